Context: an optimization exercise on an open-source flow, tuned for small area, a short achievable clock period and few clock cycles. The choices shown serve that exercise and are no tape-out recipe.
At most, simulation tests tie the RTL to the original design; equivalence was not proved.
Runs are listed by start time; runs that overlapped did not see each other's results, and the first one shown may already differ from the original design.
Not every run is shown, and edits may drop behaviour that the tests do not exercise.
Only the layout flow was run in runs 3 to 6; the RTL was not checked for function there. The clock port is modelled as an ideal driver; clocking choices that lean on that would not hold on a real chip.

## flow/design.v

```verilog
package emem_pkg;
  localparam int idx_w = 5;
  localparam int addr_w = 7;
  localparam int num_banks = 4;
  localparam int block_bytes = 32;
  localparam int data_bytes = block_bytes - 1;
  localparam logic [7:0] saved_byte = 8'h00;
  localparam logic [7:0] erased_byte = 8'hff;
endpackage
`timescale 1ns/1ps
module emem_program #(
  parameter int NUM_BANKS = emem_pkg::num_banks,
  parameter int CNT_W = $clog2(NUM_BANKS + 1)
) (
  input  logic                                   wr_clk,
  input  logic                                   reset,
  input  logic                                   wr_start,
  input  logic                                   rd_start,
  input  logic [emem_pkg::data_bytes*8-1:0]      em_data,
  input  logic                                   rd_busy,
  input  logic [CNT_W-1:0]                       bank_count,
  output logic                                   prog_we,
  output logic [6:0]                             prog_addr,
  output logic [7:0]                             prog_data,
  output logic                                   save_commit,
  output logic                                   wr_busy,
  output logic                                   wr_done
);
  localparam int BANK_W = emem_pkg::addr_w - emem_pkg::idx_w;
  localparam logic [4:0] MARKER_OFF = 5'(emem_pkg::block_bytes - 1);
  typedef enum logic [1:0] {
    st_idle,
    st_write,
    st_commit,
    st_skip
  } state_t;
  state_t                                state;
  logic                                  wr_accept;
  logic                                  bank_full;
  logic [BANK_W-1:0]                     wr_bank;
  logic [4:0]                            wr_off;
  logic [emem_pkg::data_bytes*8-1:0]     snap;
  assign wr_accept = wr_start && !rd_start && !rd_busy && (state == st_idle);
  assign bank_full = (bank_count == CNT_W'(NUM_BANKS));
  always_ff @(posedge wr_clk or negedge reset)
  begin
    if (!reset)
    begin
      state   <= st_idle;
      wr_bank <= '0;
      wr_off  <= '0;
    end
    else
    begin
      case (state)
        st_idle:
        begin
          if (wr_accept)
          begin
            wr_bank <= bank_count[BANK_W-1:0];
            wr_off  <= '0;
            state   <= bank_full ? st_skip : st_write;
          end
        end
        st_write:
        begin
          if (wr_off == MARKER_OFF)
            state <= st_commit;
          else
            wr_off <= wr_off + 5'd1;
        end
        default:
        begin
          state <= st_idle;
        end
      endcase
    end
  end
  always_ff @(posedge wr_clk)
  begin
    if (wr_accept)
      snap <= em_data;
  end
  assign prog_we   = (state == st_write);
  assign prog_addr = {wr_bank, wr_off};
  assign prog_data = (wr_off == MARKER_OFF) ? emem_pkg::saved_byte : snap[wr_off*8 +: 8];
  assign save_commit = (state == st_commit);
  assign wr_done     = (state == st_commit) || (state == st_skip);
  assign wr_busy     = (state != st_idle);
endmodule
`timescale 1ns/1ps
module emem_array #(
  parameter int NUM_BANKS = emem_pkg::num_banks
) (
  input  logic       wr_clk,
  input  logic       em_clear,
  input  logic       prog_we,
  input  logic [6:0] prog_addr,
  input  logic [7:0] prog_data,
  input  logic [6:0] rd_addr,
  output logic [7:0] rd_data
);
  localparam int DEPTH = NUM_BANKS * emem_pkg::block_bytes;
  logic [7:0] cells [DEPTH];
  always_ff @(posedge wr_clk)
  begin
    if (em_clear)
    begin
      for (int i = 0; i < DEPTH; i++)
        cells[i] <= emem_pkg::erased_byte;
    end
    else if (prog_we)
      cells[prog_addr] <= cells[prog_addr] & prog_data;
  end
  always_ff @(posedge wr_clk)
  begin
    rd_data <= cells[rd_addr];
  end
endmodule
`timescale 1ns/1ps
module emem_restore #(
  parameter int NUM_BANKS = emem_pkg::num_banks,
  parameter int CNT_W = $clog2(NUM_BANKS + 1)
) (
  input  logic             wr_clk,
  input  logic             reset,
  input  logic             rd_start,
  input  logic             wr_busy,
  input  logic             save_commit,
  input  logic [7:0]       rd_data,
  output logic [6:0]       rd_addr,
  output logic [CNT_W-1:0] bank_count,
  output logic             rd_busy,
  output logic             rd_done,
  output logic             init_load,
  output logic [4:0]       init_index,
  output logic [7:0]       init_data,
  output logic [CNT_W-1:0] em_bank,
  output logic             em_full
);
  localparam int BANK_W = emem_pkg::addr_w - emem_pkg::idx_w;
  localparam logic [4:0] MARKER_OFF = 5'(emem_pkg::block_bytes - 1);
  localparam logic [4:0] LAST_OFF = 5'(emem_pkg::data_bytes - 1);
  typedef enum logic [2:0] {
    st_idle,
    st_scan_rd,
    st_scan_chk,
    st_replay,
    st_drain,
    st_done
  } state_t;
  state_t              state;
  logic                rd_accept;
  logic                marker_ok;
  logic                scan_end;
  logic [CNT_W-1:0]    scan_cnt;
  logic [CNT_W-1:0]    scan_next;
  logic [CNT_W-1:0]    found;
  logic [CNT_W-1:0]    found_last;
  logic [BANK_W-1:0]   rep_bank;
  logic [4:0]          rep_off;
  logic                pipe_vld;
  logic [4:0]          pipe_idx;
  assign rd_accept = rd_start && !wr_busy && (state == st_idle);
  assign marker_ok  = (rd_data == emem_pkg::saved_byte);
  assign scan_next  = scan_cnt + CNT_W'(1);
  assign scan_end   = !marker_ok || (scan_next == CNT_W'(NUM_BANKS));
  assign found      = marker_ok ? scan_next : scan_cnt;
  assign found_last = found - CNT_W'(1);
  always_ff @(posedge wr_clk or negedge reset)
  begin
    if (!reset)
    begin
      state    <= st_idle;
      scan_cnt <= '0;
      rep_bank <= '0;
      rep_off  <= '0;
    end
    else
    begin
      case (state)
        st_idle:
        begin
          if (rd_accept)
          begin
            scan_cnt <= '0;
            state    <= st_scan_rd;
          end
        end
        st_scan_rd:
          state <= st_scan_chk;
        st_scan_chk:
        begin
          if (!scan_end)
          begin
            scan_cnt <= scan_next;
            state    <= st_scan_rd;
          end
          else if (found == '0)
            state <= st_done;
          else
          begin
            rep_bank <= found_last[BANK_W-1:0];
            rep_off  <= '0;
            state    <= st_replay;
          end
        end
        st_replay:
        begin
          if (rep_off == LAST_OFF)
            state <= st_drain;
          else
            rep_off <= rep_off + 5'd1;
        end
        st_drain:
        begin
          if (!pipe_vld)
            state <= st_done;
        end
        default:
          state <= st_idle;
      endcase
    end
  end
  always_ff @(posedge wr_clk or negedge reset)
  begin
    if (!reset)
      bank_count <= '0;
    else if ((state == st_scan_chk) && scan_end)
      bank_count <= found;
    else if (save_commit)
      bank_count <= bank_count + CNT_W'(1);
  end
  always_ff @(posedge wr_clk or negedge reset)
  begin
    if (!reset)
    begin
      pipe_vld  <= 1'b0;
      init_load <= 1'b0;
    end
    else
    begin
      pipe_vld  <= (state == st_replay);
      init_load <= pipe_vld;
    end
  end
  always_ff @(posedge wr_clk)
  begin
    pipe_idx   <= rep_off;
    init_index <= pipe_idx;
    init_data  <= rd_data;
  end
  assign rd_addr = (state == st_replay) ? {rep_bank, rep_off} :
                                          {scan_cnt[BANK_W-1:0], MARKER_OFF};
  assign rd_busy = (state != st_idle);
  assign rd_done = (state == st_done);
  assign em_bank = bank_count;
  assign em_full = (bank_count == CNT_W'(NUM_BANKS));
endmodule
`timescale 1ns/1ps
module emem_ctrl #(
  parameter int NUM_BANKS = emem_pkg::num_banks
) (
  input  logic          wr_clk,
  input  logic          reset,
  input  logic          em_clear,
  input  logic          rd_start,
  input  logic          wr_start,
  input  logic [247:0]  em_data,
  output logic          rd_busy,
  output logic          wr_busy,
  output logic          rd_done,
  output logic          wr_done,
  output logic          init_load,
  output logic [4:0]    init_index,
  output logic [7:0]    init_data,
  output logic [2:0]    em_bank,
  output logic          em_full
);
  localparam int CNT_W = $clog2(NUM_BANKS + 1);
  logic               prog_we;
  logic [6:0]         prog_addr;
  logic [7:0]         prog_data;
  logic [6:0]         rd_addr;
  logic [7:0]         rd_data;
  logic [CNT_W-1:0]   bank_count;
  logic               save_commit;
  emem_program #(
    .NUM_BANKS   (NUM_BANKS),
    .CNT_W       (CNT_W)
  ) u_program (
    .wr_clk      (wr_clk),
    .reset       (reset),
    .wr_start    (wr_start),
    .rd_start    (rd_start),
    .em_data     (em_data),
    .rd_busy     (rd_busy),
    .bank_count  (bank_count),
    .prog_we     (prog_we),
    .prog_addr   (prog_addr),
    .prog_data   (prog_data),
    .save_commit (save_commit),
    .wr_busy     (wr_busy),
    .wr_done     (wr_done)
  );
  emem_array #(
    .NUM_BANKS   (NUM_BANKS)
  ) u_array (
    .wr_clk      (wr_clk),
    .em_clear    (em_clear),
    .prog_we     (prog_we),
    .prog_addr   (prog_addr),
    .prog_data   (prog_data),
    .rd_addr     (rd_addr),
    .rd_data     (rd_data)
  );
  emem_restore #(
    .NUM_BANKS   (NUM_BANKS),
    .CNT_W       (CNT_W)
  ) u_restore (
    .wr_clk      (wr_clk),
    .reset       (reset),
    .rd_start    (rd_start),
    .wr_busy     (wr_busy),
    .save_commit (save_commit),
    .rd_data     (rd_data),
    .rd_addr     (rd_addr),
    .bank_count  (bank_count),
    .rd_busy     (rd_busy),
    .rd_done     (rd_done),
    .init_load   (init_load),
    .init_index  (init_index),
    .init_data   (init_data),
    .em_bank     (em_bank),
    .em_full     (em_full)
  );
endmodule
```

## flow/config.mk

```make
export PLATFORM = sky130hd
export DESIGN_NAME = emem_ctrl
export DESIGN_NICKNAME = emem_ctrl
export VERILOG_FILES = /design/flow/design.v
export SDC_FILE = /design/flow/constraint.sdc
export NUM_CORES = 4
export LEC_CHECK = 0
export CAP_MARGIN = 20
export CORE_MARGIN = 2
export CORE_UTILIZATION = 30
export PLACE_DENSITY = 0.5
export SLEW_MARGIN = 20
```

## flow/run.sh

```bash
#!/bin/bash
# synth_recipe.tcl (not shown) runs the flow's synth.tcl, then flattens the netlist and writes it again
# the make line also repeats each setting of config.mk as NAME=value (left out here)
make -C /OpenROAD-flow-scripts/flow DESIGN_CONFIG=/design/flow/config.mk WORK_HOME=/design/flow/orfs CLKGATE_MAP_FILE= SYNTH_SCRIPT=/design/flow/synth_recipe.tcl finish
```

## flow/constraint.sdc

```tcl
create_clock -name core_clock -period 8.0 [get_ports {wr_clk}]
set_input_delay 1.6000 -clock core_clock [delete_from_list [all_inputs] [get_ports {wr_clk}]]
set_output_delay 1.6000 -clock core_clock [all_outputs]
set_load 0.01 [all_outputs]
```

==> qor.csv, run 1 <==
stage;metric;value;unit
final_layout;fillerInstances;21120;
logic_synthesis;synth_nets;5887;
grt;gr-total-overflow;0;
floorplan;coreArea;214000;sq um
final_layout;seq_area;39420;sq um
logic_synthesis;yosysMostFrequentCell;nand2_1;
logic_synthesis;synth.avg_cell_area;11.44;sq um
logic_synthesis;synth_cells;5625;
floorplan;initial_core_util;30.07;%
placed_design;io_buffer_count;274;
routing;drc;0;
final_layout;fin_cells;8765;
logic_synthesis;ys_seq_elements;1325;
timing;rsz0062_at_grt;no;
timing;finalHoldViolCount;0;
logic_synthesis;synth_area_leader_cell;edfxtp_1;
routing;drt-total-wl;308.5;mm
setup_path;path_cells;buf_4, and3b_4, buf_12, a22oi_1, a41oi_1, or4_1, nor3_1, a311o_2, buf_4, nand2_1;
logic_synthesis;synthArstFlopShare;2.038;%
setup_path;start_kind;flip-flop;
logic_synthesis;synth_top_area_share;59.36;%
logic_synthesis;yosys_most_used_dff;edfxtp_1;
timing;min_period;5.869;ns
final_layout;nets;6047;
timing;final_max_slew_viol_count;0;
timing;finalSetupViolCount;0;
setup_path;required;8.52;ns
setup_path;critPathMaxStageDelay;0.84;ns
setup_path;crit_path_top_delay_cell;dfrtp_4;
routing;wire_per_inst;35.20;um
setup_path;timing.critical_path.mode_cell;buf_4;
timing;worst_clock_skew;0.04800;ns
clock_tree;cts_hold_buf;0;
logic_synthesis;synth_area;64350;sq um
clock_tree;cts_setup_buffers;0;
timing;maxClockFrequency;170.4;MHz
status;outcome;complete, no violations;
placed_design;dp.cells;8464;
clock_tree;clk_transition_reported_paths;0.06;ns
floorplan;chipHeight;467.1;um
logic_synthesis;yosysSeqAreaShare;61.22;%
clock_tree;cts-root-buf;clkbuf_16;
logic_synthesis;ys_types;74;
clock_tree;cts_resized;0;
floorplan;io_pins;275;
placed_design;place_ws;2.449;ns
final_layout;area_delta_synth_final;17.92;%
clock_tree;htreeDepth;4;
floorplan;rows;170;
timing;final.setup.worst_slack;2.131;ns
routing;vias_per_cell;6.179;
placed_design;place.gp.congestion;0.9609;
clock_tree;numCtsBuffers;155;
setup_path;crit_path_end_kind;flip-flop;
final_layout;multi_input_area;22960;sq um
logic_synthesis;synthTopCellsByCount;1,484 x nand2_1, 1,272 x edfxtp_1, 314 x a22oi_1;
timing;slew_headroom;10.32;%
setup_path;cp_top_family;simple AND/OR/NAND/NOR gates;
min_path;worstHoldPathType;reg2reg;
routing;antenna_left;0;
grt;grt_max_degree;198;
timing;holdWs;0.3268;ns
logic_synthesis;yosys_warnings;3;
grt;first_global_vias;51370;
routing;num_vias;54160;
clock_tree;cts.sinks;1325;
floorplan;dieArea;218200;sq um
flow_run;maxCapViolCount;0;
setup_path;critical_path_buf_inv_count;3;
floorplan;die_w;467.1;um
grt;grt_antenna_before_repair;26;
logic_synthesis;synth_area_leaders;edfxtp_1 59%, nand2_1 8.7%, a22oi_1 3.7%;
final_layout;drive_above_1_share;13.64;%
setup_path;path_max_fanout;42;
routing;first_pass_iters;9;
setup_path;arrival;6.39;ns
clock_tree;clk_latency;0.85;ns
routing;drt_first_iter_violations;8406;
placed_design;dp_hpwl;199.6;mm
clock_tree;cts_tree;done;
grt;grt_pass1_wl;420.9;mm
setup_path;criticalPathCategory;reg2reg;
grt;track_usage;27.46;%
timing;fin_crit_sh;73.36;%
timing;tns;0;ns
timing;worstMarginPinSlew;1.345;ns
logic_synthesis;synth_edf_count;1272;
clock_tree;max-clock-path-buffers;3;
kinds of logic after synthesis:
logic type	count (synthesis)	synth area share, %
buffers and inverters	525	3.644
and+or+nand+nor	2156	14.17
xor gates and xnor gates	10	0.1361
DFF	1325	61.22
AOI/OAI and AO/OA	1246	14.11
muxes	354	6.547
adders and majority gates	9	0.1750
per-layer routing:
metal / GRT usage [%] / wire length, um / share of wire [%] / vias up
li1: - / - / - / 21680
met1: 33.86 / 112500 / 36 / 27250
met2: 40.87 / 133800 / 43 / 4178
met3: 8.934 / 38630 / 13 / 1038
met4: 18.37 / 23340 / 7.6 / 20
met5: 0.5929 / 303 / 0.098 / -
registers in the layout, indices dropped and copies added (netlist names), 5 cells and up:
name / count
u_restore.pipe_idx: 5
u_program.wr_off: 5
u_restore.rep_off: 5
u_array.cells: 1024
u_restore.init_index: 5
u_program.snap: 248
u_array.rd_data: 8
u_restore.init_data: 8
final timing paths:
check,from,endpoint,slack [ns],depth (start not counted)
max in group asynchronous,reset,u_program.wr_off[2]$_DFFE_PN0P_,6.38,2
min in group asynchronous,reset,u_restore.init_load$_DFF_PN0_,1.20,2
min,u_restore.pipe_idx[1]$_DFF_P_,u_restore.init_index[1]$_DFF_P_,0.33,0
min reg2reg,u_restore.pipe_idx[1]$_DFF_P_,u_restore.init_index[1]$_DFF_P_,0.33,0
max,u_program.wr_off[1]$_DFFE_PN0P_,u_array.cells[108][2]$_SDFFCE_PN1P_,2.13,10
max reg2reg,u_program.wr_off[1]$_DFFE_PN0P_,u_array.cells[108][2]$_SDFFCE_PN1P_,2.13,10
through the flow:
step | instance area, sq um | util [%]
2_1_floorplan | 64360 | -
3_3_place_gp | 70720 | 33.05
3_5_place_dp | 70750 | 33.06
4_1_cts | 75760 | 35.40
5_1_grt | 75860 | 35.45
6_report | 75880 | 35.46
area by class of cell:
cell class	instances	area share [%]
sequential	1325	51.94
timing repair buffer	511	6.371
clock buffer	199	5.468
tap	2838	4.680
clock inverter	83	1.133
multi-input combinational	3775	30.26
inverter	17	0.08574
antenna	17	0.05606
cells in the final DEF, fill, tap and decap left out, types with 14 or more instances in the layout:
cell type           n
mux4_2             43
bufinv_16          14
nor2_1            195
a32oi_1            18
buf_4             214
dfrtp_1            19
o22ai_1            81
mux2_2            103
o21ai_0           144
diode_2            17
nand2_1          1477
a22o_1             24
a41oi_1            50
clkbuf_16         157
a22oi_1           314
a21oi_1           129
a211oi_1           29
nor4_1             17
clkinv_1           33
a221oi_1          105
and3_1             23
clkdlybuf4s50_1   273
dfxtp_1            26
nor2b_1            17
o211ai_1           41
o221ai_1          111
buf_12             22
or2_2             133
edfxtp_1         1272
nand3_1           152
a31oi_1            76
clkbuf_1           34
o2111ai_1          19
a221o_1            23
nand4_1            50
clkinv_2           19
mux2i_1           206
nor3_1             16
Testbench counts, summed over its fixed seeds: cycles 28,409.
Power of run 1 is not shown: the default activity estimate is doubtful for this run.
==> run 2: changes to the inputs <==
==> flow/design.v (replaced) <==
package emem_pkg;
  localparam int idx_w = 5;
  localparam int addr_w = 7;
  localparam int num_banks = 4;
  localparam int block_bytes = 32;
  localparam int data_bytes = block_bytes - 1;
  localparam logic [7:0] saved_byte = 8'h00;
  localparam logic [7:0] erased_byte = 8'hff;
endpackage
`timescale 1ns/1ps
module emem_program #(
  parameter int NUM_BANKS = emem_pkg::num_banks
) (
  input  logic                   wr_clk,
  input  logic                   reset,
  input  logic                   wr_start,
  input  logic                   rd_start,
  input  logic                   rd_busy,
  input  logic [NUM_BANKS-1:0]   bank_sel,
  output logic [NUM_BANKS-1:0]   prog_we,
  output logic                   wr_accept,
  output logic                   wr_busy,
  output logic                   wr_done
);
  logic busy_q;
  assign wr_accept = wr_start && !rd_start && !rd_busy && !busy_q;
  assign prog_we = {NUM_BANKS{wr_start && !rd_start}} & bank_sel;
  always_ff @(posedge wr_clk or negedge reset)
  begin
    if (!reset)
      busy_q <= 1'b0;
    else
      busy_q <= wr_accept;
  end
  assign wr_busy = busy_q;
  assign wr_done = busy_q;
endmodule
`timescale 1ns/1ps
module emem_array #(
  parameter int NUM_BANKS = emem_pkg::num_banks
) (
  input  logic                                   wr_clk,
  input  logic                                   em_clear,
  input  logic [NUM_BANKS-1:0]                   prog_we,
  input  logic [emem_pkg::data_bytes*8-1:0]      prog_data,
  input  logic [NUM_BANKS-1:0]                   rd_bank,
  input  logic [4:0]                             rd_prev,
  output logic [7:0]                             rd_data,
  output logic [NUM_BANKS-1:0]                   lead
);
  localparam int NBYTES = emem_pkg::data_bytes;
  localparam int W      = NBYTES * 8;
  logic [W-1:0]           cells [NUM_BANKS];
  logic [NUM_BANKS-1:0]   mark_erased;
  logic                   clear_q;
  always_ff @(posedge wr_clk)
  begin
    clear_q <= em_clear;
  end
  always_ff @(posedge wr_clk)
  begin
    for (int b = 0; b < NUM_BANKS; b++)
    begin
      cells[b]       <= (cells[b] | {W{clear_q}}) & (prog_data | {W{!prog_we[b]}});
      mark_erased[b] <= (mark_erased[b] | clear_q) & !prog_we[b];
    end
  end
  always_comb
  begin
    for (int b = 0; b < NUM_BANKS; b++)
    begin
      lead[b] = !clear_q && !em_clear;
      for (int k = 0; k <= b; k++)
        lead[b] = lead[b] && !mark_erased[k];
      if (b + 1 < NUM_BANKS)
        lead[b] = lead[b] && mark_erased[b+1];
    end
  end
  logic [NBYTES-1:0] byte_sel;
  always_comb
  begin
    for (int j = 0; j < NBYTES; j++)
      byte_sel[j] = (rd_prev == 5'(j - 1));
  end
  always_comb
  begin
    rd_data = '0;
    for (int b = 0; b < NUM_BANKS; b++)
      for (int j = 0; j < NBYTES; j++)
        rd_data = rd_data | ({8{rd_bank[b] & byte_sel[j]}} & cells[b][j*8 +: 8]);
  end
endmodule
`timescale 1ns/1ps
module emem_restore #(
  parameter int NUM_BANKS = emem_pkg::num_banks,
  parameter int CNT_W = $clog2(NUM_BANKS + 1)
) (
  input  logic                   wr_clk,
  input  logic                   reset,
  input  logic                   rd_start,
  input  logic                   wr_busy,
  input  logic                   wr_accept,
  input  logic [NUM_BANKS-1:0]   lead,
  input  logic [7:0]             rd_data,
  output logic [NUM_BANKS-1:0]   rd_bank,
  output logic [4:0]             rd_prev,
  output logic [NUM_BANKS-1:0]   bank_sel,
  output logic                   rd_busy,
  output logic                   rd_done,
  output logic                   init_load,
  output logic [4:0]             init_index,
  output logic [7:0]             init_data,
  output logic [CNT_W-1:0]       em_bank,
  output logic                   em_full
);
  localparam logic [4:0] LAST_IDX = 5'(emem_pkg::data_bytes - 1);
  logic              rd_accept;
  logic              found;
  logic [CNT_W-1:0]  lead_cnt;
  logic [CNT_W-1:0]  bank_count;
  logic [CNT_W-1:0]  count_next;
  logic              busy_next;
  logic              load_next;
  logic              done_next;
  logic [4:0]        idx;
  assign rd_accept = rd_start && !rd_busy && !wr_busy;
  always_ff @(posedge wr_clk)
  begin
    rd_bank <= lead;
  end
  assign found = |rd_bank;
  always_comb
  begin
    lead_cnt = '0;
    for (int b = 0; b < NUM_BANKS; b++)
      if (rd_bank[b])
        lead_cnt = CNT_W'(b + 1);
  end
  always_comb
  begin
    count_next = bank_count;
    if (rd_accept)
      count_next = lead_cnt;
    else if (wr_accept && (bank_count != CNT_W'(NUM_BANKS)))
      count_next = bank_count + CNT_W'(1);
  end
  assign busy_next = rd_accept || (rd_busy && !rd_done);
  assign load_next = (rd_accept && found) || (init_load && (idx != LAST_IDX));
  assign done_next = (rd_accept && !found) || (init_load && (idx == LAST_IDX - 5'd1));
  always_ff @(posedge wr_clk or negedge reset)
  begin
    if (!reset)
    begin
      bank_count <= '0;
      bank_sel   <= '0;
      rd_busy    <= 1'b0;
      rd_done    <= 1'b0;
      init_load  <= 1'b0;
    end
    else
    begin
      bank_count <= count_next;
      for (int b = 0; b < NUM_BANKS; b++)
        bank_sel[b] <= !busy_next && !wr_accept && (count_next == CNT_W'(b));
      rd_busy    <= busy_next;
      rd_done    <= done_next;
      init_load  <= load_next;
    end
  end
  always_ff @(posedge wr_clk)
  begin
    idx       <= load_next ? idx + 5'd1 : 5'd31;
    init_data <= rd_data;
  end
  assign rd_prev    = idx;
  assign init_index = idx;
  assign em_bank    = bank_count;
  assign em_full    = bank_count[CNT_W-1];
endmodule
`timescale 1ns/1ps
module emem_ctrl #(
  parameter int NUM_BANKS = emem_pkg::num_banks
) (
  input  logic          wr_clk,
  input  logic          reset,
  input  logic          em_clear,
  input  logic          rd_start,
  input  logic          wr_start,
  input  logic [247:0]  em_data,
  output logic          rd_busy,
  output logic          wr_busy,
  output logic          rd_done,
  output logic          wr_done,
  output logic          init_load,
  output logic [4:0]    init_index,
  output logic [7:0]    init_data,
  output logic [2:0]    em_bank,
  output logic          em_full
);
  localparam int CNT_W = $clog2(NUM_BANKS + 1);
  logic [NUM_BANKS-1:0] prog_we;
  logic                 wr_accept;
  logic [NUM_BANKS-1:0] bank_sel;
  logic [NUM_BANKS-1:0] rd_bank;
  logic [4:0]           rd_prev;
  logic [7:0]           rd_data;
  logic [NUM_BANKS-1:0] lead;
  emem_program #(
    .NUM_BANKS   (NUM_BANKS)
  ) u_program (
    .wr_clk      (wr_clk),
    .reset       (reset),
    .wr_start    (wr_start),
    .rd_start    (rd_start),
    .rd_busy     (rd_busy),
    .bank_sel    (bank_sel),
    .prog_we     (prog_we),
    .wr_accept   (wr_accept),
    .wr_busy     (wr_busy),
    .wr_done     (wr_done)
  );
  emem_array #(
    .NUM_BANKS   (NUM_BANKS)
  ) u_array (
    .wr_clk      (wr_clk),
    .em_clear    (em_clear),
    .prog_we     (prog_we),
    .prog_data   (em_data),
    .rd_bank     (rd_bank),
    .rd_prev     (rd_prev),
    .rd_data     (rd_data),
    .lead        (lead)
  );
  emem_restore #(
    .NUM_BANKS   (NUM_BANKS),
    .CNT_W       (CNT_W)
  ) u_restore (
    .wr_clk      (wr_clk),
    .reset       (reset),
    .rd_start    (rd_start),
    .wr_busy     (wr_busy),
    .wr_accept   (wr_accept),
    .lead        (lead),
    .rd_data     (rd_data),
    .rd_bank     (rd_bank),
    .rd_prev     (rd_prev),
    .bank_sel    (bank_sel),
    .rd_busy     (rd_busy),
    .rd_done     (rd_done),
    .init_load   (init_load),
    .init_index  (init_index),
    .init_data   (init_data),
    .em_bank     (em_bank),
    .em_full     (em_full)
  );
endmodule
==> run 2 against run 1 <==
Die area shrank 41%. Still clean. Largest cell class unchanged. Non-clock buffer count decreased by 96. Critical endpoint is now u_restore.init_data[4]$_DFF_P_. Clock-buffer cell count shrank 41.
==> qor.csv, run 2 <==
stage;metric;value;unit
status;outcome;complete, no violations;
min_path;holdPathStages;1;
setup_path;start_kind;flip-flop;
clock_tree;cts_resized;0;
placed_design;dp_hpwl;178.9;mm
final_layout;mostFrequentLayoutCell;dfxtp_1;
timing;worstMarginPinSlew;1.389;ns
timing;worst_clock_skew;0.03943;ns
setup_path;critPathMaxStageDelay;1.04;ns
setup_path;criticalPathCategory;reg2reg;
setup_path;required;8.41;ns
routing;drc;0;
logic_synthesis;synth_nets;3685;
floorplan;chipHeight;358.9;um
logic_synthesis;synth.avg_cell_area;11.04;sq um
floorplan;dieArea;128800;sq um
floorplan;initial_core_util;30.17;%
floorplan;rows;130;
grt;first_global_vias;32750;
setup_path;r2r_end;u_restore.init_data[4]$_DFF_P_;
logic_synthesis;synth_area_leaders;dfxtp_1 54%, o22a_1 23%, a22oi_1 4.0%;
logic_synthesis;synthTopCellsByCount;1,014 x dfxtp_1, 993 x o22a_1, 296 x clkbuf_1;
logic_synthesis;yosysSeqAreaShare;54.45;%
flow_run;maxCapViolCount;0;
min_path;worstHoldPathType;reg2reg;
routing;wire_per_inst;46.22;um
timing;final_max_slew_viol_count;0;
floorplan;coreArea;125200;sq um
grt;grt_pass1_wl;319.8;mm
logic_synthesis;synthArstFlopShare;1.073;%
clock_tree;cts_setup_buffers;0;
grt;grt_max_degree;222;
final_layout;regMostFlops;u_array.cells;
clock_tree;cts.sinks;1025;
timing;slew_headroom;7.427;%
logic_synthesis;yosysMostFrequentCell;dfxtp_1;
timing;maxClockFrequency;205.8;MHz
setup_path;arrival;5.27;ns
setup_path;rrSetupSlack;3.14;ns
final_layout;largest_reg_flops;992;
setup_path;crit_path_end_kind;flip-flop;
timing;rsz0062_at_grt;no;
timing;finalSetupViolCount;0;
setup_path;rr_worst_depth;7;
floorplan;die_w;358.9;um
logic_synthesis;ys_types;66;
setup_path;path_max_fanout;26;
grt;track_usage;36.95;%
logic_synthesis;synth_top_area_share;53.72;%
clock_tree;clk_transition_reported_paths;0.06;ns
routing;first_pass_iters;8;
routing;drt_first_iter_violations;6181;
clock_tree;numCtsBuffers;112;
routing;drt-total-wl;248.4;mm
grt;gr-total-overflow;0;
routing;antenna_left;0;
timing;final.setup.worst_slack;3.140;ns
logic_synthesis;synth_area;37790;sq um
final_layout;nets;3876;
clock_tree;htreeDepth;3;
grt;grt_antenna_before_repair;43;
min_path;hp-start;u_array.mark_erased[3]$_DFF_P_;
timing;fin_crit_sh;60.75;%
clock_tree;max-clock-path-buffers;3;
routing;num_vias;36870;
min_path;whs_endpoint;u_restore.rd_bank[3]$_DFF_P_;
setup_path;reg2reg_from;u_restore.idx[2]$_SDFF_PN1_;
placed_design;place_ws;3.568;ns
setup_path;timing.critical_path.mode_cell;nand4_1;
setup_path;crit_path_top_delay_cell;nor4_1;
timing;tns;0;ns
clock_tree;cts_hold_buf;0;
timing;min_period;4.860;ns
final_layout;drive_above_1_share;10.63;%
clock_tree;clk_latency;0.74;ns
logic_synthesis;synth_area_leader_cell;dfxtp_1;
logic_synthesis;synth_cells;3424;
logic_synthesis;ys_seq_elements;1025;
setup_path;crit_start;u_restore.idx[2]$_SDFF_PN1_;
final_layout;top_regs;u_array.cells: 992 flops, u_restore.init_data: 8 flops, u_restore.idx: 5 flops;
logic_synthesis;synth_edf_count;0;
logic_synthesis;yosys_most_used_dff;dfxtp_1;
routing;vias_per_cell;6.861;
timing;finalHoldViolCount;0;
clock_tree;cts_tree;done;
final_layout;area_delta_synth_final;23.36;%
clock_tree;cts-root-buf;clkbuf_16;
placed_design;io_buffer_count;274;
floorplan;io_pins;275;
setup_path;path_cells;nand2b_1, nor2_1, buf_4, a22oi_1, nand4_1, nor4_1, nand4_1;
logic_synthesis;yosys_warnings;4;
placed_design;place.gp.congestion;1.082;
final_layout;final_cell_mix;1,009 x dfxtp_1, 993 x o22a_1, 274 x clkdlybuf4s50_1;
final_layout;fillerInstances;12540;
run 2: cell count changes after synthesis, moves of 115 or more:
cell and delta:
edfxtp_1 -1272, nor2_1 -115, dfxtp_1 +988, or2_2 -132, nand2_1 -1426, o21ai_0 -134, mux2i_1 -200, buf_2 -145
o22a_1 +989
run 2: cell type report:
type                       count  area [sq um]  area share (%)
tap                         1650          2064           4.429
timing repair buffer         415          3896           8.359
clock buffer                 158          3198           6.861
inverter                      13         48.80          0.1047
sequential                  1025         20580           44.16
antenna                       16         40.04         0.08589
multi-input combinational   2048         15990           34.30
clock inverter                49         793.3           1.702
run 2: cell families (layout without fill, tap and decap cells):
family          count (synthesis)  in the layout  synth area share (%)
compound gates               1458           1458                 32.85
fa+ha+maj                       8              8                0.2649
xor+xnor                        4              4               0.09273
simple gates                  568            568                 8.318
buf+inv                       351            635                 3.748
other cells                     0             16                     0
flops                        1025           1025                 54.45
mux                            10             10                0.2781
run 2: worst max-delay path by stage:
| stage | end | slack [ns] | depth (start not counted) |
|---|---|---|---|
| floorplan | u_restore.bank_sel[3]$_DFF_PN0_ | 4.98 | 6 |
| global placement | u_array.cells[1][102]$_DFF_P_ | 3.61 | 5 |
| detailed placement | u_array.cells[2][80]$_DFF_P_ | 3.57 | 5 |
| CTS | u_restore.init_data[2]$_DFF_P_ | 3.65 | 7 |
| global route | u_restore.init_data[2]$_DFF_P_ | 3.45 | 7 |
| finish | u_restore.init_data[4]$_DFF_P_ | 3.14 | 7 |
run 2: through the flow:
stage          instances  util (%)  instance area (sq um)  hold WS [ns]
2_1_floorplan       3424         -                  37790        0.4130
3_3_place_gp        5148     33.97                  42540        0.4197
3_5_place_dp        5148     33.97                  42550        0.4309
4_1_cts             5355     37.16                  46540        0.4154
5_1_grt             5359     37.19                  46580        0.4392
6_report            5374     37.22                  46610        0.3992
run 2: worst max-delay path, delay by kind of cell (launching register included):
family,cells,cell delay (ns)
flops,1,0.91
compound gates,1,0.30
buf+inv,1,0.30
simple gates,5,2.95
run 2: per-layer routing:
layer  GRT usage [%]  vias up  share of wire (%)
met1           46.43    18900                 39
met4           27.47       22                8.7
met2           49.90     3000                 39
met3           15.53      789                 14
li1                -    14160                  -
met5               0        -              0.062
Testbench counts for the RTL of run 2, summed over its fixed seeds: cycles 9,354.
Power of run 2 is not shown: the default activity estimate is doubtful for this run.
==> run 3: changes to the inputs <==
--- a/flow/design.v
+++ b/flow/design.v
@@ -45,5 +45,5 @@
   input  logic [emem_pkg::data_bytes*8-1:0]      prog_data,
   input  logic [NUM_BANKS-1:0]                   rd_bank,
-  input  logic [4:0]                             rd_prev,
+  input  logic [emem_pkg::data_bytes-1:0]        rd_byte,
   output logic [7:0]                             rd_data,
   output logic [NUM_BANKS-1:0]                   lead
@@ -77,10 +77,4 @@
     end
   end
-  logic [NBYTES-1:0] byte_sel;
-  always_comb
-  begin
-    for (int j = 0; j < NBYTES; j++)
-      byte_sel[j] = (rd_prev == 5'(j - 1));
-  end
   always_comb
   begin
@@ -88,5 +82,5 @@
     for (int b = 0; b < NUM_BANKS; b++)
       for (int j = 0; j < NBYTES; j++)
-        rd_data = rd_data | ({8{rd_bank[b] & byte_sel[j]}} & cells[b][j*8 +: 8]);
+        rd_data = rd_data | ({8{rd_bank[b] & rd_byte[j]}} & cells[b][j*8 +: 8]);
   end
 endmodule
@@ -104,5 +98,5 @@
   input  logic [7:0]             rd_data,
   output logic [NUM_BANKS-1:0]   rd_bank,
-  output logic [4:0]             rd_prev,
+  output logic [emem_pkg::data_bytes-1:0] rd_byte,
   output logic [NUM_BANKS-1:0]   bank_sel,
   output logic                   rd_busy,
@@ -123,5 +117,4 @@
   logic              load_next;
   logic              done_next;
-  logic [4:0]        idx;
   assign rd_accept = rd_start && !rd_busy && !wr_busy;
   always_ff @(posedge wr_clk)
@@ -146,6 +139,6 @@
   end
   assign busy_next = rd_accept || (rd_busy && !rd_done);
-  assign load_next = (rd_accept && found) || (init_load && (idx != LAST_IDX));
-  assign done_next = (rd_accept && !found) || (init_load && (idx == LAST_IDX - 5'd1));
+  assign load_next = (rd_accept && found) || (init_load && !rd_done);
+  assign done_next = (rd_accept && !found) || (init_load && rd_byte[LAST_IDX]);
   always_ff @(posedge wr_clk or negedge reset)
   begin
@@ -170,9 +163,9 @@
   always_ff @(posedge wr_clk)
   begin
-    idx       <= load_next ? idx + 5'd1 : 5'd31;
+    rd_byte   <= load_next ? {rd_byte[emem_pkg::data_bytes-2:0], 1'b0} :
+                             emem_pkg::data_bytes'(1);
+    init_index <= init_load ? init_index + 5'd1 : 5'd0;
     init_data <= rd_data;
   end
-  assign rd_prev    = idx;
-  assign init_index = idx;
   assign em_bank    = bank_count;
   assign em_full    = bank_count[CNT_W-1];
@@ -203,5 +196,5 @@
   logic [NUM_BANKS-1:0] bank_sel;
   logic [NUM_BANKS-1:0] rd_bank;
-  logic [4:0]           rd_prev;
+  logic [emem_pkg::data_bytes-1:0] rd_byte;
   logic [7:0]           rd_data;
   logic [NUM_BANKS-1:0] lead;
@@ -228,5 +221,5 @@
     .prog_data   (em_data),
     .rd_bank     (rd_bank),
-    .rd_prev     (rd_prev),
+    .rd_byte     (rd_byte),
     .rd_data     (rd_data),
     .lead        (lead)
@@ -244,5 +237,5 @@
     .rd_data     (rd_data),
     .rd_bank     (rd_bank),
-    .rd_prev     (rd_prev),
+    .rd_byte     (rd_byte),
     .bank_sel    (bank_sel),
     .rd_busy     (rd_busy),
--- a/flow/config.mk
+++ b/flow/config.mk
@@ -8,5 +8,7 @@
 export CAP_MARGIN = 20
 export CORE_MARGIN = 2
-export CORE_UTILIZATION = 30
-export PLACE_DENSITY = 0.5
+export CORE_UTILIZATION = 50
+export PLACE_DENSITY = 0.65
+export SETUP_SLACK_MARGIN = 5
 export SLEW_MARGIN = 20
+export TNS_END_PERCENT = 100
==> run 3 against run 2 <==
Sequential share of layout area rose by 3.6 points. Clock-buffer cell count did not move. Synthesized area fell by 1.7%. Hold slack improved by 0.036 ns. Final cell count fell by 19%. Still clean. Die area fell by 41%. Register-to-register slack improved by 1.8 ns. Core utilization rose by 23 points. Sequential cell count rose by 31. Setup slack improved by 1.8 ns. Via count fell by 12%.
==> qor.csv, run 3 <==
stage;metric;value;unit
status;outcome;complete, no violations;
final_layout;mostFrequentLayoutCell;dfxtp_1;
final_layout;utilization;60.63;%
logic_synthesis;synth_cells;3204;
timing;fin_crit_sh;37.75;%
routing;drt_first_iter_violations;4912;
flow_run;maxCapViolCount;0;
final_layout;area_delta_synth_final;19.50;%
placed_design;dp_hpwl;109.9;mm
floorplan;io_pins;275;
timing;maxClockFrequency;331.1;MHz
setup_path;rr_worst_depth;6;
setup_path;cp-endpoint;u_restore.init_data[1]$_DFF_P_;
logic_synthesis;yosysSeqAreaShare;57.06;%
logic_synthesis;synth_edf_count;0;
setup_path;path_cells;buf_4, a22oi_1, nand4_1, a22o_1, nor3_1, nand4_1;
logic_synthesis;ys_types;50;
logic_synthesis;synth_nets;3460;
routing;drt-total-wl;169.1;mm
setup_path;r2r_end;u_restore.init_data[1]$_DFF_P_;
logic_synthesis;synth_area_leaders;dfxtp_1 56%, o22a_1 23%, a22oi_1 4.9%;
routing;num_vias;32510;
setup_path;path_max_fanout;20;
setup_path;crit_path_top_delay_cell;dfxtp_1;
routing;first_pass_iters;7;
grt;grt_pass1_wl;233.2;mm
routing;wire_per_inst;38.71;um
setup_path;rrSetupSlack;4.98;ns
routing;antenna_left;0;
final_layout;drive_above_1_share;7.805;%
logic_synthesis;yosys_most_used_dff;dfxtp_1;
logic_synthesis;synth.avg_cell_area;11.59;sq um
final_layout;top_regs;u_array.cells: 992 flops, u_restore.rd_byte: 31 flops, u_restore.init_data: 8 flops;
placed_design;dp.cells;4161;
final_layout;fin_cells;4369;
setup_path;start_kind;flip-flop;
final_layout;multi_input_area;14610;sq um
final_layout;largest_reg_flops;992;
grt;track_usage;42.62;%
setup_path;crit_path_end_kind;flip-flop;
grt;first_global_vias;30980;
clock_tree;cts-root-buf;clkbuf_16;
timing;worstMarginPinSlew;1.091;ns
final_layout;nets;3580;
timing;holdWs;0.4352;ns
logic_synthesis;yosysMostFrequentCell;dfxtp_1;
floorplan;coreArea;73210;sq um
logic_synthesis;yosys_warnings;5;
logic_synthesis;synth_top_area_share;56.32;%
setup_path;reg2reg_from;u_restore.rd_byte[26]$_SDFF_PP0_;
timing;final_max_slew_viol_count;0;
grt;gr-total-overflow;0;
grt;grt_antenna_before_repair;8;
clock_tree;clk_transition_reported_paths;0.06;ns
clock_tree;max-clock-path-buffers;3;
clock_tree;clk_latency;0.68;ns
setup_path;crit_start;u_restore.rd_byte[26]$_SDFF_PP0_;
timing;rsz0062_at_grt;no;
setup_path;arrival;3.45;ns
logic_synthesis;ys_seq_elements;1056;
setup_path;critPathMaxStageDelay;0.66;ns
floorplan;initial_core_util;50.74;%
final_layout;regMostFlops;u_array.cells;
min_path;worstHoldPathType;reg2reg;
clock_tree;cts.sinks;1056;
floorplan;rows;99;
final_layout;seq_area;21200;sq um
setup_path;criticalPathCategory;reg2reg;
timing;tns;0;ns
grt;grt_max_degree;217;
timing;finalHoldViolCount;0;
timing;slew_headroom;27.29;%
timing;min_period;3.020;ns
clock_tree;cts_hold_buf;0;
clock_tree;cts_tree;done;
routing;drc;0;
setup_path;required;8.43;ns
final_layout;final_cell_mix;1,041 x dfxtp_1, 992 x o22a_1, 252 x clkdlybuf4s50_1;
setup_path;timing.critical_path.mode_cell;nand4_1;
timing;finalSetupViolCount;0;
routing;vias_per_cell;7.441;
floorplan;dieArea;76480;sq um
clock_tree;htreeDepth;3;
final_layout;fillerInstances;5921;
logic_synthesis;synthArstFlopShare;1.042;%
logic_synthesis;synthTopCellsByCount;1,045 x dfxtp_1, 992 x o22a_1, 242 x a22oi_1;
placed_design;io_buffer_count;274;
logic_synthesis;synth_area_leader_cell;dfxtp_1;
logic_synthesis;synth_area;37140;sq um
clock_tree;numCtsBuffers;107;
placed_design;place.gp.congestion;0.9461;
floorplan;chipHeight;276.6;um
timing;worst_clock_skew;0.01576;ns
floorplan;die_w;276.6;um
-- run 3: cell count changes after synthesis, moves of 24 or more --
cell	before	now
and3_1	92	10
a32oi_1	120	1
dfxtp_1	1014	1045
nand4_1	89	52
a221oi_1	5	93
nor4_1	26	1
nand3_1	112	69
a22oi_1	202	242
buf_2	16	86
clkbuf_1	296	222
nor2_1	88	19
a2111oi_0	27	3
a22o_1	24	113
-- run 3: how the worst min path moves through the flow --
stage / from / to / slack, ns / depth (start not counted)
after floorplan: u_array.mark_erased[3]$_DFF_P_ / u_restore.rd_bank[3]$_DFF_P_ / 0.41 / 1
after global placement: u_array.mark_erased[3]$_DFF_P_ / u_restore.rd_bank[3]$_DFF_P_ / 0.42 / 1
after detailed placement: u_array.mark_erased[3]$_DFF_P_ / u_restore.rd_bank[3]$_DFF_P_ / 0.43 / 1
after CTS: u_array.mark_erased[3]$_DFF_P_ / u_restore.rd_bank[3]$_DFF_P_ / 0.44 / 1
after global routing: u_array.mark_erased[3]$_DFF_P_ / u_restore.rd_bank[3]$_DFF_P_ / 0.47 / 1
final: u_array.mark_erased[3]$_DFF_P_ / u_restore.rd_bank[3]$_DFF_P_ / 0.44 / 1
-- run 3: per-stage QoR --
step                area [sq um]  setup WS (ns)
global route               44380          5.001
floorplan                  37140          5.252
CTS                        44210          5.012
finish                     44390          4.980
detailed placement         40280          3.437
global placement           40280          3.514
-- run 3: area by class of cell --
class	count	share of cell area [%]
Inverter	9	0.08175
Tap cell	959	2.703
Timing Repair Buffer	348	8.031
Clock buffer	158	7.380
Antenna cell	2	0.01128
Clock inverter	35	1.108
Sequential cell	1056	47.77
Multi-Input combinational cell	1802	32.92
-- run 3: critical path, delay by kind of cell, from the launching register on --
family	cells	cell delay, ns
AND/OR/NAND/NOR	3	0.78
flip-flops	1	0.66
buffers and inverters	1	0.45
AO/OA/AOI/OAI	2	0.85
-- run 3: cell families (layout without fill, tap and decap cells) --
kind of cell	count (synthesis)	in the layout	share of synthesized area [%]
mux	1	1	0.02695
compound gates	1552	1552	35.44
xor+xnor	5	5	0.1179
fa+ha+maj	3	3	0.1011
simple gates	241	241	3.446
other cells	0	2	0
flops	1056	1056	57.06
buf+inv	346	550	3.806
-- run 3: layer usage --
metal / vias up / track usage [%] / share of wire (%)
met3: 520 / 9.912 / 11
met1: 16620 / 54.20 / 38
met4: 6 / 32.09 / 8.9
met2: 2221 / 63.04 / 42
met5: - / 0 / 0.044
li1: 13150 / - / -
-- run 3: what timing repair did --
item,CTS,global route
gates cloned,2,3
pin swaps,0,1
setup buffers,5,2
endpoints found under the setup margin,1022,492
gates resized for setup,41,17
Power of run 3 is not shown: the default activity estimate is doubtful for this run.
==> run 4: changes to the inputs <==
==> flow/flow/run.sh (new file) <==
#!/bin/bash
set -euo pipefail
bash standard.sh \
  SETUP_SLACK_MARGIN=5.5 \
  TNS_END_PERCENT=100 \
  "BUFFER_PORTS_ARGS=-buffer_cell sky130_fd_sc_hd__buf_1" \
  "CTS_ARGS=-sink_clustering_enable -repair_clock_nets -dont_use_dummy_load" \
  finish > flow.log 2>&1
==> flow/standard.sh (new file) <==
#!/bin/bash
# synth_recipe.tcl (not shown) runs the flow's synth.tcl, then flattens the netlist and writes it again
# the make line also repeats each setting of config.mk as NAME=value (left out here)
make -C /OpenROAD-flow-scripts/flow DESIGN_CONFIG=/design/flow/config.mk WORK_HOME=/design/flow/orfs CLKGATE_MAP_FILE= SYNTH_SCRIPT=/design/flow/synth_recipe.tcl "${@:-finish}"
removed: flow/run.sh
==> run 4 against run 3 <==
Clock skew grew 0.031 ns. Via count grew 1.4%. Die area is the same. Wire length grew 3.1%. Synthesized area is the same. Highest routed layer unchanged. Sequential cell count is the same. Largest cell class unchanged. Synthesized cell count is the same. Hold slack gained 0.018 ns. Fmax grew 8.7%. Core utilization shrank 2.6 points. Register-to-register slack gained 0.45 ns. First-iteration DRC count grew 14%.
==> qor.csv, run 4 <==
stage;metric;value;unit
routing;first_pass_iters;8;
logic_synthesis;ys_seq_elements;1056;
routing;antenna_left;0;
grt;grt_pass1_wl;234.2;mm
timing;slew_headroom;7.035;%
timing;min_period;2.778;ns
floorplan;io_pins;275;
setup_path;cp_top_family;flip-flops;
routing;wire_per_inst;40.15;um
logic_synthesis;synth.avg_cell_area;11.59;sq um
setup_path;crit_path_end_kind;output pin;
timing;finalHoldViolCount;0;
placed_design;place.gp.congestion;0.9249;
placed_design;place_ws;3.522;ns
status;outcome;complete, no violations;
setup_path;required;6.40;ns
grt;gr-total-overflow;0;
logic_synthesis;synth_edf_count;0;
routing;drt_first_iter_violations;5577;
setup_path;arrival;1.18;ns
final_layout;regMostFlops;u_array.cells;
setup_path;path_max_fanout;3;
timing;maxClockFrequency;360.0;MHz
clock_tree;cts_hold_buf;0;
routing;vias_per_cell;7.590;
setup_path;critical_path_buf_inv_count;1;
setup_path;reg2reg_from;u_restore.rd_byte[16]$_SDFF_PP0_;
clock_tree;clk_latency;0.68;ns
timing;rsz0062_at_grt;yes;
logic_synthesis;synth_area;37140;sq um
grt;first_global_vias;30660;
logic_synthesis;yosys_warnings;5;
flow_run;maxCapViolCount;0;
logic_synthesis;synth_cells;3204;
timing;final.setup.worst_slack;5.222;ns
timing;tns;0;ns
routing;drc;0;
logic_synthesis;synth_area_leader_cell;dfxtp_1;
logic_synthesis;synth_top_area_share;56.32;%
final_layout;nets;3610;
logic_synthesis;synthArstFlopShare;1.042;%
setup_path;rr_worst_depth;7;
setup_path;critPathMaxStageDelay;0.39;ns
floorplan;coreArea;73210;sq um
final_layout;top_regs;u_array.cells: 992 flops, u_restore.rd_byte: 31 flops, u_restore.init_data: 8 flops;
min_path;holdPathStages;1;
clock_tree;max-clock-path-buffers;3;
grt;grt_antenna_before_repair;59;
setup_path;crit_path_top_delay_cell;dfrtp_1;
floorplan;rows;99;
setup_path;criticalPathCategory;reg2out;
logic_synthesis;yosys_most_used_dff;dfxtp_1;
final_layout;final_cell_area;42450;sq um
setup_path;r2r_end;u_restore.init_data[4]$_DFF_P_;
logic_synthesis;synth_area_leaders;dfxtp_1 56%, o22a_1 23%, a22oi_1 4.9%;
floorplan;die_w;276.6;um
clock_tree;cts-root-buf;clkbuf_16;
logic_synthesis;ys_types;50;
timing;worstMarginPinSlew;1.394;ns
floorplan;dieArea;76480;sq um
grt;grt_max_degree;238;
placed_design;io_buffer_count;274;
final_layout;drive_above_1_share;8.234;%
setup_path;path_depth;1;
logic_synthesis;synthTopCellsByCount;1,045 x dfxtp_1, 992 x o22a_1, 242 x a22oi_1;
placed_design;dp_hpwl;108.6;mm
routing;num_vias;32970;
logic_synthesis;synth_nets;3460;
min_path;worstHoldPathType;reg2reg;
timing;finalSetupViolCount;0;
setup_path;start_kind;flip-flop;
final_layout;mostFrequentLayoutCell;dfxtp_1;
floorplan;initial_core_util;50.74;%
setup_path;rrSetupSlack;5.43;ns
clock_tree;htreeDepth;3;
logic_synthesis;yosysSeqAreaShare;57.06;%
min_path;whs_endpoint;u_restore.rd_bank[3]$_DFF_P_;
timing;final_max_slew_viol_count;0;
final_layout;final_cell_mix;1,023 x dfxtp_1, 992 x o22a_1, 252 x buf_1;
timing;fin_crit_sh;34.73;%
setup_path;path_cells;clkbuf_2;
floorplan;chipHeight;276.6;um
clock_tree;cts.sinks;1056;
routing;drt-total-wl;174.4;mm
grt;track_usage;42.80;%
clock_tree;clk_transition_reported_paths;0.06;ns
clock_tree;numCtsBuffers;107;
final_layout;largest_reg_flops;992;
final_layout;area_delta_synth_final;14.29;%
placed_design;placed_area;38550;sq um
min_path;hp-start;u_array.mark_erased[3]$_DFF_P_;
clock_tree;cts_tree;done;
logic_synthesis;yosysMostFrequentCell;dfxtp_1;
timing;worst_clock_skew;0.04717;ns
[run 4: worst max-delay path by stage]
stage / start / end
detailed placement: rd_start / u_array.cells[2][14]$_DFF_P_
finish: u_restore.bank_count[2]$_DFF_PN0_ / em_bank[2]
CTS: u_restore.rd_done$_DFF_PN0_ / rd_done
global placement: wr_start / u_array.cells[2][126]$_DFF_P_
global route: u_restore.rd_done$_DFF_PN0_ / rd_done
floorplan: wr_start / u_restore.bank_sel[3]$_DFF_PN0_
[run 4: cells by family after synthesis]
| logic type | count (synthesis) | share of synthesized area (%) |
|---|---|---|
| compound gates | 1552 | 35.44 |
| flops | 1056 | 57.06 |
| buf+inv | 346 | 3.806 |
| simple gates | 241 | 3.446 |
| xor+xnor | 5 | 0.1179 |
| fa+ha+maj | 3 | 0.1011 |
| mux | 1 | 0.02695 |
[run 4: cell type report]
cell class	instances	area (sq um)
fill	6103	30750
sequential	1056	21230
multi-input combinational	1809	14760
clock buffer	107	2678
timing repair buffer	371	2474
tap	959	1200
antenna	32	80.08
inverter	9	33.78
[run 4: timing repair]
item                                    4_1_cts  5_1_grt
gates cloned                                  9       12
pin swaps                                     7        6
endpoints found under the setup margin     1033      656
gates resized for setup                      94       28
setup buffers                                15       11
[run 4: routing by layer]
| metal | wire length [um] | vias up | global-route usage [%] |
|---|---|---|---|
| li1 | - | 13180 | - |
| met1 | 63090 | 16680 | 53.56 |
| met2 | 73570 | 2454 | 62.85 |
| met3 | 23060 | 611 | 12.63 |
| met4 | 14280 | 43 | 31.05 |
| met5 | 376 | - | 0 |
[run 4: through the flow]
stage               hold slack (ns)  cells  util [%]
global placement             0.4177   4157     52.66
detailed placement           0.4395   4157     52.66
CTS                          0.4473   4288     57.31
global route                 0.4789   4328     57.94
finish                       0.4536   4343     57.99
floorplan                    0.4130   3204         -
Power of run 4 is not shown: the default activity estimate is doubtful for this run.
==> run 5: changes to the inputs <==
==> flow/flow/run.sh (replaced) <==
#!/bin/bash
set -euo pipefail
bash standard.sh \
  SETUP_SLACK_MARGIN=5.5 \
  TNS_END_PERCENT=100 \
  "BUFFER_PORTS_ARGS=-buffer_cell sky130_fd_sc_hd__buf_1" \
  "CTS_ARGS=-sink_clustering_enable -repair_clock_nets -dont_use_dummy_load -sink_clustering_size 24 -buf_list sky130_fd_sc_hd__clkbuf_8" \
  finish > flow.log 2>&1
==> run 5 against run 4 <==
Still clean. Hold slack got worse by 0.0039 ns. Synthesized cell count unchanged. Wire length shrank 0.53%. First-iteration DRC count hardly changed. Clock-buffer cell count is 61 higher. Setup slack worse by 0.17 ns. Via count up 1.0%. Register-to-register slack about the same. Critical path depth is the same. Core utilization down 0.78 points. Sequential cell count unchanged. Synthesized area unchanged. Critical path type unchanged. Critical endpoint is now em_full. Highest routed layer unchanged.
==> qor.csv, run 5 <==
stage;metric;value;unit
logic_synthesis;synthTopCellsByCount;1,045 x dfxtp_1, 992 x o22a_1, 242 x a22oi_1;
setup_path;critPathMaxStageDelay;0.40;ns
placed_design;dp.cells;4157;
setup_path;critical_path_buf_inv_count;1;
routing;first_pass_iters;9;
final_layout;seq_area;21230;sq um
grt;gr-total-overflow;0;
setup_path;crit_path_top_delay_cell;dfrtp_1;
setup_path;path_cells;clkbuf_2;
final_layout;drive_above_1_share;9.662;%
logic_synthesis;synth_area_leaders;dfxtp_1 56%, o22a_1 23%, a22oi_1 4.9%;
final_layout;multi_input_area;14710;sq um
clock_tree;htreeDepth;4;
placed_design;io_buffer_count;274;
routing;antenna_left;0;
flow_run;maxCapViolCount;0;
routing;vias_per_cell;7.574;
logic_synthesis;yosys_warnings;5;
timing;maxClockFrequency;339.7;MHz
final_layout;mostFrequentLayoutCell;dfxtp_1;
placed_design;dp_hpwl;108.6;mm
timing;min_period;2.943;ns
floorplan;coreArea;73210;sq um
status;outcome;complete, no violations;
floorplan;initial_core_util;50.74;%
setup_path;path_max_fanout;3;
clock_tree;clk_transition_reported_paths;0.06;ns
routing;num_vias;33300;
setup_path;arrival;1.34;ns
logic_synthesis;yosysMostFrequentCell;dfxtp_1;
timing;finalSetupViolCount;0;
clock_tree;max-clock-path-buffers;3;
floorplan;die_w;276.6;um
setup_path;cp_top_family;flip-flops;
logic_synthesis;synthMuxAreaShare;0.02695;%
logic_synthesis;synth_nets;3460;
logic_synthesis;ys_types;50;
logic_synthesis;synthAdderAreaFrac;0.1011;%
final_layout;fin_cells;4397;
setup_path;start_kind;flip-flop;
timing;tns;0;ns
final_layout;nets;3663;
routing;drc;0;
clock_tree;clk_latency;0.84;ns
logic_synthesis;yosys.area_share.xor_xnor;0.1179;%
logic_synthesis;synth_edf_count;0;
final_layout;final_cell_area;41880;sq um
final_layout;regMostFlops;u_array.cells;
clock_tree;cts_tree;done;
timing;fin_crit_sh;36.79;%
logic_synthesis;yosys_most_used_dff;dfxtp_1;
placed_design;place.gp.congestion;0.9249;
routing;wire_per_inst;39.45;um
final_layout;largest_reg_flops;992;
grt;track_usage;42.59;%
logic_synthesis;synth.avg_cell_area;11.59;sq um
logic_synthesis;yosysSeqAreaShare;57.06;%
grt;first_global_vias;30920;
logic_synthesis;synth_comb_area_leader;compound AO/OA/AOI/OAI gates;
final_layout;final_cell_mix;1,023 x dfxtp_1, 992 x o22a_1, 252 x buf_1;
logic_synthesis;synth_top_area_share;56.32;%
grt;grt_max_degree;238;
routing;drt_first_iter_violations;5579;
timing;finalHoldViolCount;0;
routing;drt-total-wl;173.5;mm
final_layout;top_regs;u_array.cells: 992 flops, u_restore.rd_byte: 31 flops, u_restore.init_data: 8 flops;
final_layout;fillerInstances;6245;
floorplan;io_pins;275;
floorplan;chipHeight;276.6;um
floorplan;rows;99;
logic_synthesis;synthArstFlopShare;1.042;%
setup_path;crit_path_end_kind;output pin;
logic_synthesis;synth_compound_area_share;35.44;%
grt;met2_usage;62.38;%
clock_tree;cts-root-buf;clkbuf_8;
timing;worstMarginPinSlew;1.269;ns
floorplan;dieArea;76480;sq um
logic_synthesis;synth_area;37140;sq um
timing;worst_clock_skew;0.05322;ns
setup_path;required;6.40;ns
setup_path;criticalPathCategory;reg2out;
grt;grtUsageMet3;12.64;%
grt;grt_busiest_layer;met2;
clock_tree;cts.sinks;1056;
logic_synthesis;synth_area_leader_cell;dfxtp_1;
timing;slew_headroom;15.41;%
timing;final_max_slew_viol_count;0;
timing;rsz0062_at_grt;yes;
logic_synthesis;ys_seq_elements;1056;
min_path;worstHoldPathType;reg2reg;
grt;grt_antenna_before_repair;57;
clock_tree;numCtsBuffers;168;
final_layout;area_delta_synth_final;12.76;%
placed_design;placed_area;38550;sq um
logic_synthesis;synthSimpleGateAreaFrac;3.446;%
grt;use_met1;53.16;%
logic_synthesis;synth_cells;3204;
grt;grt_pass1_wl;232.6;mm
[run 5: cell type report]
type                    count  share of cell area [%]
diodes                     33                  0.1972
repair buffers            367                   5.518
inverters                   9                 0.08066
clock buffers             168                   5.521
flip-flops and latches   1056                   50.69
well taps                 959                   2.865
multi-input cells        1805                   35.13
[run 5: cell families after synthesis]
logic type      count (synthesis)
buf+inv                       346
xor+xnor                        5
fa+ha+maj                       3
compound gates               1552
flops                        1056
mux                             1
simple gates                  241
[run 5: repair_timing]
item	in CTS	in global routing
hold buffers	0	0
setup endpoints to repair	1031	707
pin swaps	5	4
gates cloned	5	11
setup buffers	14	9
resized for setup	87	27
[run 5: routing by layer]
layer / up-vias / share of wire (%)
met5: - / 0.13
met4: 36 / 8.0
met3: 642 / 13
met2: 2488 / 42
met1: 16880 / 37
li1: 13250 / -
[run 5: through the flow]
stage                     utilization, %  hold slack [ns]  setup WS, ns
after floorplan                        -           0.4130         5.383
after global placement             52.66           0.4177         3.586
after detailed placement           52.66           0.4395         3.522
after CTS                          56.56           0.4477         5.015
after global routing               57.16           0.4795         5.013
final                              57.21           0.4497         5.057
[run 5: final timing paths]
check                                                  startpoint                           endpoint  slack (ns)  depth (start not counted)
worst max-delay path            u_restore.bank_count[2]$_DFF_PN0_                            em_full        5.06                          1
worst max register to register   u_restore.rd_byte[26]$_SDFF_PP0_     u_restore.init_data[1]$_DFF_P_        5.43                          6
worst min register to register     u_array.mark_erased[3]$_DFF_P_       u_restore.rd_bank[3]$_DFF_P_        0.45                          1
min in group asynchronous                                   reset    u_restore.bank_sel[2]$_DFF_PN0_        0.74                          1
worst min-delay path               u_array.mark_erased[3]$_DFF_P_       u_restore.rd_bank[3]$_DFF_P_        0.45                          1
max in group asynchronous                                   reset  u_restore.bank_count[1]$_DFF_PN0_        6.85                          1
Power of run 5 is not shown: the default activity estimate is doubtful for this run.
==> run 6: changes to the inputs <==
==> flow/flow/run.sh (replaced) <==
#!/bin/bash
set -euo pipefail
bash standard.sh \
  SETUP_SLACK_MARGIN=5.5 \
  TNS_END_PERCENT=100 \
  "BUFFER_PORTS_ARGS=-buffer_cell sky130_fd_sc_hd__buf_1" \
  "CTS_ARGS=-sink_clustering_enable -repair_clock_nets -dont_use_dummy_load -sink_clustering_size 30 -sink_clustering_max_diameter 150" \
  finish > flow.log 2>&1
==> run 6 against run 5 <==
Final cell count decreased by 2.7%. Setup slack improved by 0.17 ns. Register-to-register slack lost 0.10 ns. Non-clock buffer count rose by 6. Wire length rose by 0.55%. Via count is 1.3% lower. Synthesized cell count unchanged. First-iteration DRC count increased by 2.7%. Core utilization fell by 1.4 points. Clock skew grew 0.024 ns. Critical path type unchanged. Critical endpoint unchanged. Highest routed layer unchanged.
==> qor.csv, run 6 <==
stage;metric;value;unit
logic_synthesis;yosysSeqAreaShare;57.06;%
final_layout;final_cell_mix;1,022 x dfxtp_1, 992 x o22a_1, 253 x buf_1;
routing;first_pass_iters;8;
setup_path;crit_path_end_kind;output pin;
setup_path;criticalPathCategory;reg2out;
setup_path;critical_path_buf_inv_count;1;
min_path;worstHoldPathType;reg2reg;
final_layout;fin_cells;4280;
clock_tree;cts_hold_buf;0;
placed_design;place.gp.congestion;0.9249;
floorplan;io_pins;275;
routing;antenna_left;0;
logic_synthesis;synth_area;37140;sq um
final_layout;mostFrequentLayoutCell;dfxtp_1;
status;outcome;complete, no violations;
setup_path;start_kind;flip-flop;
routing;num_vias;32860;
flow_run;maxCapViolCount;0;
setup_path;crit_path_top_delay_cell;dfrtp_1;
logic_synthesis;synth_area_leader_cell;dfxtp_1;
placed_design;io_buffer_count;274;
final_layout;nets;3546;
logic_synthesis;synth_cells;3204;
grt;grt_pass1_wl;232.6;mm
logic_synthesis;yosysMostFrequentCell;dfxtp_1;
logic_synthesis;synth_edf_count;0;
timing;worstMarginPinSlew;1.330;ns
floorplan;rows;99;
timing;fin_crit_sh;34.73;%
logic_synthesis;ys_seq_elements;1056;
setup_path;reg2reg_from;u_restore.rd_byte[23]$_SDFF_PP0_;
placed_design;place_ws;3.522;ns
floorplan;chipHeight;276.6;um
timing;maxClockFrequency;360.0;MHz
floorplan;die_w;276.6;um
logic_synthesis;synth_nets;3460;
clock_tree;numCtsBuffers;41;
setup_path;path_cells;clkbuf_2;
clock_tree;clk_transition_reported_paths;0.11;ns
timing;rsz0062_at_grt;yes;
setup_path;arrival;1.18;ns
logic_synthesis;synth_top_area_share;56.32;%
clock_tree;cts_tree;done;
placed_design;dp_hpwl;108.6;mm
floorplan;dieArea;76480;sq um
setup_path;crit_start;u_restore.bank_count[2]$_DFF_PN0_;
floorplan;coreArea;73210;sq um
logic_synthesis;ys_types;50;
grt;first_global_vias;29910;
routing;drt-total-wl;174.4;mm
final_layout;top_regs;u_array.cells: 992 flops, u_restore.rd_byte: 31 flops, u_restore.init_data: 8 flops;
grt;track_usage;42.41;%
logic_synthesis;synth_area_leaders;dfxtp_1 56%, o22a_1 23%, a22oi_1 4.9%;
timing;min_period;2.778;ns
routing;vias_per_cell;7.678;
final_layout;largest_reg_flops;992;
clock_tree;cts-root-buf;clkbuf_16;
grt;grt_max_degree;238;
placed_design;dp.cells;4157;
setup_path;required;6.40;ns
setup_path;cp_top_family;flip-flops;
logic_synthesis;synthTopCellsByCount;1,045 x dfxtp_1, 992 x o22a_1, 242 x a22oi_1;
routing;drt_first_iter_violations;5732;
clock_tree;htreeDepth;2;
timing;finalHoldViolCount;0;
final_layout;area_delta_synth_final;10.08;%
logic_synthesis;yosys_warnings;5;
logic_synthesis;yosys_most_used_dff;dfxtp_1;
logic_synthesis;synthArstFlopShare;1.042;%
timing;finalSetupViolCount;0;
clock_tree;cts.sinks;1056;
grt;grt_antenna_before_repair;57;
timing;slew_headroom;11.30;%
setup_path;critPathMaxStageDelay;0.41;ns
floorplan;initial_core_util;50.74;%
timing;final_max_slew_viol_count;0;
clock_tree;max-clock-path-buffers;3;
timing;tns;0;ns
timing;final.setup.worst_slack;5.222;ns
clock_tree;clk_latency;0.64;ns
timing;worst_clock_skew;0.07745;ns
setup_path;path_max_fanout;3;
logic_synthesis;synth.avg_cell_area;11.59;sq um
min_path;hp-start;u_array.mark_erased[3]$_DFF_P_;
routing;drc;0;
grt;gr-total-overflow;0;
final_layout;drive_above_1_share;6.417;%
final_layout;regMostFlops;u_array.cells;
routing;wire_per_inst;40.75;um
-- run 6: cell types whose count changed in the layout (fill, tap and decap cells not counted), sizes merged --
cell	before	now
buf	354	358
nand2	42	46
bufbuf	2	3
clkbuf	179	53
-- run 6: repair_timing --
item	CTS	global route
gates cloned	11	14
pin swaps	7	8
setup buffers	18	6
resized for setup	91	30
setup endpoints to repair	1033	614
-- run 6: logic make-up after synthesis --
kind of cell,after synthesis,synth area share (%)
buffers and inverters,346,3.806
AO/OA/AOI/OAI,1552,35.44
XOR/XNOR,5,0.1179
AND/OR/NAND/NOR,241,3.446
multiplexers,1,0.02695
adder cells (fa/ha/maj),3,0.1011
flip-flops,1056,57.06
-- run 6: final cells by class --
class                   instances  area, sq um
repair buffers                373         2560
fillers                      6285        32320
flip-flops and latches       1056        21230
inverters                       9        33.78
multi-input cells            1809        14750
diodes                         33        82.58
well taps                     959         1200
clock buffers                  41         1026
-- run 6: through the flow --
step | cell area (sq um) | util [%] | hold WS [ns]
5_1_grt | 40850 | 55.80 | 0.4809
4_1_cts | 40370 | 55.15 | 0.4555
3_3_place_gp | 38550 | 52.66 | 0.4177
6_report | 40890 | 55.85 | 0.4646
2_1_floorplan | 37310 | - | 0.4130
3_5_place_dp | 38550 | 52.66 | 0.4395
-- run 6: worst paths after layout --
| kind | end | slack [ns] | cells past startpoint |
|---|---|---|---|
| max | em_full | 5.22 | 1 |
| min | u_restore.rd_bank[3]$_DFF_P_ | 0.46 | 1 |
| max reg2reg | u_restore.init_data[1]$_DFF_P_ | 5.33 | 6 |
| min reg2reg | u_restore.rd_bank[3]$_DFF_P_ | 0.46 | 1 |
| max in group asynchronous | u_restore.init_load$_DFF_PN0_ | 6.71 | 1 |
| min in group asynchronous | u_restore.bank_sel[2]$_DFF_PN0_ | 0.92 | 1 |
-- run 6: per-layer routing --
metal / vias to the layer above / global-route usage, % / share of wire (%)
met5: - / 0 / 0.11
met4: 34 / 28.42 / 7.8
met3: 563 / 11.73 / 12
met2: 2412 / 62.80 / 43
met1: 16820 / 54.06 / 37
li1: 13030 / - / -
Power of run 6 is not shown: the default activity estimate is doubtful for this run.
==> run 7: changes to the inputs <==
--- a/flow/design.v
+++ b/flow/design.v
@@ -108,5 +108,4 @@
   output logic                   em_full
 );
-  localparam logic [4:0] LAST_IDX = 5'(emem_pkg::data_bytes - 1);
   logic              rd_accept;
   logic              found;
@@ -140,5 +139,5 @@
   assign busy_next = rd_accept || (rd_busy && !rd_done);
   assign load_next = (rd_accept && found) || (init_load && !rd_done);
-  assign done_next = (rd_accept && !found) || (init_load && rd_byte[LAST_IDX]);
+  assign done_next = (rd_accept && !found) || (init_load && rd_byte[emem_pkg::data_bytes-1]);
   always_ff @(posedge wr_clk or negedge reset)
   begin
==> flow/flow/run.sh (replaced) <==
#!/bin/bash
set -euo pipefail
bash standard.sh \
  SETUP_SLACK_MARGIN=5.5 \
  TNS_END_PERCENT=100 \
  "BUFFER_PORTS_ARGS=-buffer_cell sky130_fd_sc_hd__buf_1" \
  "CTS_ARGS=-sink_clustering_enable -repair_clock_nets -dont_use_dummy_load" \
  finish > flow.log 2>&1
==> run 7 against run 6 <==
Still clean. Cell area rose by 5.1%. Clock skew fell by 0.029 ns. Core utilization rose by 2.9 points. Fmax fell by 0.16%. Hold slack got worse by 0.0028 ns. Non-clock buffer count rose by 23. Register-to-register slack improved by 0.07 ns. Via count rose by 1.6%. Critical path depth did not move. Critical endpoint is now em_bank[0].
==> qor.csv, run 7 <==
stage;metric;value;unit
logic_synthesis;synth.avg_cell_area;11.55;sq um
routing;wire_per_inst;40.48;um
floorplan;die_w;276.6;um
timing;worstMarginPinSlew;1.222;ns
routing;first_pass_iters;9;
setup_path;rrSetupSlack;5.40;ns
setup_path;crit_path_top_delay_cell;dfrtp_1;
final_layout;nets;3641;
timing;final_max_slew_viol_count;0;
logic_synthesis;synth_edf_count;0;
setup_path;criticalPathCategory;reg2out;
final_layout;largest_reg_flops;992;
timing;maxClockFrequency;359.4;MHz
logic_synthesis;yosys_most_used_dff;dfxtp_1;
routing;num_vias;33380;
timing;tns;0;ns
final_layout;area_delta_synth_final;15.67;%
logic_synthesis;ys_types;52;
floorplan;dieArea;76520;sq um
floorplan;chipHeight;276.6;um
final_layout;multi_input_area;14980;sq um
final_layout;drive_above_1_share;9.636;%
placed_design;place.gp.congestion;0.9427;
setup_path;required;6.40;ns
setup_path;path_depth;1;
status;outcome;complete, no violations;
logic_synthesis;yosysMostFrequentCell;dfxtp_1;
routing;drt_first_iter_violations;6367;
routing;drc;0;
logic_synthesis;synth_nets;3473;
logic_synthesis;yosys_warnings;4;
routing;drt-total-wl;176.7;mm
setup_path;critPathMaxStageDelay;0.41;ns
clock_tree;cts_hold_buf;0;
clock_tree;numCtsBuffers;105;
logic_synthesis;synth_top_area_share;56.30;%
timing;rsz0062_at_grt;yes;
timing;min_period;2.783;ns
logic_synthesis;synth_area_leaders;dfxtp_1 56%, o22a_1 23%, a22oi_1 4.7%;
clock_tree;clk_latency;0.67;ns
logic_synthesis;ys_seq_elements;1056;
clock_tree;cts_tree;done;
final_layout;seq_area;21250;sq um
setup_path;critical_path_buf_inv_count;1;
grt;gr-total-overflow;0;
flow_run;maxCapViolCount;0;
grt;grt_pass1_wl;239.9;mm
timing;finalSetupViolCount;0;
logic_synthesis;synthTopCellsByCount;1,045 x dfxtp_1, 992 x o22a_1, 277 x clkbuf_1;
placed_design;dp_hpwl;112.1;mm
routing;vias_per_cell;7.647;
min_path;holdPathStages;1;
clock_tree;cts.sinks;1056;
placed_design;io_buffer_count;274;
logic_synthesis;synth_area;37160;sq um
floorplan;rows;99;
setup_path;path_cells;buf_6;
final_layout;top_regs;u_array.cells: 992 flops, u_restore.rd_byte: 31 flops, u_restore.init_data: 8 flops;
timing;worst_clock_skew;0.04840;ns
final_layout;regMostFlops;u_array.cells;
timing;finalHoldViolCount;0;
floorplan;coreArea;73210;sq um
logic_synthesis;yosysSeqAreaShare;57.04;%
clock_tree;cts-root-buf;clkbuf_16;
min_path;hp-start;u_array.mark_erased[0]$_DFF_P_;
floorplan;initial_core_util;50.76;%
final_layout;fillerInstances;6094;
clock_tree;htreeDepth;3;
grt;track_usage;44.03;%
clock_tree;clk_transition_reported_paths;0.06;ns
setup_path;rr_worst_depth;6;
setup_path;crit_path_end_kind;output pin;
grt;grt_antenna_before_repair;36;
logic_synthesis;synth_area_leader_cell;dfxtp_1;
floorplan;io_pins;275;
grt;first_global_vias;30880;
final_layout;mostFrequentLayoutCell;dfxtp_1;
setup_path;start_kind;flip-flop;
setup_path;cp_top_family;flip-flops;
setup_path;crit_start;u_restore.bank_count[0]$_DFF_PN0_;
setup_path;reg2reg_from;u_restore.rd_byte[27]$_SDFF_PP0_;
timing;fin_crit_sh;34.78;%
final_layout;final_cell_mix;1,019 x dfxtp_1, 992 x o22a_1, 250 x buf_1;
timing;slew_headroom;18.55;%
min_path;worstHoldPathType;reg2reg;
clock_tree;max-clock-path-buffers;3;
setup_path;arrival;1.18;ns
setup_path;path_max_fanout;2;
logic_synthesis;synth_cells;3217;
grt;grt_max_degree;222;
logic_synthesis;synthArstFlopShare;1.042;%
routing;antenna_left;0;
==> run 7: changes by cell type after synthesis, sizes merged, moves of 5 or more <==
cell | previous run | this run
buf | 115 | 65
nor2 | 19 | 14
nand2 | 39 | 44
a22o | 113 | 132
nand4 | 52 | 57
a21oi | 20 | 14
nand3 | 69 | 85
a22oi | 242 | 231
clkbuf | 222 | 277
nor3 | 8 | 2
==> run 7: worst register-to-register path: stages (launching register included) <==
cell	delay, ns
dfxtp_1	0.32
buf_4	0.33
a22oi_2	0.61
a41oi_1	0.22
a21oi_1	0.44
and3_1	0.36
nand4_1	0.17
==> run 7: cell families after synthesis <==
family	Yosys count	share of synthesized area, %
xor+xnor	5	0.1179
flops	1056	57.04
fa+ha+maj	3	0.1010
simple gates	262	3.764
buf+inv	348	3.626
mux	1	0.02694
compound gates	1542	35.32
==> run 7: through the flow <==
| stage | setup slack (ns) | hold slack (ns) | instance area [sq um] | cells | utilization (%) |
|---|---|---|---|---|---|
| after global placement | 3.603 | 0.4327 | 38660 | 4171 | 52.81 |
| final | 5.217 | 0.4617 | 42980 | 4365 | 58.71 |
| after detailed placement | 3.534 | 0.4462 | 38670 | 4173 | 52.82 |
| after CTS | 5.207 | 0.4621 | 42420 | 4321 | 57.94 |
| after global routing | 5.185 | 0.4789 | 42960 | 4357 | 58.69 |
| after floorplan | 5.324 | 0.4130 | 37480 | 3217 | - |
==> run 7: final cells by class <==
cell class / instances / share of cell area (%)
diodes: 23 / 0.1339
clock buffers: 105 / 6.113
inverters: 6 / 0.05240
multi-input cells: 1820 / 34.85
flip-flops and latches: 1056 / 49.43
well taps: 959 / 2.792
repair buffers: 396 / 6.628
==> run 7: final timing paths <==
| path | to |
|---|---|
| worst min-delay path | u_restore.rd_bank[0]$_DFF_P_ |
| max in group asynchronous | u_restore.rd_busy$_DFF_PN0_ |
| min in group asynchronous | u_restore.bank_sel[0]$_DFF_PN0_ |
| worst max register to register | u_restore.init_data[2]$_DFF_P_ |
| worst min register to register | u_restore.rd_bank[0]$_DFF_P_ |
| worst max-delay path | em_bank[0] |
==> run 7: layer usage <==
| layer | wire length (um) | global-route usage [%] |
|---|---|---|
| met1 | 65400 | 56.94 |
| met2 | 73660 | 62.87 |
| met3 | 23480 | 11.94 |
| met4 | 14090 | 32.97 |
| met5 | 64 | 0 |
==> run 7: what timing repair did <==
action | 4_1_cts | 5_1_grt
resized for setup | 126 | 62
setup endpoints to repair | 1030 | 580
pin swaps | 17 | 18
setup buffers | 28 | 15
cloned | 15 | 6
Testbench counts for the RTL of run 7, summed over its fixed seeds: cycles 9,354.
Power of run 7 is not shown: the default activity estimate is doubtful for this run.
==> run 8: changes to the inputs <==
==> flow/flow/run.sh (replaced) <==
#!/bin/bash
set -euo pipefail
bash standard.sh \
  SETUP_SLACK_MARGIN=5.5 \
  TNS_END_PERCENT=100 \
  "BUFFER_PORTS_ARGS=-buffer_cell sky130_fd_sc_hd__buf_1" \
  "CTS_ARGS=-sink_clustering_enable -repair_clock_nets -dont_use_dummy_load -sink_clustering_size 24 -sink_clustering_max_diameter 150" \
  finish > flow.log 2>&1
==> run 8 against run 7 <==
Still clean on timing, DRC and antenna. First-iteration DRC count down 3.2%. Register-to-register slack worse by 0.12 ns. Non-clock buffer count down 12. Via count down 1.2%.
==> qor.csv, run 8 <==
stage;metric;value;unit
logic_synthesis;ys_types;52;
grt;grt_pass1_wl;235.6;mm
floorplan;chipHeight;276.6;um
setup_path;start_kind;flip-flop;
logic_synthesis;synth_area_leaders;dfxtp_1 56%, o22a_1 23%, a22oi_1 4.7%;
timing;finalHoldViolCount;0;
timing;tns;0;ns
clock_tree;cts-root-buf;clkbuf_16;
grt;first_global_vias;30190;
logic_synthesis;synth_top_area_share;56.30;%
placed_design;io_buffer_count;274;
final_layout;regMostFlops;u_array.cells;
clock_tree;cts.sinks;1056;
setup_path;critPathMaxStageDelay;0.41;ns
routing;wire_per_inst;40.62;um
routing;first_pass_iters;8;
timing;worst_clock_skew;0.01771;ns
logic_synthesis;synthTopCellsByCount;1,045 x dfxtp_1, 992 x o22a_1, 277 x clkbuf_1;
clock_tree;numCtsBuffers;49;
logic_synthesis;synth_area;37160;sq um
status;outcome;complete, no violations;
timing;fin_crit_sh;35.22;%
logic_synthesis;synth_cells;3217;
clock_tree;clk_transition_reported_paths;0.10;ns
setup_path;crit_path_end_kind;output pin;
setup_path;path_cells;buf_2;
setup_path;criticalPathCategory;reg2out;
final_layout;final_cell_area;41430;sq um
timing;worstMarginPinSlew;1.265;ns
setup_path;crit_start;u_program.busy_q$_DFF_PN0_;
final_layout;mostFrequentLayoutCell;dfxtp_1;
logic_synthesis;synth.avg_cell_area;11.55;sq um
logic_synthesis;synth_area_leader_cell;dfxtp_1;
routing;drt_first_iter_violations;6164;
setup_path;cp_top_family;flip-flops;
logic_synthesis;synth_edf_count;0;
clock_tree;htreeDepth;2;
logic_synthesis;yosys_warnings;4;
clock_tree;max-clock-path-buffers;3;
timing;finalSetupViolCount;0;
routing;vias_per_cell;7.684;
grt;gr-total-overflow;0;
floorplan;rows;99;
grt;grt_antenna_before_repair;33;
final_layout;top_regs;u_array.cells: 992 flops, u_restore.rd_byte: 31 flops, u_restore.init_data: 8 flops;
clock_tree;clk_latency;0.65;ns
final_layout;final_cell_mix;1,018 x dfxtp_1, 992 x o22a_1, 252 x buf_1;
timing;rsz0062_at_grt;yes;
clock_tree;cts_hold_buf;0;
routing;drc;0;
final_layout;area_delta_synth_final;11.49;%
setup_path;path_max_fanout;3;
logic_synthesis;synth_nets;3473;
setup_path;required;6.40;ns
floorplan;die_w;276.6;um
setup_path;crit_path_top_delay_cell;dfrtp_1;
floorplan;dieArea;76520;sq um
floorplan;initial_core_util;50.76;%
grt;grt_max_degree;222;
setup_path;arrival;1.22;ns
logic_synthesis;yosys_most_used_dff;dfxtp_1;
flow_run;maxCapViolCount;0;
grt;track_usage;43.16;%
floorplan;coreArea;73210;sq um
final_layout;nets;3572;
routing;antenna_left;0;
setup_path;reg2reg_from;u_restore.rd_byte[27]$_SDFF_PP0_;
min_path;hp-start;u_array.mark_erased[2]$_DFF_P_;
setup_path;critical_path_buf_inv_count;1;
placed_design;placed_area;38670;sq um
logic_synthesis;yosysSeqAreaShare;57.04;%
timing;min_period;2.817;ns
min_path;worstHoldPathType;reg2reg;
placed_design;place.gp.congestion;0.9427;
timing;maxClockFrequency;354.9;MHz
timing;slew_headroom;15.65;%
timing;final_max_slew_viol_count;0;
routing;num_vias;32990;
logic_synthesis;synthArstFlopShare;1.042;%
placed_design;dp_hpwl;112.1;mm
final_layout;drive_above_1_share;7.725;%
routing;drt-total-wl;174.4;mm
floorplan;io_pins;275;
final_layout;largest_reg_flops;992;
logic_synthesis;ys_seq_elements;1056;
clock_tree;cts_tree;done;
logic_synthesis;yosysMostFrequentCell;dfxtp_1;
-- run 8: final cells by class --
type	count	area (sq um)
antenna	20	50.05
clock buffer	49	1226
fill	6261	31780
inverter	6	26.28
multi-input combinational	1819	14990
sequential	1056	21250
tap	959	1200
timing repair buffer	384	2683
-- run 8: through the flow --
step	util [%]	hold WS [ns]	setup slack (ns)	instances
floorplan	-	0.4130	5.324	3217
global placement	52.81	0.4327	3.603	4171
detailed placement	52.82	0.4462	3.534	4173
CTS	55.74	0.4611	5.189	4248
global route	56.56	0.4901	5.163	4284
finish	56.59	0.4640	5.183	4293
-- run 8: worst paths after layout --
check / endpoint / slack, ns / cells past startpoint
worst max register to register: u_restore.init_data[2]$_DFF_P_ / 5.28 / 6
max in group asynchronous: u_restore.init_load$_DFF_PN0_ / 6.68 / 1
worst min register to register: u_restore.rd_bank[1]$_DFF_P_ / 0.46 / 2
min in group asynchronous: u_restore.rd_done$_DFF_PN0_ / 0.92 / 1
worst max-delay path: wr_busy / 5.18 / 1
worst min-delay path: u_restore.rd_bank[1]$_DFF_P_ / 0.46 / 2
-- run 8: cells by family after synthesis --
family	Yosys count	share of synthesized area, %
AOI/OAI and AO/OA	1542	35.32
DFF	1056	57.04
buffers and inverters	348	3.626
and+or+nand+nor	262	3.764
xor gates and xnor gates	5	0.1179
adders and majority gates	3	0.1010
muxes	1	0.02694
-- run 8: what timing repair did --
| item | in CTS | in global routing |
|---|---|---|
| pin swaps | 17 | 11 |
| endpoints found under the setup margin | 1032 | 761 |
| setup buffers | 16 | 17 |
| gates resized for setup | 134 | 67 |
| gates cloned | 10 | 8 |
-- run 8: worst min-delay path, stage by stage, from the launching register on --
cell and delay (ns):
dfxtp_1 0.34, inv_1 0.06, nor2_1 0.04
-- run 8: routing by layer --
metal | wire length [um] | GRT usage (%)
met3 | 23180 | 9.930
met4 | 13780 | 30.34
met1 | 64520 | 57.02
met2 | 72870 | 62.44
met5 | 44 | 0
Power of run 8 is not shown: the default activity estimate is doubtful for this run.
==> run 9: changes to the inputs <==
--- a/flow/config.mk
+++ b/flow/config.mk
@@ -8,6 +8,6 @@
 export CAP_MARGIN = 20
 export CORE_MARGIN = 2
-export CORE_UTILIZATION = 50
-export PLACE_DENSITY = 0.65
+export CORE_UTILIZATION = 65
+export PLACE_DENSITY = 0.75
 export SETUP_SLACK_MARGIN = 5
 export SLEW_MARGIN = 20
==> run 9 against run 8 <==
Sequential cell count stayed put. Global-route usage is 10 points higher. Fmax increased by 0.20%. Core utilization increased by 16 points. Clock-buffer cell count is the same. Sequential share of layout area is 0.32 points higher. Setup slack improved by 0.0056 ns. Synthesized cell count did not move. Via count is 3.2% higher. Cell area down 0.60%. Register-to-register slack worse by 0.09 ns. Critical endpoint unchanged.
==> qor.csv, run 9 <==
stage;metric;value;unit
floorplan;rows;87;
setup_path;path_depth;1;
setup_path;crit_path_top_delay_cell;dfrtp_1;
timing;fin_crit_sh;35.15;%
grt;grt_pass1_wl;225.0;mm
routing;antenna_left;0;
placed_design;place.gp.congestion;0.9558;
timing;worstMarginPinSlew;1.252;ns
floorplan;io_pins;275;
timing;slew_headroom;16.55;%
logic_synthesis;synth_top_area_share;56.30;%
setup_path;rr_worst_depth;5;
final_layout;area_delta_synth_final;10.82;%
final_layout;fillerInstances;4087;
floorplan;initial_core_util;65.77;%
grt;first_global_vias;30020;
logic_synthesis;synth_edf_count;0;
routing;vias_per_cell;8.285;
clock_tree;numCtsBuffers;49;
logic_synthesis;synth_area;37160;sq um
floorplan;die_w;243.1;um
final_layout;final_cell_mix;1,017 x dfxtp_1, 992 x o22a_1, 252 x buf_1;
setup_path;start_kind;flip-flop;
routing;drt-total-wl;170.1;mm
min_path;worstHoldPathType;reg2reg;
clock_tree;clk_latency;0.65;ns
setup_path;required;6.40;ns
timing;maxClockFrequency;355.6;MHz
floorplan;dieArea;59100;sq um
floorplan;coreArea;56500;sq um
clock_tree;cts-root-buf;clkbuf_16;
routing;drc;0;
placed_design;dp_hpwl;103.2;mm
clock_tree;clk_transition_reported_paths;0.10;ns
logic_synthesis;synth_nets;3473;
setup_path;cp_top_family;flip-flops;
logic_synthesis;ys_seq_elements;1056;
routing;drt_first_iter_violations;6962;
final_layout;largest_reg_flops;992;
setup_path;arrival;1.21;ns
logic_synthesis;synthTopCellsByCount;1,045 x dfxtp_1, 992 x o22a_1, 277 x clkbuf_1;
flow_run;maxCapViolCount;0;
final_layout;top_regs;u_array.cells: 992 flops, u_restore.rd_byte: 31 flops, u_restore.init_data: 8 flops;
min_path;holdPathStages;1;
logic_synthesis;synth_area_leader_cell;dfxtp_1;
setup_path;path_cells;clkbuf_2;
clock_tree;cts_tree;done;
routing;first_pass_iters;7;
setup_path;r2r_end;u_restore.init_data[7]$_DFF_P_;
setup_path;crit_path_end_kind;output pin;
final_layout;mostFrequentLayoutCell;dfxtp_1;
setup_path;critPathMaxStageDelay;0.42;ns
timing;worst_clock_skew;0.01953;ns
timing;min_period;2.812;ns
timing;finalSetupViolCount;0;
logic_synthesis;yosysMostFrequentCell;dfxtp_1;
logic_synthesis;synthArstFlopShare;1.042;%
min_path;hp-start;u_array.mark_erased[3]$_DFF_P_;
clock_tree;max-clock-path-buffers;3;
logic_synthesis;ys_types;52;
timing;finalHoldViolCount;0;
logic_synthesis;yosysSeqAreaShare;57.04;%
final_layout;drive_above_1_share;7.523;%
clock_tree;htreeDepth;2;
clock_tree;cts.sinks;1056;
grt;gr-total-overflow;0;
setup_path;path_max_fanout;3;
setup_path;reg2reg_from;u_restore.rd_bank[1]$_DFF_P_;
routing;wire_per_inst;41.41;um
routing;num_vias;34030;
logic_synthesis;synth_cells;3217;
timing;rsz0062_at_grt;yes;
placed_design;io_buffer_count;274;
grt;track_usage;53.55;%
timing;final_max_slew_viol_count;0;
grt;grt_antenna_before_repair;47;
setup_path;critical_path_buf_inv_count;1;
final_layout;nets;3581;
logic_synthesis;yosys_most_used_dff;dfxtp_1;
min_path;whs_endpoint;u_restore.rd_bank[3]$_DFF_P_;
logic_synthesis;yosys_warnings;4;
setup_path;rrSetupSlack;5.19;ns
final_layout;regMostFlops;u_array.cells;
floorplan;chipHeight;243.1;um
setup_path;criticalPathCategory;reg2out;
grt;grt_max_degree;252;
logic_synthesis;synth.avg_cell_area;11.55;sq um
status;outcome;complete, no violations;
logic_synthesis;synth_area_leaders;dfxtp_1 56%, o22a_1 23%, a22oi_1 4.7%;
timing;tns;0;ns
[run 9: changes by cell type in the layout (fill, tap and decap cells not counted), sizes merged]
cell | before | now
clkbuf | 59 | 64
nand2 | 50 | 47
buf | 369 | 374
clkinv | 0 | 1
bufbuf | 5 | 7
clkinvlp | 1 | 0
diode | 20 | 28
[run 9: worst max path at each step]
stage | startpoint | endpoint
floorplan | wr_start | u_restore.bank_sel[3]$_DFF_PN0_
global placement | rd_start | u_array.cells[0][88]$_DFF_P_
detailed placement | rd_start | u_array.cells[0][10]$_DFF_P_
CTS | u_restore.bank_count[2]$_DFF_PN0_ | em_bank[2]
global route | u_restore.bank_count[2]$_DFF_PN0_ | em_full
finish | u_program.busy_q$_DFF_PN0_ | wr_busy
[run 9: area by class of cell]
class,instances,area [sq um],area share [%]
sequential,1056,21260,51.61
multi-input combinational,1816,14820,35.98
timing repair buffer,396,2843,6.903
clock buffer,49,1226,2.978
tap,756,945.9,2.297
antenna,28,70.07,0.1701
inverter,6,22.52,0.05469
[run 9: routing by layer]
layer	track usage [%]	part of all wire [%]	vias up
li1	-	-	13130
met2	72.08	39	3383
met4	41.84	9.9	28
met3	20.52	17	798
met1	68.57	34	16690
met5	0	0.11	-
[run 9: stage by stage]
stage	utilization (%)	cell area [sq um]	hold WS, ns	std cells	setup WS [ns]
floorplan	-	37480	0.4130	3217	5.324
detailed placement	67.90	38360	0.4367	3961	3.772
finish	72.89	41180	0.4436	4107	5.188
CTS	71.92	40630	0.4505	4058	5.191
global route	72.85	41160	0.4710	4098	5.171
global placement	67.90	38360	0.4208	3961	3.860
[run 9: what timing repair did]
item / 4_1_cts / 5_1_grt
setup buffers: 34 / 5
resized for setup: 116 / 34
cloned: 14 / 15
endpoints found under the setup margin: 1027 / 708
hold buffers: 0 / 0
pin swaps: 10 / 5
[run 9: cell families (layout without fill, tap and decap cells)]
group           after synthesis  in the layout  synth area share, %
buf+inv                     348            451                3.626
other cells                   0             28                    0
flops                      1056           1056                57.04
simple gates                262            265                3.764
fa+ha+maj                     3              3               0.1010
compound gates             1542           1542                35.32
mux                           1              1              0.02694
xor+xnor                      5              5               0.1179
Power of run 9 is not shown: the default activity estimate is doubtful for this run.
==> run 10: changes to the inputs <==
--- a/flow/flow/run.sh
+++ b/flow/flow/run.sh
@@ -4,4 +4,5 @@
   SETUP_SLACK_MARGIN=5.5 \
   TNS_END_PERCENT=100 \
+  MATCH_CELL_FOOTPRINT=0 \
   "BUFFER_PORTS_ARGS=-buffer_cell sky130_fd_sc_hd__buf_1" \
   "CTS_ARGS=-sink_clustering_enable -repair_clock_nets -dont_use_dummy_load -sink_clustering_size 24 -sink_clustering_max_diameter 150" \
--- a/flow/config.mk
+++ b/flow/config.mk
@@ -8,6 +8,6 @@
 export CAP_MARGIN = 20
 export CORE_MARGIN = 2
-export CORE_UTILIZATION = 65
-export PLACE_DENSITY = 0.75
+export CORE_UTILIZATION = 50
+export PLACE_DENSITY = 0.65
 export SETUP_SLACK_MARGIN = 5
 export SLEW_MARGIN = 20
==> run 10 against run 9 <==
Wire length up 5.0%. Critical path depth unchanged. Clock skew down 0.0034 ns. Sequential share of layout area down 0.58 points. Clock-buffer cell count unchanged. Critical path type unchanged. Synthesized cell count unchanged. Cell area up 1.2%. Non-clock buffer count up 1. Fmax up 0.27%. Still clean on timing, DRC and antenna. First-iteration DRC count down 13%. Largest cell class unchanged. Synthesized area unchanged. Via count down 1.8%.
==> qor.csv, run 10 <==
stage;metric;value;unit
final_layout;regMostFlops;u_array.cells;
status;outcome;complete, no violations;
timing;finalSetupViolCount;0;
timing;rsz0062_at_grt;yes;
placed_design;io_buffer_count;274;
placed_design;place.gp.congestion;0.9329;
setup_path;required;6.40;ns
logic_synthesis;synth_top_area_share;56.30;%
routing;drt_first_iter_violations;6091;
clock_tree;max-clock-path-buffers;3;
timing;worstMarginPinSlew;1.316;ns
floorplan;chipHeight;276.6;um
logic_synthesis;yosysMostFrequentCell;dfxtp_1;
setup_path;path_max_fanout;3;
routing;dr_wl_met2;72.26;mm
final_layout;drive_above_1_share;8.178;%
clock_tree;cts-root-buf;clkbuf_16;
final_layout;largest_reg_flops;992;
logic_synthesis;yosys_most_used_dff;dfxtp_1;
routing;drt-total-wl;178.6;mm
setup_path;critical_path_buf_inv_count;1;
logic_synthesis;yosysSeqAreaShare;57.04;%
routing;drt-met1-wl;65.21;mm
timing;tns;0;ns
timing;min_period;2.804;ns
logic_synthesis;synth_area;37160;sq um
setup_path;path_cells;clkbuf_2;
logic_synthesis;synthArstFlopShare;1.042;%
final_layout;final_cell_mix;1,013 x dfxtp_1, 992 x o22a_1, 252 x buf_1;
clock_tree;clk_transition_reported_paths;0.09;ns
routing;first_pass_iters;8;
grt;gr-total-overflow;0;
clock_tree;htreeDepth;2;
grt;grt_antenna_before_repair;35;
setup_path;cp_top_family;flip-flops;
floorplan;die_w;276.6;um
logic_synthesis;synthTopCellsByCount;1,045 x dfxtp_1, 992 x o22a_1, 277 x clkbuf_1;
timing;fin_crit_sh;35.06;%
logic_synthesis;ys_types;52;
final_layout;mostFrequentLayoutCell;dfxtp_1;
placed_design;dp_hpwl;110.8;mm
clock_tree;clk_latency;0.66;ns
timing;slew_headroom;12.28;%
floorplan;coreArea;73210;sq um
setup_path;crit_path_top_delay_cell;dfrtp_1;
flow_run;maxCapViolCount;0;
timing;worst_clock_skew;0.01617;ns
timing;final_max_slew_viol_count;0;
floorplan;dieArea;76520;sq um
grt;track_usage;43.86;%
routing;antenna_left;0;
floorplan;io_pins;275;
logic_synthesis;synth_nets;3473;
logic_synthesis;synth_edf_count;0;
routing;num_vias;33430;
logic_synthesis;synth.avg_cell_area;11.55;sq um
routing;vias_per_cell;7.750;
setup_path;critPathMaxStageDelay;0.42;ns
routing;routed-wl-met3;23.96;mm
clock_tree;cts_hold_buf;0;
min_path;worstHoldPathType;reg2reg;
grt;grt_max_degree;236;
routing;drc;0;
logic_synthesis;ys_seq_elements;1056;
logic_synthesis;yosys_warnings;4;
logic_synthesis;synth_cells;3217;
setup_path;criticalPathCategory;reg2out;
setup_path;rrSetupSlack;5.39;ns
setup_path;start_kind;flip-flop;
setup_path;crit_path_end_kind;output pin;
setup_path;arrival;1.20;ns
routing;highest_layer;met5;
timing;maxClockFrequency;356.6;MHz
floorplan;rows;99;
logic_synthesis;synth_area_leaders;dfxtp_1 56%, o22a_1 23%, a22oi_1 4.7%;
floorplan;initial_core_util;50.76;%
final_layout;top_regs;u_array.cells: 992 flops, u_restore.rd_byte: 31 flops, u_restore.init_data: 8 flops;
clock_tree;cts_tree;done;
clock_tree;cts.sinks;1056;
timing;finalHoldViolCount;0;
grt;grt_pass1_wl;238.6;mm
routing;wire_per_inst;41.40;um
final_layout;area_delta_synth_final;12.14;%
grt;first_global_vias;30300;
final_layout;nets;3584;
logic_synthesis;synth_area_leader_cell;dfxtp_1;
clock_tree;numCtsBuffers;49;
[run 10: worst paths after layout]
check | from | endpoint | cells past startpoint
setup / recovery | u_restore.bank_count[2]$_DFF_PN0_ | em_bank[2] | 1
hold / removal | u_array.mark_erased[3]$_DFF_P_ | u_restore.rd_bank[3]$_DFF_P_ | 1
setup reg to reg | u_restore.rd_byte[1]$_SDFF_PP0_ | u_restore.init_data[3]$_DFF_P_ | 5
hold reg to reg | u_array.mark_erased[3]$_DFF_P_ | u_restore.rd_bank[3]$_DFF_P_ | 1
max in group asynchronous | reset | u_restore.bank_count[2]$_DFF_PN0_ | 1
min in group asynchronous | reset | u_restore.bank_count[0]$_DFF_PN0_ | 1
[run 10: what timing repair did]
action	4_1_cts	5_1_grt
resized for setup	192	45
pin swaps	20	14
setup endpoints to repair	1032	590
cloned	18	9
setup buffers	27	13
[run 10: cells by family after synthesis]
| family | count (synthesis) | share of synthesized area (%) |
|---|---|---|
| flip-flops | 1056 | 57.04 |
| AO/OA/AOI/OAI | 1542 | 35.32 |
| buffers and inverters | 348 | 3.626 |
| multiplexers | 1 | 0.02694 |
| adder cells (fa/ha/maj) | 3 | 0.1010 |
| AND/OR/NAND/NOR | 262 | 3.764 |
| XOR/XNOR | 5 | 0.1179 |
[run 10: worst register-to-register path: cells and delay by family (launching register included)]
family          cells  cell delay, ns
compound gates      2            0.91
buf+inv             1            0.35
flops               1            0.31
simple gates        2            0.71
[run 10: cell type report]
class | instances | area, sq um
timing repair buffer | 397 | 2889
fill | 6206 | 31540
multi-input combinational | 1818 | 15000
sequential | 1056 | 21270
tap | 959 | 1200
clock buffer | 49 | 1226
antenna | 28 | 70.07
inverter | 6 | 22.52
[run 10: through the flow]
stage | hold WS, ns | utilization, % | cell area [sq um] | instances | setup WS, ns
final | 0.4449 | 56.92 | 41670 | 4313 | 5.196
after global routing | 0.4753 | 56.87 | 41630 | 4298 | 5.163
after CTS | 0.4451 | 56.19 | 41130 | 4262 | 5.180
after detailed placement | 0.4317 | 52.81 | 38660 | 4168 | 3.703
after global placement | 0.4188 | 52.81 | 38660 | 4168 | 3.752
after floorplan | 0.4130 | - | 37320 | 3217 | 5.339
[run 10: per-layer routing]
metal  global-route usage, %  up-vias
met1                   56.76    16840
met3                   11.89      678
met2                   61.31     2775
met4                   35.59       14
met5                       0        -
li1                        -    13120
Power of run 10 is not shown: the default activity estimate is doubtful for this run.
==> run 11: changes to the inputs <==
==> flow/flow/run.sh (replaced) <==
#!/bin/bash
set -euo pipefail
bash standard.sh \
  SETUP_SLACK_MARGIN=5.2 \
  TNS_END_PERCENT=100 \
  "BUFFER_PORTS_ARGS=-buffer_cell sky130_fd_sc_hd__buf_1" \
  "CTS_ARGS=-sink_clustering_enable -repair_clock_nets -dont_use_dummy_load -sink_clustering_size 30 -sink_clustering_max_diameter 150" \
  finish > flow.log 2>&1
==> run 11 against run 10 <==
Still clean on timing, DRC and antenna. Non-clock buffer count decreased by 52. Cell area fell by 3.8%. Clock-buffer cell count shrank 8. Clock skew increased by 0.045 ns. Wire length down 7.5%. Global-route usage down 2.8 points. Synthesized area is the same. Register-to-register slack worse by 0.31 ns. Setup slack worse by 0.11 ns. Critical path depth grew 5. Hold slack better by 0.0052 ns.
==> qor.csv, run 11 <==
stage;metric;value;unit
routing;drc;0;
grt;grt_pass1_wl;226.0;mm
logic_synthesis;synthArstFlopShare;1.042;%
final_layout;nets;3520;
final_layout;regMostFlops;u_array.cells;
logic_synthesis;synth_cells;3217;
setup_path;start_kind;flip-flop;
setup_path;rr_worst_depth;6;
final_layout;top_regs;u_array.cells: 992 flops, u_restore.rd_byte: 31 flops, u_restore.init_data: 8 flops;
timing;finalHoldViolCount;0;
timing;finalSetupViolCount;0;
routing;num_vias;32110;
setup_path;rrSetupSlack;5.08;ns
logic_synthesis;synth_top_area_share;56.30;%
routing;antenna_left;0;
routing;wire_per_inst;38.96;um
status;outcome;complete, no violations;
flow_run;maxCapViolCount;0;
routing;drt_first_iter_violations;4923;
clock_tree;max-clock-path-buffers;3;
final_layout;largest_reg_flops;992;
routing;drt-total-wl;165.2;mm
floorplan;initial_core_util;50.76;%
placed_design;place.gp.congestion;0.9476;
clock_tree;cts_tree;done;
final_layout;mostFrequentLayoutCell;dfxtp_1;
routing;first_pass_iters;9;
floorplan;io_pins;275;
setup_path;reg2reg_from;u_restore.rd_byte[9]$_SDFF_PP0_;
grt;grt_max_degree;239;
min_path;holdPathStages;1;
clock_tree;htreeDepth;2;
final_layout;fillerInstances;6345;
clock_tree;numCtsBuffers;41;
logic_synthesis;synth_nets;3473;
clock_tree;clk_transition_reported_paths;0.12;ns
grt;grt_antenna_before_repair;38;
final_layout;area_delta_synth_final;7.906;%
logic_synthesis;ys_types;52;
timing;rsz0062_at_grt;yes;
setup_path;crit_path_end_kind;flip-flop;
floorplan;die_w;276.6;um
grt;track_usage;41.01;%
logic_synthesis;yosys_most_used_dff;dfxtp_1;
placed_design;io_buffer_count;274;
routing;vias_per_cell;7.576;
setup_path;criticalPathCategory;reg2reg;
logic_synthesis;synth_edf_count;0;
timing;worstMarginPinSlew;1.069;ns
final_layout;utilization;54.77;%
timing;final_max_slew_viol_count;0;
placed_design;dp_hpwl;109.6;mm
min_path;worstHoldPathType;reg2reg;
min_path;hp-start;u_restore.init_index[0]$_SDFF_PN0_;
setup_path;required;8.34;ns
setup_path;arrival;3.26;ns
timing;maxClockFrequency;342.6;MHz
timing;tns;0;ns
clock_tree;cts_hold_buf;0;
logic_synthesis;yosysMostFrequentCell;dfxtp_1;
floorplan;rows;99;
clock_tree;cts.sinks;1056;
logic_synthesis;synth_area_leaders;dfxtp_1 56%, o22a_1 23%, a22oi_1 4.7%;
setup_path;crit_start;u_restore.rd_byte[9]$_SDFF_PP0_;
timing;min_period;2.918;ns
clock_tree;clk_latency;0.65;ns
setup_path;path_max_fanout;25;
logic_synthesis;synthTopCellsByCount;1,045 x dfxtp_1, 992 x o22a_1, 277 x clkbuf_1;
floorplan;coreArea;73210;sq um
timing;worst_clock_skew;0.06143;ns
timing;slew_headroom;28.72;%
logic_synthesis;yosys_warnings;4;
final_layout;drive_above_1_share;4.568;%
logic_synthesis;ys_seq_elements;1056;
logic_synthesis;synth_area;37160;sq um
floorplan;chipHeight;276.6;um
final_layout;final_cell_mix;1,032 x dfxtp_1, 992 x o22a_1, 263 x buf_1;
clock_tree;cts-root-buf;clkbuf_16;
logic_synthesis;yosysSeqAreaShare;57.04;%
logic_synthesis;synth_area_leader_cell;dfxtp_1;
timing;fin_crit_sh;36.48;%
grt;gr-total-overflow;0;
logic_synthesis;synth.avg_cell_area;11.55;sq um
grt;first_global_vias;29470;
floorplan;dieArea;76520;sq um
[run 11: cell counts after synthesis]
No cell type changed its count.
[run 11: critical path, cell delays in order (launching register included)]
cell and delay, ns:
dfxtp_1 0.55, buf_6 0.34, a22oi_1 0.30, nand3_2 0.25
a221o_1 0.36, a211oi_1 0.32, nand4_1 0.43
[run 11: cell type report]
cell class              instances  area [sq um]  share of cell area, %
inverters                       6         22.52                0.05617
flip-flops and latches       1056         21210                  52.91
multi-input cells            1814         14730                  36.74
well taps                     959          1200                  2.992
clock buffers                  41          1026                  2.559
diodes                         18         45.04                 0.1123
repair buffers                345          1858                  4.634
[run 11: what timing repair did]
action / 4_1_cts / 5_1_grt
setup buffers: 2 / 4
cloned: 0 / 3
gates resized for setup: 29 / 38
pin swaps: 0 / 3
setup endpoints to repair: 932 / 708
[run 11: worst paths after layout]
| path | endpoint |
|---|---|
| min in group asynchronous | u_restore.bank_sel[0]$_DFF_PN0_ |
| max in group asynchronous | u_restore.bank_count[0]$_DFF_PN0_ |
| max reg2reg | u_restore.init_data[0]$_DFF_P_ |
| min reg2reg | u_restore.init_index[0]$_SDFF_PN0_ |
| min | u_restore.init_index[0]$_SDFF_PN0_ |
| max | u_restore.init_data[0]$_DFF_P_ |
[run 11: routing by layer]
| metal | up-vias | routed length, um | track usage, % |
|---|---|---|---|
| met3 | 508 | 18990 | 9.989 |
| li1 | 12960 | - | - |
| met5 | - | 230 | 0 |
| met4 | 34 | 12990 | 27.83 |
| met1 | 16370 | 63490 | 53.68 |
| met2 | 2241 | 69450 | 59.98 |
[run 11: kinds of logic (layout without fill, tap and decap cells)]
logic type,count (synthesis),after routing,synth area share (%)
AO/OA/AOI/OAI,1542,1542,35.32
flip-flops,1056,1056,57.04
buffers and inverters,348,392,3.626
AND/OR/NAND/NOR,262,263,3.764
XOR/XNOR,5,5,0.1179
adder cells (fa/ha/maj),3,3,0.1010
multiplexers,1,1,0.02694
other,0,18,0
[run 11: per-stage QoR]
step / setup WS, ns / hold WS [ns] / instances / instance area, sq um
finish: 5.082 / 0.4501 / 4239 / 40100
global route: 5.169 / 0.4769 / 4232 / 40080
CTS: 5.077 / 0.4585 / 4214 / 39800
detailed placement: 3.501 / 0.4407 / 4171 / 38650
global placement: 3.638 / 0.4252 / 4171 / 38650
floorplan: 5.213 / 0.4130 / 3217 / 37160
Power of run 11 is not shown: the default activity estimate is doubtful for this run.
==> run 12: changes to the inputs <==
--- a/flow/design.v
+++ b/flow/design.v
@@ -77,10 +77,16 @@
     end
   end
-  always_comb
-  begin
+  logic [7:0] bank_data [NUM_BANKS];
+  always_comb
+  begin
+    for (int b = 0; b < NUM_BANKS; b++)
+    begin
+      bank_data[b] = '0;
+      for (int j = 0; j < NBYTES; j++)
+        bank_data[b] = bank_data[b] | ({8{rd_byte[j]}} & cells[b][j*8 +: 8]);
+    end
     rd_data = '0;
     for (int b = 0; b < NUM_BANKS; b++)
-      for (int j = 0; j < NBYTES; j++)
-        rd_data = rd_data | ({8{rd_bank[b] & rd_byte[j]}} & cells[b][j*8 +: 8]);
+      rd_data = rd_data | ({8{rd_bank[b]}} & bank_data[b]);
   end
 endmodule
--- a/flow/flow/run.sh
+++ b/flow/flow/run.sh
@@ -2,5 +2,5 @@
 set -euo pipefail
 bash standard.sh \
-  SETUP_SLACK_MARGIN=5.2 \
+  SETUP_SLACK_MARGIN=5.5 \
   TNS_END_PERCENT=100 \
   "BUFFER_PORTS_ARGS=-buffer_cell sky130_fd_sc_hd__buf_1" \
==> run 12 against run 11 <==
Still clean on timing, DRC and antenna. Clock-buffer cell count is the same. Cell area grew 2.8%. First-iteration DRC count rose by 26%. Final cell count grew 0.14%. Die area decreased by 1.1%. Non-clock buffer count increased by 57. Hold slack about the same. Sequential share of layout area down 1.4 points. Core utilization increased by 1.8 points. Synthesized cell count decreased by 3.2%. Critical endpoint is now rd_done. Highest routed layer unchanged.
==> qor.csv, run 12 <==
stage;metric;value;unit
min_path;worstHoldPathType;reg2reg;
logic_synthesis;synth_cells;3113;
timing;finalHoldViolCount;0;
clock_tree;cts.sinks;1056;
setup_path;rr_worst_depth;5;
routing;drt_first_iter_violations;6226;
grt;track_usage;42.05;%
setup_path;crit_path_top_delay_cell;dfrtp_1;
logic_synthesis;synth_top_area_share;56.91;%
placed_design;dp_hpwl;103.9;mm
final_layout;mostFrequentLayoutCell;dfxtp_1;
routing;drt-total-wl;170.4;mm
logic_synthesis;synth.avg_cell_area;11.81;sq um
placed_design;dp.cells;4057;
clock_tree;cts_hold_buf;0;
setup_path;reg2reg_from;u_restore.rd_byte[21]$_SDFF_PP0_;
logic_synthesis;synth_area;36760;sq um
logic_synthesis;ys_seq_elements;1056;
routing;wire_per_inst;40.15;um
setup_path;required;6.40;ns
final_layout;drive_above_1_share;7.998;%
clock_tree;numCtsBuffers;41;
timing;tns;0;ns
setup_path;r2r_end;u_restore.init_data[3]$_DFF_P_;
routing;first_pass_iters;9;
routing;drc;0;
floorplan;rows;99;
floorplan;coreArea;72830;sq um
min_path;hp-start;u_array.mark_erased[3]$_DFF_P_;
setup_path;cp_top_family;flip-flops;
min_path;holdPathStages;1;
logic_synthesis;synthArstFlopShare;1.042;%
status;outcome;complete, no violations;
setup_path;path_max_fanout;2;
setup_path;crit_path_end_kind;output pin;
floorplan;chipHeight;275.2;um
grt;gr-total-overflow;0;
timing;slew_headroom;8.756;%
timing;final_max_slew_viol_count;0;
floorplan;initial_core_util;50.47;%
clock_tree;cts-root-buf;clkbuf_16;
placed_design;io_buffer_count;274;
floorplan;io_pins;275;
grt;grt_pass1_wl;224.8;mm
logic_synthesis;yosys_warnings;5;
final_layout;nets;3484;
logic_synthesis;synth_area_leader_cell;dfxtp_1;
routing;num_vias;32570;
logic_synthesis;yosysSeqAreaShare;57.65;%
setup_path;critPathMaxStageDelay;0.40;ns
clock_tree;cts_tree;done;
timing;fin_crit_sh;34.82;%
final_layout;fin_cells;4245;
final_layout;final_cell_mix;1,018 x dfxtp_1, 992 x o22a_1, 250 x a22oi_1, 250 x buf_1, 99 x a22o_1;
logic_synthesis;synth_nets;3369;
setup_path;start_kind;flip-flop;
final_layout;top_regs;u_array.cells: 992 flops, u_restore.rd_byte: 31 flops, u_restore.init_data: 8 flops;
clock_tree;max-clock-path-buffers;3;
clock_tree;htreeDepth;2;
clock_tree;clk_latency;0.63;ns
grt;first_global_vias;29230;
setup_path;rrSetupSlack;5.47;ns
logic_synthesis;ys_types;38;
timing;rsz0062_at_grt;yes;
clock_tree;clk_transition_reported_paths;0.11;ns
floorplan;dieArea;75710;sq um
setup_path;critical_path_buf_inv_count;1;
grt;grt_max_degree;212;
setup_path;criticalPathCategory;reg2out;
logic_synthesis;yosysMostFrequentCell;dfxtp_1;
timing;min_period;2.786;ns
final_layout;largest_reg_flops;992;
final_layout;area_delta_synth_final;12.09;%
final_layout;utilization;56.58;%
timing;worstMarginPinSlew;1.369;ns
floorplan;die_w;275.2;um
setup_path;path_cells;buf_2;
timing;maxClockFrequency;359.0;MHz
min_path;whs_endpoint;u_restore.rd_bank[3]$_DFF_P_;
routing;antenna_left;0;
final_layout;regMostFlops;u_array.cells;
logic_synthesis;synth_area_leaders;dfxtp_1 57%, o22a_1 24%, a22oi_1 5.1%;
routing;vias_per_cell;7.672;
setup_path;arrival;1.19;ns
logic_synthesis;synth_edf_count;0;
timing;worst_clock_skew;0.06233;ns
placed_design;place.gp.congestion;0.9538;
timing;finalSetupViolCount;0;
grt;grt_antenna_before_repair;80;
logic_synthesis;yosys_most_used_dff;dfxtp_1;
logic_synthesis;synthTopCellsByCount;1,045 x dfxtp_1, 992 x o22a_1, 252 x a22oi_1;
flow_run;maxCapViolCount;0;
[run 12: worst max path at each step]
stage	start	slack, ns	cells after the start	to
2_1_floorplan	rd_start	5.29	5	u_restore.bank_sel[1]$_DFF_PN0_
3_3_place_gp	rd_start	3.92	5	u_array.cells[2][37]$_DFF_P_
3_5_place_dp	rd_start	3.87	5	u_array.cells[2][12]$_DFF_P_
4_1_cts	u_restore.rd_done$_DFF_PN0_	5.21	1	rd_done
5_1_grt	u_restore.rd_done$_DFF_PN0_	5.20	1	rd_done
6_report	u_restore.rd_done$_DFF_PN0_	5.21	1	rd_done
[run 12: metal layers]
metal  track usage (%)  vias to the layer above  wire length (um)
li1                  -                    12840                 -
met1             53.23                    16340             61630
met2             61.26                     2703             71410
met3             12.41                      652             22720
met4             30.01                       34             14460
met5                 0                        -               221
[run 12: through the flow]
stage	instance area, sq um	hold slack [ns]	worst slack (ns)
after floorplan	37560	0.4130	5.294
after global placement	38110	0.4228	3.917
after detailed placement	38110	0.4370	3.869
after CTS	40390	0.4540	5.213
after global routing	41160	0.4769	5.200
final	41210	0.4499	5.214
[run 12: final cells by class]
type	count	area (sq um)
multi-input combinational	1722	14480
inverter	5	18.77
antenna	60	150.1
fill	6210	31630
timing repair buffer	402	3097
tap	959	1200
clock buffer	41	1026
sequential	1056	21240
[run 12: logic make-up (layout without fill, tap and decap cells)]
| family | Yosys count | after routing | share of synthesized area, % |
|---|---|---|---|
| DFF | 1056 | 1056 | 57.65 |
| buffers and inverters | 349 | 448 | 3.985 |
| adders and majority gates | 3 | 3 | 0.1021 |
| AOI/OAI and AO/OA | 1517 | 1517 | 35.23 |
| and+or+nand+nor | 182 | 196 | 2.886 |
| xor gates and xnor gates | 6 | 6 | 0.1430 |
| other | 0 | 60 | 0 |
[run 12: what timing repair did]
item                        CTS  global route
gates resized for setup      92            46
setup buffers                31             5
pin swaps                     8            17
setup endpoints to repair  1027           524
cloned                       27            24
Testbench counts for the RTL of run 12, summed over its fixed seeds: cycles 9,354.
Power of run 12 is not shown: the default activity estimate is doubtful for this run.
==> run 13: changes to the inputs <==
==> flow/flow/run.sh (replaced) <==
#!/bin/bash
set -euo pipefail
bash standard.sh \
  SETUP_SLACK_MARGIN=5.5 \
  TNS_END_PERCENT=100 \
  "BUFFER_PORTS_ARGS=-buffer_cell sky130_fd_sc_hd__buf_1" \
  "CTS_ARGS=-sink_clustering_enable -repair_clock_nets -dont_use_dummy_load -sink_clustering_size 27 -sink_clustering_max_diameter 150" \
  finish > flow.log 2>&1
==> run 13 against run 12 <==
Still clean. Critical path depth unchanged. Core utilization increased by 0.86 points. Clock skew increased by 0.0039 ns. Register-to-register slack got worse by 0.07 ns.
==> qor.csv, run 13 <==
stage;metric;value;unit
setup_path;criticalPathCategory;reg2out;
timing;finalHoldViolCount;0;
setup_path;required;6.40;ns
logic_synthesis;yosys_warnings;5;
clock_tree;cts-root-buf;clkbuf_16;
setup_path;critical_path_buf_inv_count;1;
final_layout;final_cell_mix;1,018 x dfxtp_1, 992 x o22a_1, 251 x a22oi_1;
routing;vias_per_cell;7.741;
final_layout;nets;3513;
floorplan;die_w;275.2;um
floorplan;dieArea;75710;sq um
logic_synthesis;synth_top_area_share;56.91;%
setup_path;path_cells;clkbuf_2;
routing;drt-total-wl;173.3;mm
timing;finalSetupViolCount;0;
min_path;hp-start;u_restore.rd_byte[0]$_DFF_P_;
final_layout;top_regs;u_array.cells: 992 flops, u_restore.rd_byte: 31 flops, u_restore.init_data: 8 flops;
final_layout;area_delta_synth_final;13.80;%
timing;worst_clock_skew;0.06621;ns
clock_tree;cts_tree;done;
logic_synthesis;yosys.area_share.xor_xnor;0.1429;%
logic_synthesis;yosysMostFrequentCell;dfxtp_1;
final_layout;utilization;57.44;%
routing;num_vias;33090;
clock_tree;htreeDepth;2;
clock_tree;cts_hold_buf;0;
floorplan;rows;99;
setup_path;rrSetupSlack;5.40;ns
setup_path;critPathMaxStageDelay;0.42;ns
placed_design;dp_hpwl;103.9;mm
routing;drt_first_iter_violations;6132;
logic_synthesis;synth_nets;3369;
grt;grt_max_degree;212;
min_path;holdPathStages;1;
clock_tree;cts.sinks;1056;
floorplan;initial_core_util;50.47;%
grt;track_usage;42.41;%
clock_tree;numCtsBuffers;45;
min_path;worstHoldPathType;reg2reg;
setup_path;crit_path_top_delay_cell;dfrtp_1;
flow_run;maxCapViolCount;0;
timing;worstMarginPinSlew;1.130;ns
logic_synthesis;ys_types;38;
logic_synthesis;ys_seq_elements;1056;
final_layout;largest_reg_flops;992;
placed_design;placed_area;38110;sq um
timing;maxClockFrequency;355.1;MHz
logic_synthesis;yosysSeqAreaShare;57.65;%
placed_design;place.gp.congestion;0.9538;
min_path;whs_endpoint;u_restore.rd_byte[1]$_SDFF_PP0_;
logic_synthesis;synth_area_leader_cell;dfxtp_1;
placed_design;place_ws;3.869;ns
clock_tree;clk_latency;0.65;ns
setup_path;start_kind;flip-flop;
setup_path;arrival;1.22;ns
logic_synthesis;synthArstFlopShare;1.042;%
logic_synthesis;yosys_most_used_dff;dfxtp_1;
logic_synthesis;synthTopCellsByCount;1,045 x dfxtp_1, 992 x o22a_1, 252 x a22oi_1;
final_layout;drive_above_1_share;8.817;%
routing;drc;0;
floorplan;chipHeight;275.2;um
clock_tree;max-clock-path-buffers;3;
final_layout;final_cell_area;41840;sq um
grt;first_global_vias;29570;
timing;final.setup.worst_slack;5.184;ns
grt;grt_pass1_wl;226.4;mm
setup_path;path_max_fanout;3;
grt;gr-total-overflow;0;
setup_path;crit_path_end_kind;output pin;
logic_synthesis;synth_cells;3113;
setup_path;cp_top_family;flip-flops;
floorplan;io_pins;275;
timing;rsz0062_at_grt;yes;
grt;grt_antenna_before_repair;76;
logic_synthesis;synthMuxAreaShare;0;%
logic_synthesis;synth_edf_count;0;
floorplan;coreArea;72830;sq um
logic_synthesis;synth_area_leaders;dfxtp_1 57%, o22a_1 24%, a22oi_1 5.1%;
timing;final_max_slew_viol_count;0;
logic_synthesis;synth.avg_cell_area;11.81;sq um
clock_tree;clk_transition_reported_paths;0.11;ns
timing;slew_headroom;24.64;%
routing;antenna_left;0;
setup_path;reg2reg_from;u_restore.rd_byte[2]$_SDFF_PP0_;
timing;min_period;2.816;ns
timing;fin_crit_sh;35.21;%
logic_synthesis;synthSimpleGateAreaFrac;2.886;%
logic_synthesis;synthAdderAreaFrac;0.1021;%
timing;tns;0;ns
logic_synthesis;synth_compound_area_share;35.23;%
logic_synthesis;synth_area;36760;sq um
routing;wire_per_inst;40.54;um
final_layout;regMostFlops;u_array.cells;
logic_synthesis;synth_comb_area_leader;compound AO/OA/AOI/OAI gates;
setup_path;r2r_end;u_restore.init_data[0]$_DFF_P_;
placed_design;io_buffer_count;274;
setup_path;rr_worst_depth;6;
setup_path;crit_start;u_restore.bank_count[2]$_DFF_PN0_;
status;outcome;complete, no violations;
routing;first_pass_iters;8;
final_layout;mostFrequentLayoutCell;dfxtp_1;
run 13: cell counts after synthesis:
No cell type changed its count.
run 13: cells by family (layout without fill, tap and decap cells):
logic type,count (synthesis),count (layout)
AOI/OAI and AO/OA,1517,1517
adders and majority gates,3,3
other,0,61
buffers and inverters,349,477
DFF,1056,1056
xor gates and xnor gates,6,6
and+or+nand+nor,182,196
run 13: repair_timing:
item | CTS | global route
endpoints found under the hold margin | 0 | 0
gates cloned | 30 | 36
gates resized for setup | 98 | 59
pin swaps | 9 | 15
endpoints found under the setup margin | 1026 | 554
setup buffers | 33 | 13
run 13: worst max path at each step:
stage                                                  to  cells past startpoint
after floorplan           u_restore.bank_sel[1]$_DFF_PN0_                      5
after global placement       u_array.cells[2][37]$_DFF_P_                      5
after detailed placement     u_array.cells[2][12]$_DFF_P_                      5
after CTS                                      em_bank[2]                      1
after global routing                              em_full                      1
final                                             em_full                      1
run 13: layer usage:
| layer | vias to the layer above | GRT usage [%] | part of all wire [%] |
|---|---|---|---|
| li1 | 12900 | - | - |
| met1 | 16640 | 53.14 | 36 |
| met2 | 2853 | 60.85 | 41 |
| met3 | 677 | 13.73 | 14 |
| met4 | 20 | 31.68 | 8.9 |
| met5 | - | 0 | 0.078 |
run 13: layout make-up:
class                   count  area, sq um
fillers                  6128        31000
flip-flops and latches   1056        21240
repair buffers            427         3630
multi-input cells        1722        14470
inverters                   5        18.77
diodes                     61        152.6
clock buffers              45         1126
well taps                 959         1200
run 13: metrics by stage:
stage | hold WS (ns) | cells
floorplan | 0.4130 | 3113
global placement | 0.4228 | 4057
detailed placement | 0.4370 | 4057
CTS | 0.4448 | 4165
global route | 0.4658 | 4248
finish | 0.4451 | 4275
Power of run 13 is not shown: the default activity estimate is doubtful for this run.
==> run 14: changes to the inputs <==
--- a/flow/flow/run.sh
+++ b/flow/flow/run.sh
@@ -2,5 +2,5 @@
 set -euo pipefail
 bash standard.sh \
-  SETUP_SLACK_MARGIN=5.5 \
+  SETUP_SLACK_MARGIN=5.35 \
   TNS_END_PERCENT=100 \
   "BUFFER_PORTS_ARGS=-buffer_cell sky130_fd_sc_hd__buf_1" \
==> run 14 against run 13 <==
Core utilization decreased by 2.5 points. Synthesized area unchanged. Largest cell class unchanged. Synthesized cell count unchanged. Die area unchanged.
==> qor.csv, run 14 <==
stage;metric;value;unit
final_layout;top_regs;u_array.cells: 992 flops, u_restore.rd_byte: 31 flops, u_restore.init_data: 8 flops;
logic_synthesis;yosys_warnings;5;
clock_tree;clk_latency;0.64;ns
min_path;holdPathStages;1;
routing;first_pass_iters;8;
logic_synthesis;yosysMostFrequentCell;dfxtp_1;
logic_synthesis;ys_types;38;
setup_path;crit_path_top_delay_cell;dfrtp_2;
grt;grt_pass1_wl;216.9;mm
flow_run;maxCapViolCount;0;
clock_tree;cts-root-buf;clkbuf_16;
clock_tree;cts_tree;done;
setup_path;critPathMaxStageDelay;0.44;ns
timing;holdWs;0.4674;ns
final_layout;seq_area;21230;sq um
setup_path;cp_top_family;flip-flops;
final_layout;area_delta_synth_final;8.822;%
clock_tree;clk_transition_reported_paths;0.11;ns
setup_path;arrival;1.21;ns
timing;rsz0062_at_grt;yes;
timing;slew_headroom;12.11;%
placed_design;io_buffer_count;274;
routing;drc;0;
logic_synthesis;synth_area_leader_cell;dfxtp_1;
timing;worstMarginPinSlew;1.318;ns
floorplan;io_pins;275;
setup_path;critical_path_buf_inv_count;1;
floorplan;rows;99;
min_path;worstHoldPathType;reg2reg;
floorplan;initial_core_util;50.47;%
grt;grt_max_degree;255;
clock_tree;max-clock-path-buffers;3;
clock_tree;htreeDepth;2;
logic_synthesis;ys_seq_elements;1056;
routing;wire_per_inst;38.17;um
timing;finalSetupViolCount;0;
status;outcome;complete, no violations;
logic_synthesis;synth_area_leaders;dfxtp_1 57%, o22a_1 24%, a22oi_1 5.1%;
logic_synthesis;synthArstFlopShare;1.042;%
final_layout;largest_reg_flops;992;
final_layout;multi_input_area;14240;sq um
timing;finalHoldViolCount;0;
final_layout;regMostFlops;u_array.cells;
floorplan;coreArea;72830;sq um
logic_synthesis;synth_area;36760;sq um
timing;worst_clock_skew;0.06739;ns
setup_path;criticalPathCategory;reg2out;
grt;track_usage;40.32;%
grt;gr-total-overflow;0;
routing;vias_per_cell;7.433;
logic_synthesis;synthTopCellsByCount;1,045 x dfxtp_1, 992 x o22a_1, 252 x a22oi_1;
setup_path;start_kind;flip-flop;
routing;drt-total-wl;159.6;mm
grt;first_global_vias;28820;
routing;drt_first_iter_violations;4952;
setup_path;rr_worst_depth;5;
final_layout;mostFrequentLayoutCell;dfxtp_1;
logic_synthesis;synth.avg_cell_area;11.81;sq um
logic_synthesis;synth_edf_count;0;
logic_synthesis;synth_top_area_share;56.91;%
clock_tree;cts_hold_buf;0;
routing;num_vias;31080;
setup_path;path_max_fanout;2;
logic_synthesis;yosysSeqAreaShare;57.65;%
timing;maxClockFrequency;355.9;MHz
logic_synthesis;synth_nets;3369;
grt;grt_antenna_before_repair;73;
final_layout;drive_above_1_share;5.836;%
setup_path;crit_path_end_kind;output pin;
floorplan;chipHeight;275.2;um
clock_tree;numCtsBuffers;45;
timing;min_period;2.810;ns
timing;tns;0;ns
logic_synthesis;yosys_most_used_dff;dfxtp_1;
final_layout;fillerInstances;6362;
setup_path;path_depth;1;
timing;final_max_slew_viol_count;0;
logic_synthesis;synth_cells;3113;
setup_path;required;6.40;ns
floorplan;dieArea;75710;sq um
routing;antenna_left;0;
final_layout;final_cell_mix;1,025 x dfxtp_1, 992 x o22a_1, 252 x a22oi_1, 252 x buf_1, 99 x a22o_1;
floorplan;die_w;275.2;um
setup_path;path_cells;buf_6;
clock_tree;cts.sinks;1056;
placed_design;dp_hpwl;105.0;mm
final_layout;nets;3428;
placed_design;place.gp.congestion;0.9379;
timing;fin_crit_sh;35.12;%
==> run 14: layer usage <==
layer,share of wire (%),vias up,wire length [um],global-route usage [%]
met5,0.15,-,245,0
met4,6.8,36,10900,26.64
met3,12,452,18720,11.36
met2,43,2026,69320,59.96
met1,38,15870,60420,51.18
li1,-,12690,-,-
==> run 14: worst paths after layout <==
kind                                             startpoint                           endpoint  slack [ns]
max reg2reg                u_restore.rd_byte[21]$_SDFF_PP0_     u_restore.init_data[3]$_DFF_P_        5.25
min reg2reg                  u_array.mark_erased[3]$_DFF_P_       u_restore.rd_bank[3]$_DFF_P_        0.47
min                          u_array.mark_erased[3]$_DFF_P_       u_restore.rd_bank[3]$_DFF_P_        0.47
max                             u_restore.rd_busy$_DFF_PN0_                            rd_busy        5.19
max in group asynchronous                             reset        u_restore.rd_busy$_DFF_PN0_        6.62
min in group asynchronous                             reset  u_restore.bank_count[0]$_DFF_PN0_        0.94
==> run 14: stage by stage <==
step,cells,area (sq um),setup WS [ns],util [%]
2_1_floorplan,3113,36770,5.294,-
3_3_place_gp,4057,38080,4.085,52.28
3_5_place_dp,4057,38080,4.006,52.29
4_1_cts,4119,39620,5.172,54.40
5_1_grt,4163,39960,5.161,54.86
6_report,4181,40010,5.190,54.93
==> run 14: cell type report <==
type                    instances  area share [%]
flip-flops and latches       1056           53.06
multi-input cells            1711           35.60
repair buffers                353           5.154
well taps                     959           2.999
clock buffers                  45           2.815
diodes                         52          0.3253
inverters                       5         0.04691
==> run 14: logic make-up (layout without fill, tap and decap cells) <==
logic type	Yosys count	count (layout)	synth area share, %
compound gates	1517	1517	35.23
flops	1056	1056	57.65
buf+inv	349	403	3.985
simple gates	182	185	2.886
xor+xnor	6	6	0.1430
fa+ha+maj	3	3	0.1021
other cells	0	52	0
==> run 14: timing repair <==
item	CTS	global route
resized for setup	60	24
setup buffers	12	4
endpoints found under the setup margin	876	635
endpoints found under the hold margin	0	0
pin swaps	5	2
gates cloned	5	6
Power of run 14 is not shown: the default activity estimate is doubtful for this run.
==> run 15: changes to the inputs <==
--- a/flow/flow/run.sh
+++ b/flow/flow/run.sh
@@ -2,5 +2,5 @@
 set -euo pipefail
 bash standard.sh \
-  SETUP_SLACK_MARGIN=5.35 \
+  SETUP_SLACK_MARGIN=5.3 \
   TNS_END_PERCENT=100 \
   "BUFFER_PORTS_ARGS=-buffer_cell sky130_fd_sc_hd__buf_1" \
==> run 15 against run 14 <==
Non-clock buffer count fell by 6. Hold slack got worse by 0.012 ns. Via count fell by 0.40%. Register-to-register slack got worse by 0.02 ns. Clock skew rose by 0.030 ns. Clock-buffer cell count did not move. Critical endpoint is now em_full. Highest routed layer unchanged.
==> qor.csv, run 15 <==
stage;metric;value;unit
final_layout;multi_input_area;14230;sq um
setup_path;crit_path_end_kind;output pin;
timing;worstMarginPinSlew;1.236;ns
routing;first_pass_iters;8;
grt;grt_pass1_wl;217.1;mm
flow_run;maxCapViolCount;0;
logic_synthesis;synth_edf_count;0;
grt;grt_antenna_before_repair;70;
floorplan;die_w;275.2;um
clock_tree;htreeDepth;2;
logic_synthesis;ys_seq_elements;1056;
timing;slew_headroom;17.48;%
logic_synthesis;synth_nets;3369;
routing;drt_first_iter_violations;4575;
grt;grt_max_degree;235;
logic_synthesis;synth_area;36760;sq um
min_path;worstHoldPathType;reg2reg;
logic_synthesis;synth_top_area_share;56.91;%
placed_design;place_ws;3.984;ns
clock_tree;cts_tree;done;
grt;track_usage;40.50;%
placed_design;io_buffer_count;274;
routing;num_vias;30960;
timing;maxClockFrequency;358.4;MHz
placed_design;dp_hpwl;105.6;mm
logic_synthesis;synth.avg_cell_area;11.81;sq um
logic_synthesis;yosysSeqAreaShare;57.65;%
setup_path;cp_top_family;flip-flops;
routing;vias_per_cell;7.430;
final_layout;final_cell_area;39890;sq um
clock_tree;max-clock-path-buffers;3;
setup_path;critical_path_buf_inv_count;1;
floorplan;io_pins;275;
logic_synthesis;synth_area_leaders;dfxtp_1 57%, o22a_1 24%, a22oi_1 5.1%;
routing;wire_per_inst;38.43;um
logic_synthesis;ys_types;38;
final_layout;area_delta_synth_final;8.516;%
setup_path;arrival;1.19;ns
setup_path;criticalPathCategory;reg2out;
floorplan;chipHeight;275.2;um
clock_tree;cts-root-buf;clkbuf_16;
setup_path;path_cells;buf_6;
logic_synthesis;synth_area_leader_cell;dfxtp_1;
clock_tree;cts_hold_buf;0;
grt;gr-total-overflow;0;
logic_synthesis;yosys_warnings;5;
setup_path;required;6.40;ns
final_layout;mostFrequentLayoutCell;dfxtp_1;
final_layout;top_regs;u_array.cells: 992 flops, u_restore.rd_byte: 31 flops, u_restore.init_data: 8 flops;
routing;drc;0;
floorplan;rows;99;
logic_synthesis;synthTopCellsByCount;1,045 x dfxtp_1, 992 x o22a_1, 252 x a22oi_1;
final_layout;regMostFlops;u_array.cells;
final_layout;largest_reg_flops;992;
timing;worst_clock_skew;0.09729;ns
clock_tree;clk_latency;0.65;ns
timing;finalSetupViolCount;0;
clock_tree;numCtsBuffers;45;
timing;final_max_slew_viol_count;0;
setup_path;path_max_fanout;3;
setup_path;critPathMaxStageDelay;0.45;ns
logic_synthesis;synth_cells;3113;
timing;finalHoldViolCount;0;
timing;rsz0062_at_grt;yes;
placed_design;place.gp.congestion;0.9515;
routing;antenna_left;0;
final_layout;final_cell_mix;1,025 x dfxtp_1, 992 x o22a_1, 253 x buf_1;
placed_design;placed_area;38060;sq um
timing;fin_crit_sh;34.88;%
logic_synthesis;yosys_most_used_dff;dfxtp_1;
floorplan;dieArea;75710;sq um
status;outcome;complete, no violations;
final_layout;nets;3422;
clock_tree;cts.sinks;1056;
final_layout;drive_above_1_share;5.721;%
setup_path;start_kind;flip-flop;
timing;final.setup.worst_slack;5.210;ns
final_layout;seq_area;21230;sq um
final_layout;fillerInstances;6382;
floorplan;initial_core_util;50.47;%
logic_synthesis;synthArstFlopShare;1.042;%
floorplan;coreArea;72830;sq um
setup_path;crit_path_top_delay_cell;dfrtp_2;
timing;min_period;2.790;ns
grt;first_global_vias;28620;
timing;tns;0;ns
clock_tree;clk_transition_reported_paths;0.10;ns
final_layout;utilization;54.77;%
routing;drt-total-wl;160.1;mm
logic_synthesis;yosysMostFrequentCell;dfxtp_1;
## run 15: cell counts after synthesis
Identical to the previous run, type by type.
## run 15: repair_timing
| action | in CTS | in global routing |
|---|---|---|
| pin swaps | 2 | 2 |
| cloned | 6 | 3 |
| setup buffers | 12 | 5 |
| gates resized for setup | 53 | 22 |
| endpoints found under the setup margin | 826 | 231 |
## run 15: cell families after synthesis
family | share of synthesized area, %
XOR/XNOR | 0.1430
flip-flops | 57.65
AO/OA/AOI/OAI | 35.23
adder cells (fa/ha/maj) | 0.1021
AND/OR/NAND/NOR | 2.886
buffers and inverters | 3.985
## run 15: final cells by class
class / instances / share of cell area, %
sequential: 1056 / 53.21
tap: 959 / 3.008
antenna: 43 / 0.2697
timing repair buffer: 347 / 4.962
clock buffer: 45 / 2.823
multi-input combinational: 1711 / 35.68
inverter: 5 / 0.04705
## run 15: final timing paths
check	start	endpoint	slack, ns	depth (start not counted)
min	u_array.mark_erased[0]$_DFF_P_	u_restore.rd_bank[0]$_DFF_P_	0.46	1
min in group asynchronous	reset	u_restore.bank_count[2]$_DFF_PN0_	0.96	1
min reg2reg	u_array.mark_erased[0]$_DFF_P_	u_restore.rd_bank[0]$_DFF_P_	0.46	1
max in group asynchronous	reset	u_restore.bank_sel[0]$_DFF_PN0_	6.58	1
max reg2reg	u_restore.rd_byte[26]$_SDFF_PP0_	u_restore.init_data[6]$_DFF_P_	5.23	6
max	u_restore.bank_count[2]$_DFF_PN0_	em_full	5.21	1
## run 15: metal layers
layer	GRT usage, %	vias to the layer above	routed length [um]
li1	-	12670	-
met1	50.84	15870	60030
met2	60.08	1948	69140
met3	11.25	431	18200
met4	28.81	34	12530
met5	0	-	215
## run 15: through the flow
stage / hold slack, ns / instances
global placement: 0.4229 / 4052
CTS: 0.4576 / 4115
global route: 0.4879 / 4153
floorplan: 0.4130 / 3113
finish: 0.4557 / 4166
detailed placement: 0.4432 / 4052
Power of run 15 is not shown: the default activity estimate is doubtful for this run.
==> run 16: changes to the inputs <==
--- a/flow/flow/run.sh
+++ b/flow/flow/run.sh
@@ -2,5 +2,5 @@
 set -euo pipefail
 bash standard.sh \
-  SETUP_SLACK_MARGIN=5.3 \
+  SETUP_SLACK_MARGIN=5.42 \
   TNS_END_PERCENT=100 \
   "BUFFER_PORTS_ARGS=-buffer_cell sky130_fd_sc_hd__buf_1" \
==> run 16 against run 15 <==
Synthesized area stayed put. Non-clock buffer count is 54 higher. Setup slack worse by 0.034 ns. Fmax is 1.2% lower. Global-route usage is 1.1 points higher. Die area stayed put. Still clean.
==> qor.csv, run 16 <==
stage;metric;value;unit
status;outcome;complete, no violations;
clock_tree;cts.sinks;1056;
setup_path;required;6.40;ns
logic_synthesis;synth_area_leaders;dfxtp_1 57%, o22a_1 24%, a22oi_1 5.1%;
min_path;worstHoldPathType;reg2reg;
flow_run;maxCapViolCount;0;
routing;num_vias;32400;
timing;slew_headroom;8.204;%
timing;worst_clock_skew;0.06714;ns
final_layout;regMostFlops;u_array.cells;
timing;finalSetupViolCount;0;
placed_design;io_buffer_count;274;
floorplan;coreArea;72830;sq um
floorplan;dieArea;75710;sq um
clock_tree;numCtsBuffers;45;
clock_tree;clk_latency;0.65;ns
routing;wire_per_inst;40.91;um
routing;vias_per_cell;7.638;
final_layout;mostFrequentLayoutCell;dfxtp_1;
logic_synthesis;synth_cells;3113;
floorplan;rows;99;
routing;drt_first_iter_violations;5707;
logic_synthesis;yosys_most_used_dff;dfxtp_1;
grt;grt_antenna_before_repair;69;
clock_tree;cts_tree;done;
final_layout;utilization;56.35;%
setup_path;cp_top_family;flip-flops;
clock_tree;htreeDepth;2;
grt;first_global_vias;28780;
timing;finalHoldViolCount;0;
timing;final_max_slew_viol_count;0;
grt;grt_max_degree;240;
setup_path;path_cells;buf_6;
setup_path;critPathMaxStageDelay;0.45;ns
timing;tns;0;ns
grt;track_usage;41.64;%
routing;antenna_left;0;
logic_synthesis;synth_edf_count;0;
setup_path;criticalPathCategory;reg2out;
floorplan;io_pins;275;
clock_tree;cts_hold_buf;0;
logic_synthesis;ys_types;38;
timing;min_period;2.824;ns
routing;drc;0;
timing;worstMarginPinSlew;1.377;ns
final_layout;largest_reg_flops;992;
timing;maxClockFrequency;354.0;MHz
setup_path;start_kind;flip-flop;
final_layout;final_cell_mix;1,025 x dfxtp_1, 992 x o22a_1, 252 x a22oi_1, 252 x buf_1, 99 x a22o_1;
logic_synthesis;yosysSeqAreaShare;57.65;%
logic_synthesis;synth_top_area_share;56.91;%
final_layout;top_regs;u_array.cells: 992 flops, u_restore.rd_byte: 31 flops, u_restore.init_data: 8 flops;
timing;rsz0062_at_grt;yes;
logic_synthesis;synth_area_leader_cell;dfxtp_1;
routing;first_pass_iters;7;
logic_synthesis;synth_area;36760;sq um
clock_tree;cts-root-buf;clkbuf_16;
placed_design;place.gp.congestion;0.9578;
logic_synthesis;synth.avg_cell_area;11.81;sq um
setup_path;crit_path_end_kind;output pin;
grt;grt_pass1_wl;222.6;mm
timing;holdWs;0.4546;ns
final_layout;area_delta_synth_final;11.64;%
setup_path;arrival;1.22;ns
logic_synthesis;yosys_warnings;5;
setup_path;critical_path_buf_inv_count;1;
timing;fin_crit_sh;35.31;%
setup_path;crit_path_top_delay_cell;dfrtp_2;
placed_design;dp_hpwl;105.3;mm
final_layout;drive_above_1_share;7.611;%
final_layout;fillerInstances;6249;
setup_path;path_max_fanout;3;
grt;gr-total-overflow;0;
final_layout;nets;3490;
clock_tree;clk_transition_reported_paths;0.10;ns
clock_tree;max-clock-path-buffers;3;
floorplan;initial_core_util;50.47;%
floorplan;die_w;275.2;um
logic_synthesis;synthArstFlopShare;1.042;%
logic_synthesis;ys_seq_elements;1056;
floorplan;chipHeight;275.2;um
logic_synthesis;synth_nets;3369;
routing;drt-total-wl;173.5;mm
logic_synthesis;synthTopCellsByCount;1,045 x dfxtp_1, 992 x o22a_1, 252 x a22oi_1;
logic_synthesis;yosysMostFrequentCell;dfxtp_1;
run 16: cell counts after synthesis:
No cell type changed its count.
run 16: metal layers:
metal / vias up / GRT usage (%) / share of wire (%)
met5: - / 0 / 0.10
met4: 26 / 30.44 / 8.7
met3: 586 / 11.34 / 13
met2: 2446 / 59.87 / 42
met1: 16510 / 53.69 / 37
li1: 12840 / - / -
run 16: metrics by stage:
stage / instances / worst slack, ns / cell area, sq um
floorplan: 3113 / 5.294 / 36910
global placement: 4055 / 3.868 / 38090
detailed placement: 4055 / 3.790 / 38090
CTS: 4140 / 5.166 / 39970
global route: 4230 / 5.146 / 41010
finish: 4242 / 5.176 / 41040
run 16: layout make-up:
class	instances	area (sq um)	share of cell area, %
Antenna cell	51	127.6	0.3110
Clock buffer	45	1126	2.744
Inverter	5	18.77	0.04573
Multi-Input combinational cell	1725	14460	35.24
Sequential cell	1056	21230	51.73
Tap cell	959	1200	2.924
Timing Repair Buffer	401	2875	7.006
run 16: final timing paths:
check | start | endpoint | slack [ns] | cells past startpoint
max | u_program.busy_q$_DFF_PN0_ | wr_busy | 5.18 | 1
min | u_array.mark_erased[3]$_DFF_P_ | u_restore.rd_bank[3]$_DFF_P_ | 0.45 | 1
max reg2reg | u_restore.rd_byte[23]$_SDFF_PP0_ | u_restore.init_data[3]$_DFF_P_ | 5.27 | 5
min reg2reg | u_array.mark_erased[3]$_DFF_P_ | u_restore.rd_bank[3]$_DFF_P_ | 0.45 | 1
max in group asynchronous | reset | u_program.busy_q$_DFF_PN0_ | 6.65 | 1
min in group asynchronous | reset | u_restore.bank_count[1]$_DFF_PN0_ | 0.92 | 1
run 16: cell families (layout without fill, tap and decap cells):
logic type | Yosys count | count (layout) | synth area share [%]
AOI/OAI and AO/OA | 1517 | 1517 | 35.23
xor gates and xnor gates | 6 | 6 | 0.1430
adders and majority gates | 3 | 3 | 0.1021
buffers and inverters | 349 | 451 | 3.985
DFF | 1056 | 1056 | 57.65
other | 0 | 51 | 0
and+or+nand+nor | 182 | 199 | 2.886
run 16: worst register-to-register path, cell delays in order (launching register included):
cell	delay (ns)
dfxtp_4	0.43
buf_8	0.22
a222oi_1	0.93
nand3_1	0.32
o41ai_2	0.31
nand4_1	0.31
run 16: timing repair:
action,CTS,global route
endpoints found under the hold margin,0,0
pin swaps,9,3
resized for setup,72,29
setup endpoints to repair,1020,772
cloned,14,45
setup buffers,26,6
Power of run 16 is not shown: the default activity estimate is doubtful for this run.

==> static timing again, ports no longer ideal <==
How much do the figures lean on ideal ports? The routed layouts below were timed once more, with nothing changed but the port constraints. Step 1 (the two cells are an assumption about what drives the block):
set clk [get_ports {wr_clk}]
set_driving_cell -lib_cell sky130_fd_sc_hd__clkbuf_16 $clk
set_driving_cell -lib_cell sky130_fd_sc_hd__buf_2 [delete_from_list [all_inputs] $clk]
Step 2 moves the port delays by t, midway between the first and last clock arrival at a register: inputs arrive t later, outputs are due t later. That takes back most of the time a late clock gives input paths. a / b / c = ideal ports / drivers / drivers and shift; a / b = the first two.
run	shift t [ns]	setup WS [ns]	worst slew at a driven data input, ns
run 1	0.922	2.131 / 2.131 / 2.131	0.10
run 2	0.804	3.140 / 3.140 / 3.140	0.11
run 3	0.750	4.980 / 4.966 / 4.313	0.17
run 4	0.726	5.222 / 5.151 / 4.856	0.32
run 5	0.884	5.057 / 4.982 / 4.672	0.28
run 6	0.679	5.222 / 5.150 / 4.767	0.28
run 7	0.723	5.217 / 5.143 / 4.738	0.27
run 8	0.714	5.183 / 5.111 / 4.831	0.26
run 9	0.707	5.188 / 5.122 / 4.814	0.28
run 10	0.720	5.196 / 5.123 / 4.826	0.24
run 11	0.693	5.082 / 5.082 / 4.622	0.30
run 12	0.678	5.214 / 5.139 / 4.768	0.31
run 13	0.695	5.184 / 5.111 / 4.662	0.32
run 14	0.676	5.190 / 5.118 / 4.688	0.30
run 15	0.667	5.210 / 5.142 / 4.688	0.29
run 16	0.693	5.176 / 5.099 / 4.694	0.34
After both steps every run listed still meets setup and hold. The setup slack of run 3, which loses most, moves by -0.014 ns with the drivers and by -0.667 ns with both steps.
